Context: an optimization exercise on an open-source flow, tuned for small area, a short achievable clock period and few clock cycles per item. The choices shown serve that exercise and are no tape-out recipe.
Function was checked by simulation only, so behaviour that the tests miss may differ from the original.
The runs stand in the order in which they began. Some may have run side by side, so a run need not build on the results above it, and the first need not be the original design.
Some runs may be left out. An edit can pass the tests and still lose a function that they never use.
Power is estimated from default activity; no workload was simulated.

--- design/flow/run.sh ---
#!/bin/bash
# synth_recipe.tcl (not shown) runs the flow's synth.tcl, then flattens the netlist and writes it again
# the make line also repeats each setting of config.mk as NAME=value (left out here)
make -C /OpenROAD-flow-scripts/flow DESIGN_CONFIG=/design/flow/config.mk WORK_HOME=/design/flow/orfs CLKGATE_MAP_FILE= SYNTH_SCRIPT=/design/flow/synth_recipe.tcl finish
--- design/flow/config.mk ---
export PLATFORM = sky130hd
export DESIGN_NAME = kth_largest_stream_tracker_unit
export DESIGN_NICKNAME = kth_largest_stream_tracker_unit
export VERILOG_FILES = /design/flow/design.v
export SDC_FILE = /design/flow/constraint.sdc
export NUM_CORES = 4
export LEC_CHECK = 0
export CAP_MARGIN = 20
export CORE_MARGIN = 2
export CORE_UTILIZATION = 40
export PLACE_DENSITY = 0.6
export SLEW_MARGIN = 20
--- design/flow/constraint.sdc ---
create_clock -name core_clock -period 9.0 [get_ports {clk}]
set_input_delay 1.8000 -clock core_clock [delete_from_list [all_inputs] [get_ports {clk}]]
set_output_delay 1.8000 -clock core_clock [all_outputs]
set_load 0.01 [all_outputs]
--- design/flow/design.v ---
package kst_pkg;
  localparam int MAX_KEEP_DEF = 64;
  localparam int       ADDR_W         = 3;
  localparam int       KEEP_W         = 7;
  localparam bit [0:0] REG_KEEP_COUNT = 1'b0;
  localparam logic [KEEP_W-1:0] KEEP_RESET = 7'd8;
  typedef enum logic [2:0] {
    S_IDLE,
    S_START,
    S_UP,
    S_DN_L,
    S_DN_C,
    S_FIN,
    S_OUT
  } state_t;
  typedef enum logic [3:0] {
    OP_NONE,
    OP_LOAD,
    OP_APPEND,
    OP_DN_START,
    OP_UP_STEP,
    OP_DN_LEFT,
    OP_DN_STEP,
    OP_WR_FIN,
    OP_PUSH
  } op_t;
  typedef struct packed {
    logic app;            
    logic repl;           
    logic app_root;       
    logic first_leaf;     
    logic up_move;        
    logic up_top;         
    logic dn_move;        
    logic dn_next_leaf;   
    logic out_free;       
  } stat_t;
endpackage
module kst_ram #(
  parameter int WIDTH = 32,
  parameter int DEPTH = 64,
  localparam int AW = (DEPTH > 1) ? $clog2(DEPTH) : 1
) (
  input  logic             clk,
  input  logic             we,
  input  logic [AW-1:0]    waddr,
  input  logic [WIDTH-1:0] wdata,
  input  logic [AW-1:0]    raddr,
  output logic [WIDTH-1:0] rdata
);
  logic [WIDTH-1:0] mem [DEPTH];
  always_ff @(posedge clk) begin
    if (we) begin
      mem[waddr] <= wdata;
    end
    rdata <= mem[raddr];
  end
endmodule
module kst_ctrl (
  input  logic           clk,
  input  logic           rst,
  input  logic           in_valid,
  output logic           in_ready,
  input  kst_pkg::stat_t st,
  output kst_pkg::op_t   op
);
  kst_pkg::state_t state, state_next;
  always_ff @(posedge clk) begin
    if (rst) begin
      state <= kst_pkg::S_IDLE;
    end else begin
      state <= state_next;
    end
  end
  always_comb begin
    state_next = state;
    unique case (state)
      kst_pkg::S_IDLE: begin
        if (in_valid) state_next = kst_pkg::S_START;
      end
      kst_pkg::S_START: begin
        priority if (st.app) begin
          state_next = st.app_root ? kst_pkg::S_OUT : kst_pkg::S_UP;
        end else if (st.repl) begin
          state_next = st.first_leaf ? kst_pkg::S_OUT : kst_pkg::S_DN_L;
        end else begin
          state_next = kst_pkg::S_OUT;
        end
      end
      kst_pkg::S_UP: begin
        if (!st.up_move) state_next = kst_pkg::S_OUT;
        else if (st.up_top) state_next = kst_pkg::S_FIN;
      end
      kst_pkg::S_DN_L: state_next = kst_pkg::S_DN_C;
      kst_pkg::S_DN_C: begin
        priority if (!st.dn_move) state_next = kst_pkg::S_OUT;
        else if (st.dn_next_leaf) state_next = kst_pkg::S_FIN;
        else state_next = kst_pkg::S_DN_L;
      end
      kst_pkg::S_FIN: state_next = kst_pkg::S_OUT;
      kst_pkg::S_OUT: begin
        if (st.out_free) state_next = kst_pkg::S_IDLE;
      end
      default: state_next = kst_pkg::S_IDLE;
    endcase
  end
  always_comb begin
    op       = kst_pkg::OP_NONE;
    in_ready = 1'b0;
    unique case (state)
      kst_pkg::S_IDLE: begin
        in_ready = 1'b1;
        if (in_valid) op = kst_pkg::OP_LOAD;
      end
      kst_pkg::S_START: begin
        priority if (st.app) op = kst_pkg::OP_APPEND;
        else if (st.repl) op = kst_pkg::OP_DN_START;
        else op = kst_pkg::OP_NONE;
      end
      kst_pkg::S_UP:   op = kst_pkg::OP_UP_STEP;
      kst_pkg::S_DN_L: op = kst_pkg::OP_DN_LEFT;
      kst_pkg::S_DN_C: op = kst_pkg::OP_DN_STEP;
      kst_pkg::S_FIN:  op = kst_pkg::OP_WR_FIN;
      kst_pkg::S_OUT: begin
        if (st.out_free) op = kst_pkg::OP_PUSH;
      end
      default: op = kst_pkg::OP_NONE;
    endcase
  end
endmodule
module kst_dpath #(
  parameter int MAX_KEEP = kst_pkg::MAX_KEEP_DEF
) (
  input  logic                       clk,
  input  logic                       rst,
  input  kst_pkg::op_t               op,
  output kst_pkg::stat_t             st,
  input  logic [kst_pkg::KEEP_W-1:0] keep_count,
  input  logic signed [31:0]         score,
  output logic                       out_valid,
  input  logic                       out_ready,
  output logic signed [31:0]         kth_value,
  output logic                       filled
);
  localparam int AW = (MAX_KEEP > 1) ? $clog2(MAX_KEEP) : 1;
  localparam int CW = $clog2(MAX_KEEP + 1);
  localparam int EW = CW + 1;
  localparam int KW = (CW > kst_pkg::KEEP_W) ? CW : kst_pkg::KEEP_W;
  logic [CW-1:0]      cnt;
  logic [AW-1:0]      pos;
  logic signed [31:0] xval;
  logic signed [31:0] lval;
  logic signed [31:0] root;
  logic               ram_we;
  logic [AW-1:0]      ram_waddr;
  logic signed [31:0] ram_wdata;
  logic [AW-1:0]      ram_raddr;
  logic signed [31:0] rdata;
  logic [KW-1:0] k_ext, k_lim, cnt_k;
  always_comb begin
    k_ext = KW'(keep_count);
    cnt_k = KW'(cnt);
    if (k_ext == '0) k_lim = KW'(1);
    else if (k_ext > KW'(MAX_KEEP)) k_lim = KW'(MAX_KEEP);
    else k_lim = k_ext;
  end
  logic [EW-1:0] pos_e, cnt_e, lft_e, rgt_e, best_e, nl_e;
  logic [CW-1:0] cnt_m1;
  logic [AW-1:0] par, par2, par_cnt, pos_m1, par_m1;
  always_comb begin
    pos_e   = EW'(pos);
    cnt_e   = EW'(cnt);
    lft_e   = (pos_e << 1) + EW'(1);
    rgt_e   = lft_e + EW'(1);
    cnt_m1  = cnt - CW'(1);
    par_cnt = AW'(cnt_m1 >> 1);
    pos_m1  = pos - AW'(1);
    par     = pos_m1 >> 1;
    par_m1  = par - AW'(1);
    par2    = par_m1 >> 1;
  end
  logic               l_lt, r_ok, r_lt;
  logic signed [31:0] cand, best_val;
  always_comb begin
    l_lt     = (lft_e < cnt_e) && (lval < xval);
    r_ok     = rgt_e < cnt_e;
    cand     = l_lt ? lval : xval;
    r_lt     = r_ok && (rdata < cand);
    best_val = r_lt ? rdata : lval;
    best_e   = r_lt ? rgt_e : lft_e;
    nl_e     = (best_e << 1) + EW'(1);
  end
  always_comb begin
    st.app          = cnt_k < k_lim;
    st.repl         = root < xval;
    st.app_root     = cnt == '0;
    st.first_leaf   = cnt_e <= EW'(1);
    st.up_move      = xval < rdata;
    st.up_top       = par == '0;
    st.dn_move      = l_lt || r_lt;
    st.dn_next_leaf = nl_e >= cnt_e;
    st.out_free     = !out_valid || out_ready;
  end
  always_comb begin
    ram_we    = 1'b0;
    ram_waddr = pos;
    ram_wdata = xval;
    ram_raddr = pos;
    unique case (op)
      kst_pkg::OP_APPEND: begin
        if (cnt == '0) begin
          ram_we    = 1'b1;
          ram_waddr = '0;
        end else begin
          ram_raddr = par_cnt;
        end
      end
      kst_pkg::OP_DN_START: begin
        if (st.first_leaf) begin
          ram_we    = 1'b1;
          ram_waddr = '0;
        end else begin
          ram_raddr = AW'(1);
        end
      end
      kst_pkg::OP_UP_STEP: begin
        ram_we = 1'b1;
        if (st.up_move) begin
          ram_wdata = rdata;
          ram_raddr = par2;
        end
      end
      kst_pkg::OP_DN_LEFT: ram_raddr = AW'(rgt_e);
      kst_pkg::OP_DN_STEP: begin
        ram_we    = 1'b1;
        ram_wdata = st.dn_move ? best_val : xval;
        ram_raddr = AW'(nl_e);
      end
      kst_pkg::OP_WR_FIN: ram_we = 1'b1;
      default: ;
    endcase
  end
  kst_ram #(
    .WIDTH (32),
    .DEPTH (MAX_KEEP)
  ) u_heap (
    .clk   (clk),
    .we    (ram_we),
    .waddr (ram_waddr),
    .wdata (ram_wdata),
    .raddr (ram_raddr),
    .rdata (rdata)
  );
  always_ff @(posedge clk) begin
    unique case (op)
      kst_pkg::OP_LOAD:     xval <= score;
      kst_pkg::OP_APPEND:   pos  <= AW'(cnt);
      kst_pkg::OP_DN_START: pos  <= '0;
      kst_pkg::OP_UP_STEP:  if (st.up_move) pos <= par;
      kst_pkg::OP_DN_LEFT:  lval <= rdata;
      kst_pkg::OP_DN_STEP:  if (st.dn_move) pos <= AW'(best_e);
      default: ;
    endcase
    if (ram_we && ram_waddr == '0) begin
      root <= ram_wdata;
    end
    if (op == kst_pkg::OP_PUSH) begin
      kth_value <= root;
      filled    <= !st.app;
    end
  end
  always_ff @(posedge clk) begin
    if (rst) begin
      cnt       <= '0;
      out_valid <= 1'b0;
    end else begin
      if (op == kst_pkg::OP_APPEND) begin
        cnt <= cnt + CW'(1);
      end
      if (op == kst_pkg::OP_PUSH) begin
        out_valid <= 1'b1;
      end else if (out_ready) begin
        out_valid <= 1'b0;
      end
    end
  end
endmodule
module kth_largest_stream_tracker_unit #(
  parameter int MAX_KEEP = kst_pkg::MAX_KEEP_DEF
) (
  input  logic                       clk,
  input  logic                       rst,
  input  logic                       psel,
  input  logic                       penable,
  input  logic                       pwrite,
  input  logic [kst_pkg::ADDR_W-1:0] paddr,
  input  logic [31:0]                pwdata,
  output logic [31:0]                prdata,
  output logic                       pready,
  input  logic                       score_valid,
  output logic                       score_ready,
  input  logic signed [31:0]         score,
  output logic                       result_valid,
  input  logic                       result_ready,
  output logic signed [31:0]         kth_value,
  output logic                       filled
);
  logic [kst_pkg::KEEP_W-1:0] keep_count;
  logic                       cfg_wr;
  kst_pkg::stat_t             st;
  kst_pkg::op_t               op;
  assign pready = 1'b1;
  assign cfg_wr = psel && penable && pwrite && pready &&
                  (paddr[2] == kst_pkg::REG_KEEP_COUNT);
  always_ff @(posedge clk) begin
    if (rst) begin
      keep_count <= kst_pkg::KEEP_RESET;
    end else if (cfg_wr) begin
      keep_count <= pwdata[kst_pkg::KEEP_W-1:0];
    end
  end
  always_comb begin
    prdata = '0;
    if (paddr[2] == kst_pkg::REG_KEEP_COUNT) begin
      prdata = 32'(keep_count);
    end
  end
  kst_ctrl u_ctrl (
    .clk      (clk),
    .rst      (rst),
    .in_valid (score_valid),
    .in_ready (score_ready),
    .st       (st),
    .op       (op)
  );
  kst_dpath #(
    .MAX_KEEP (MAX_KEEP)
  ) u_dpath (
    .clk        (clk),
    .rst        (rst),
    .op         (op),
    .st         (st),
    .keep_count (keep_count),
    .score      (score),
    .out_valid  (result_valid),
    .out_ready  (result_ready),
    .kth_value  (kth_value),
    .filled     (filled)
  );
endmodule
==> key figures, run 1 <==
Logic synthesis
  • Seq/Total Area, Yosys: 0.734
  • Syn_area_per_cell: 14.2 µm²
  • Top cells by count, synth: edfxtp_1, nand2_1, a21oi_1
  • Top-count cell post-synth: edfxtp_1
  • Largest family of logic cells by synthesized area: compound AO/OA/AOI/OAI gates
  • Most used DFF post-synth: edfxtp_1
  • XOR/XNOR Fraction of Synth Area: 0.00232
  • Post-synth top area share: 0.723
  • Simple-Gate Fraction of Synth Area: 0.0863
  • Top cell type by total area after synthesis: edfxtp_1
  • Post-synth ARST share: 0
  • FF+latch count, synth: 2233
  • EDFF count, synth: 2183
  • Adder-cell share of the synthesized area: 0.0214
  • Mapped Cells: 6377
  • Post-Syn Area: between 90000 and 100000 µm²
  • Compound-Gate Fraction of Synth Area: 0.104
  • Count of cell types in the netlist: 76
  • Synth Warn #: 4
  • Main area contributors after synthesis: edfxtp_1, nand2_1, a22oi_1
  • Post-synthesis mux area share: 0.0275

Clocking
  • CTS sink count: 2233
  • CTS root buf: clkbuf_16
  • TritonCTS Buffers: between 200 and 250
  • Clk Latency, worst-skew pair: 0.88 ns
  • PostCTS Resize Cnt: 0
  • Hold buffers post-CTS: 0
  • Clk buf depth: 3
  • Post-CTS Setup Inserts: 0
  • Clock-pin transition on the worst setup and hold timing paths: about 0.060 ns
  • CTS tree: done
  • CTS H-tree depth: 4

STA
  • Max-slew violations: 0
  • Worst Tran Pin Value: ~1.1 ns
  • Fin. Hold Viols: 0
  • Final worst-path cycle share: 0.913
  • Final hold slack: around 0.45 ns
  • RSZ-0062 raised after global routing: false
  • Final setup fails: 0
  • Final setup TNS: 0 ns
  • Worst Skew: 0.0574 ns
  • Final Critical Period: 8.22 ns
  • Rel. slew slack: 0.254
  • Max Freq: 122 MHz

Worst hold path
  • HP Start: u_dpath.root[22]
  • HP Class: register to register

Flow run
  • # Max-Cap Violations: 0

Floorplanning
  • Starting Density: 0.403
  • Site row count: 174
  • Die area: ~230000 µm²
  • I/O pins: 142
  • Die height: 480 µm
  • Core footprint: ~230000 µm²
  • Die Wd: 480 µm

Placement
  • GP Congestion: 0.874
  • DPL Wire Length: 151000 µm
  • IO Port Bufs: 88

Routing
  • First-pass detailed-route iteration total: 6
  • Vias: 57000
  • Initial DRC count: between 7000 and 8000
  • Final WL: between 200000 and 300000 µm
  • DRC: 0
  • Wire per inst: 26.7 µm
  • Vias per cell: 5.83
  • Final ANT Viol Nets: 0

Setup path
  • Critical Path RT: ~9.8 ns
  • Crit path DAT: 9.03 ns
  • Reg-to-reg critical path startpoint: u_dpath.xval[31]
  • Endpoint class of the critical path: register
  • WS Path Type: register to register
  • Crit. Startpoint: u_dpath.xval[31]
  • Critical Path Start Type: register
  • Critical Path Fanout Max: 37

Cells and area
  • Layout net count: 6819
  • Share of cells above drive strength 1: 0.120
  • Area Growth Syn to Fin: 15.3%
  • Core Util, Final: 0.464

Global route
  • Largest net degree at the start of global routing: ~140
  • Total track usage: 0.221
  • First-pass GRT wire length: 376000 µm
  • Initial antenna violation count: 10
  • Remaining global-route overflow: 0
  • Vias in the first global route: 54400

Status
  • Status: finished clean
==> registers in the layout (all words and copies together), names as in the netlist <==
signal / count
u_ctrl.state: 3
u_dpath.lval: 32
u_dpath.root: 32
u_dpath.out_valid: 1
u_dpath.u_heap.mem: 2048
keep_count: 7
u_dpath.filled: 1
u_dpath.cnt: 7
u_dpath.pos: 6
u_dpath.u_heap.rdata: 32
u_dpath.xval: 32
u_dpath.kth_value: 32
==> routing by layer <==
| metal | part of all wire | GRT usage |
|---|---|---|
| met4 | 0.031 | 0.0726 |
| met5 | 0 | 0 |
| met3 | 0.091 | 0.0410 |
| met1 | 0.42 | 0.314 |
| met2 | 0.46 | 0.344 |
==> stage by stage <==
stage	worst slack [ns]	instances	instance area [µm²]
2_1_floorplan	1.47	6401	90700
3_3_place_gp	0.895	9353	97000
3_5_place_dp	0.875	9355	97100
4_1_cts	0.831	9773	104000
5_1_grt	0.388	9775	104000
6_report	0.779	9780	105000
==> worst paths after layout <==
check        cells after the start                  endpoint  slack, ns
max                             25  u_dpath.u_heap.rdata[23]       0.78
min                              0     u_dpath.kth_value[22]       0.45
max reg2reg                     25  u_dpath.u_heap.rdata[23]       0.78
min reg2reg                      0     u_dpath.kth_value[22]       0.45
==> critical path, stage by stage (launching register included) <==
cell and delay [ns]:
edfxtp_1 0.49, inv_1 0.19, ha_1 0.38, and4_1 0.30
nand3_1 0.11, or3_4 0.43, a2111oi_4 0.34, nor3_1 0.19
nor3_2 0.21, buf_4 0.38, mux2i_1 0.44, ha_1 0.30
nand2_1 0.07, nor3_1 0.43, o2111ai_1 0.24, o211a_1 0.23
a21oi_1 0.22, or3b_4 0.45, a21o_1 0.22, buf_4 0.19
a311o_1 0.47, nor2_4 0.58, buf_12 0.35, nand3_1 0.15
a41oi_1 0.51, a2111o_1 0.18
==> final cells by class <==
type,count,area (µm²)
fill,19400,121000
sequential,2233,66600
multi-input combinational,3656,22600
clock buffer,306,6120
timing repair buffer,391,3830
tap,2992,3740
clock inverter,112,1290
inverter,84,315
antenna,6,15.0
==> placed cells by master (no fill, tap or decap), types with 7 or more instances in the layout <==
master              n
edfxtp_1         2183
nand2_1          1188
a21oi_1           613
a22oi_1           419
nand3_1           412
buf_4             248
clkbuf_16         227
ha_1              155
mux2i_1           105
nor2_1             93
clkdlybuf4s50_1    88
inv_1              83
a221o_1            72
nor2_4             70
clkbuf_1           65
mux4_2             64
buf_12             52
dfxtp_1            50
o21ai_0            40
a31oi_1            38
a41oi_1            33
a2111o_1           33
clkinv_2           33
clkinv_1           32
a221o_2            30
a21boi_0           30
conb_1             26
bufinv_16          22
nand4_1            19
a21o_1             18
xnor2_1            17
nor2b_1            16
nor3_1             15
a211oi_1           14
clkbuf_8           14
o211ai_1           11
and3_1              7
xor2_1              7
nand2b_1            7
==> kinds of logic (layout without fill, tap and decap cells) <==
family / count (synthesis) / after routing
simple gates: 1869 / 1869
buf+inv: 512 / 893
flops: 2233 / 2233
compound gates: 1413 / 1413
other cells: 2 / 32
mux: 169 / 169
xor+xnor: 24 / 24
fa+ha+maj: 155 / 155
Testbench counts, summed over its fixed seeds: cycles 13,684, items 3,200.
Power of run 1 is not shown: default switching activity piles up to over one toggle a cycle in this logic, so the estimate is an artifact.
==> inputs of run 2 (changes only) <==
==> design/flow/design.v (replaced) <==
package kst_pkg;
  localparam int MAX_KEEP_DEF = 64;
  localparam int       ADDR_W         = 3;
  localparam int       KEEP_W         = 7;
  localparam bit [0:0] REG_KEEP_COUNT = 1'b0;
  localparam logic [KEEP_W-1:0] KEEP_RESET = 7'd8;
endpackage
module kst_ram #(
  parameter int WIDTH = 32,
  parameter int DEPTH = 64
) (
  input  logic                    clk,
  input  logic                    rst,
  input  logic                    fire,     
  input  logic                    app,      
  input  logic signed [WIDTH-1:0] s,
  output logic signed [WIDTH-1:0] min_val   
);
  logic signed [WIDTH-1:0] e [DEPTH];
  logic [DEPTH-1:0]        valid;
  logic [DEPTH:0]          c;           
  always_comb begin
    c[DEPTH] = 1'b0;
    for (int i = 0; i < DEPTH; i++) c[i] = valid[i] && (s > e[i]);
  end
  assign min_val = e[0];
  always_ff @(posedge clk) begin
    if (rst) begin
      valid <= '0;
    end else if (fire && app) begin
      valid <= {valid[DEPTH-2:0], 1'b1};
    end
  end
  for (genvar i = 0; i < DEPTH; i++) begin : g_slot
    logic cm, take_s, take_dn, take_up;
    always_comb begin
      cm      = (i == 0) ? 1'b1 : c[(i == 0) ? 0 : i-1];
      take_s  = app ? (!c[i] && cm) : (c[i] && !c[i+1]);
      take_dn = app && !c[i] && !cm;
      take_up = !app && c[i+1];
    end
    always_ff @(posedge clk) begin
      if (fire) begin
        if (take_s) e[i] <= s;
        else if (take_dn) e[i] <= e[(i == 0) ? 0 : i-1];
        else if (take_up) e[i] <= e[(i == DEPTH-1) ? i : i+1];
      end
    end
  end
endmodule
module kst_ctrl (
  input  logic clk,
  input  logic rst,
  input  logic in_valid,
  output logic in_ready,
  input  logic out_ready,
  output logic load_s,     
  output logic fire,       
  output logic o_load_p,   
  output logic o_load_q,   
  output logic q_load_p,   
  output logic out_valid
);
  logic v_a, p_v, q_v, o_v;
  logic o_free, p_moved;
  assign fire     = v_a && !(p_v && q_v);
  assign in_ready = !v_a || !(p_v && q_v);
  assign load_s   = in_ready;
  assign o_free   = !o_v || out_ready;
  assign o_load_q = o_free && q_v;
  assign o_load_p = o_free && !q_v && p_v;
  assign q_load_p = p_v && (o_free ? q_v : !q_v);
  assign p_moved  = p_v && (o_free || !q_v);
  assign out_valid = o_v;
  always_ff @(posedge clk) begin
    if (rst) begin
      v_a <= 1'b0;
      p_v <= 1'b0;
      q_v <= 1'b0;
      o_v <= 1'b0;
    end else begin
      if (in_ready) v_a <= in_valid;
      p_v <= fire || (p_v && !p_moved);
      if (o_free) begin
        o_v <= q_v || p_v;
        q_v <= q_v && p_v;
      end else if (p_v && !q_v) begin
        q_v <= 1'b1;
      end
    end
  end
endmodule
module kst_dpath #(
  parameter int MAX_KEEP = kst_pkg::MAX_KEEP_DEF
) (
  input  logic                       clk,
  input  logic                       rst,
  input  logic [kst_pkg::KEEP_W-1:0] keep_count,
  input  logic signed [31:0]         score,
  input  logic                       load_s,
  input  logic                       fire,
  input  logic                       o_load_p,
  input  logic                       o_load_q,
  input  logic                       q_load_p,
  output logic signed [31:0]         kth_value,
  output logic                       filled
);
  localparam int CW = $clog2(MAX_KEEP + 1);
  localparam int KW = (CW > kst_pkg::KEEP_W) ? CW : kst_pkg::KEEP_W;
  logic signed [31:0] s;
  logic [CW-1:0]      cnt;
  logic               app;
  logic signed [31:0] min_val;
  logic               filled_p;
  logic signed [31:0] q_val;
  logic               q_filled;
  logic [KW-1:0] k_ext, k_lim, cnt_k;
  always_comb begin
    k_ext = KW'(keep_count);
    cnt_k = KW'(cnt);
    if (k_ext == '0) k_lim = KW'(1);
    else if (k_ext > KW'(MAX_KEEP)) k_lim = KW'(MAX_KEEP);
    else k_lim = k_ext;
    app = cnt_k < k_lim;
  end
  always_ff @(posedge clk) begin
    if (load_s) s <= score;
  end
  kst_ram #(
    .WIDTH (32),
    .DEPTH (MAX_KEEP)
  ) u_arr (
    .clk     (clk),
    .rst     (rst),
    .fire    (fire),
    .app     (app),
    .s       (s),
    .min_val (min_val)
  );
  always_ff @(posedge clk) begin
    if (rst) begin
      cnt <= '0;
    end else if (fire && app) begin
      cnt <= cnt + CW'(1);
    end
  end
  always_ff @(posedge clk) begin
    if (fire) filled_p <= !(app && (cnt_k + KW'(1) < k_lim));
  end
  always_ff @(posedge clk) begin
    if (q_load_p) begin
      q_val    <= min_val;
      q_filled <= filled_p;
    end
    if (o_load_q) begin
      kth_value <= q_val;
      filled    <= q_filled;
    end else if (o_load_p) begin
      kth_value <= min_val;
      filled    <= filled_p;
    end
  end
endmodule
module kth_largest_stream_tracker_unit #(
  parameter int MAX_KEEP = kst_pkg::MAX_KEEP_DEF
) (
  input  logic                       clk,
  input  logic                       rst,
  input  logic                       psel,
  input  logic                       penable,
  input  logic                       pwrite,
  input  logic [kst_pkg::ADDR_W-1:0] paddr,
  input  logic [31:0]                pwdata,
  output logic [31:0]                prdata,
  output logic                       pready,
  input  logic                       score_valid,
  output logic                       score_ready,
  input  logic signed [31:0]         score,
  output logic                       result_valid,
  input  logic                       result_ready,
  output logic signed [31:0]         kth_value,
  output logic                       filled
);
  logic [kst_pkg::KEEP_W-1:0] keep_count;
  logic                       cfg_wr;
  logic                       load_s, fire, o_load_p, o_load_q, q_load_p;
  assign pready = 1'b1;
  assign cfg_wr = psel && penable && pwrite && pready &&
                  (paddr[2] == kst_pkg::REG_KEEP_COUNT);
  always_ff @(posedge clk) begin
    if (rst) begin
      keep_count <= kst_pkg::KEEP_RESET;
    end else if (cfg_wr) begin
      keep_count <= pwdata[kst_pkg::KEEP_W-1:0];
    end
  end
  always_comb begin
    prdata = '0;
    if (paddr[2] == kst_pkg::REG_KEEP_COUNT) begin
      prdata = 32'(keep_count);
    end
  end
  kst_ctrl u_ctrl (
    .clk       (clk),
    .rst       (rst),
    .in_valid  (score_valid),
    .in_ready  (score_ready),
    .out_ready (result_ready),
    .load_s    (load_s),
    .fire      (fire),
    .o_load_p  (o_load_p),
    .o_load_q  (o_load_q),
    .q_load_p  (q_load_p),
    .out_valid (result_valid)
  );
  kst_dpath #(
    .MAX_KEEP (MAX_KEEP)
  ) u_dpath (
    .clk        (clk),
    .rst        (rst),
    .keep_count (keep_count),
    .score      (score),
    .load_s     (load_s),
    .fire       (fire),
    .o_load_p   (o_load_p),
    .o_load_q   (o_load_q),
    .q_load_p   (q_load_p),
    .kth_value  (kth_value),
    .filled     (filled)
  );
endmodule
==> key figures, run 2 <==
Global route
  • Total track usage: 0.224
  • Vias in the first global route: ~120k
  • First-pass GRT wire length: roughly 750000 µm
  • Largest net degree at the start of global routing: 92
  • Remaining global-route overflow: 0
  • Initial antenna violation count: 13

Logic synthesis
  • Seq/Total Area, Yosys: 0.396
  • Main area contributors after synthesis: edfxtp_1, ha_1, mux2i_1
  • Most used DFF post-synth: edfxtp_1
  • Post-synth top area share: 0.386
  • Top-count cell post-synth: edfxtp_1
  • Syn_area_per_cell: 10.7 µm²
  • Post-Syn Area: 167000 µm²
  • Top cell type by total area after synthesis: edfxtp_1
  • EDFF count, synth: 2147
  • Synth Warn #: 5
  • FF+latch count, synth: 2229
  • Post-synth ARST share: 0
  • Top cells by count, synth: edfxtp_1, ha_1, inv_1
  • Count of cell types in the netlist: 107
  • Mapped Cells: ~16000

STA
  • Rel. slew slack: 0.195
  • Final worst-path cycle share: 0.653
  • Max Freq: 170 MHz
  • RSZ-0062 raised after global routing: false
  • Max-slew violations: 0
  • Worst Skew: 0.0458 ns
  • Final setup fails: 0
  • Worst Tran Pin Value: 1.19 ns
  • Final setup TNS: 0 ns
  • Final Critical Period: between 5 and 6 ns
  • Fin. Hold Viols: 0
  • Worst setup margin: roughly 3.1 ns

Placement
  • Placed cell count: 20700
  • IO Port Bufs: between 80 and 90
  • Worst slack, placed: 3.21 ns
  • DPL Wire Length: approximately 370000 µm
  • Post-DP Area: 176000 µm²
  • GP Congestion: 0.890

Routing
  • Final WL: 491000 µm
  • First-pass detailed-route iteration total: 6
  • Initial DRC count: 9589
  • DRC: 0
  • Wire per inst: around 23 µm
  • Vias: ~120k
  • Vias per cell: 5.75
  • Final ANT Viol Nets: 0

Cells and area
  • Finished Layout Cells: between 20000 and 25000
  • Largest register by flop count: u_dpath.u_arr.e
  • Commonest non-fill, non-tap cells in the layout: edfxtp_1, ha_1, inv_1, mux2i_1, mux2_2
  • Top flop regs: u_dpath.u_arr.e x2048, u_dpath.u_arr.valid x64
  • Commonest non-fill, non-tap cell in the layout: edfxtp_1
  • Post-route cell area: 185000 µm²
  • Layout net count: 17600
  • Max reg flops: 2048
  • Area of the multi-input gates: 90900 µm²
  • Share of cells above drive strength 1: 0.154
  • FF+latch area: between 60000 and 70000 µm²
  • Area Growth Syn to Fin: 10.7%
  • Fill cells: 38900

Pwr
  • Peak supply drop: around 0.00014 V
  • Power, Total: 28.8 mW
  • Pwr/cell area: 156 nW/µm²
  • Leakage power: 82.3 nW

Clocking
  • CTS H-tree depth: 5
  • PostCTS Resize Cnt: 0
  • TritonCTS Buffers: 275
  • Post-CTS Setup Inserts: 0
  • CTS sink count: between 2000 and 2500
  • Hold buffers post-CTS: 0
  • CTS tree: done
  • CTS root buf: clkbuf_16
  • Clock-pin transition on the worst setup and hold timing paths: 0.06 ns
  • Clk buf depth: 4
  • Clk Latency, worst-skew pair: 0.92 ns

Setup path
  • Critical-path cell list: buf_12 -> ha_1 -> nand3_1 -> a21oi_1 -> a2111oi_0 -> o21ai_0 -> o31ai_4 -> buf_4 -> nand3_1 -> buf_4 -> o22ai_1 -> a21oi_1
  • Max incr delay on CP: 1.00 ns
  • CP max stage cell: edfxtp_1
  • Crit path DAT: 6.47 ns
  • WS Path Type: register to register
  • Critical Path Start Type: register
  • Kind of cell adding the most delay to the critical path: compound AO/OA/AOI/OAI gates
  • Crit path buf inv count: 3
  • Endpoint class of the critical path: register
  • Critical Path RT: 9.59 ns
  • Critical Path Fanout Max: 60

Floorplanning
  • Die height: 650 µm
  • Die Wd: 650 µm
  • Die area: 423000 µm²
  • I/O pins: 142
  • Starting Density: 0.401
  • Core footprint: 416000 µm²
  • Site row count: 237

Status
  • Status: finished clean

Flow run
  • # Max-Cap Violations: 0

Worst hold path
  • HP Class: register to register
[run 2: changes by cell type after synthesis, moves of 159 or more]
cell | previous run | this run
inv_1 | 83 | 2058
ha_1 | 155 | 2064
mux2i_1 | 105 | 1502
mux2_2 | 0 | 1296
nand2_1 | 1189 | 746
a21oi_1 | 613 | 1027
nand4_1 | 19 | 418
o21ai_0 | 41 | 425
a22oi_1 | 419 | 79
nor2_1 | 163 | 408
o22ai_1 | 1 | 227
clkbuf_1 | 262 | 480
nand3_1 | 413 | 244
o221a_2 | 1 | 160
[run 2: worst register-to-register path: cells and delay by family (launching register included)]
kind,cells,cell delay (ns)
AOI/OAI and AO/OA,6,2.08
adders and majority gates,1,0.50
buffers and inverters,3,1.27
DFF,1,1.00
and+or+nand+nor,2,0.72
[run 2: layer usage]
layer,vias up,part of all wire,track usage
met5,-,0,0
met4,0,0.035,0.0747
met3,858,0.044,0.0205
met2,3067,0.48,0.386
met1,59900,0.44,0.296
li1,58000,-,-
[run 2: kinds of logic (layout without fill, tap and decap cells)]
logic type	Yosys count	count (layout)	share of synthesized area
AO/OA/AOI/OAI	2975	2975	0.118
adder cells (fa/ha/maj)	2064	2064	0.155
XOR/XNOR	9	9	0.000472
flip-flops	2229	2229	0.396
other	2	31	0.0000450
AND/OR/NAND/NOR	2519	2519	0.0770
buffers and inverters	2892	2965	0.0693
multiplexers	2910	2910	0.185
[run 2: per-stage QoR]
step / hold slack, ns / utilization
6_report: 0.431 / 0.444
3_5_place_dp: 0.432 / 0.422
2_1_floorplan: 0.422 / -
5_1_grt: 0.446 / 0.444
3_3_place_gp: 0.428 / 0.422
4_1_cts: 0.433 / 0.443
[run 2: final timing paths]
| check | from | end | slack (ns) | cells after the start |
|---|---|---|---|---|
| max | u_dpath.s[22] | u_dpath.u_arr.e[50][31] | 3.12 | 12 |
| min | u_dpath.u_arr.e[0][1] | u_dpath.q_val[1] | 0.43 | 0 |
| min reg2reg | u_dpath.u_arr.e[0][1] | u_dpath.q_val[1] | 0.43 | 0 |
| max reg2reg | u_dpath.s[22] | u_dpath.u_arr.e[50][31] | 3.12 | 12 |
[run 2: cell type report]
cell class                 count  share of cell area
multi-input combinational  10500               0.492
antenna                        5           0.0000677
sequential                  2229               0.358
inverter                    2060              0.0419
timing repair buffer         412              0.0238
tap                         5497              0.0372
clock inverter               138             0.00706
clock buffer                 355              0.0402
[run 2: where the power goes]
part	switching (mW)	internal (mW)
clock	4.83	6.38
sequential	0.361	12.1
combinational	3.00	2.05
total	8.19	20.6
Testbench counts for the RTL of run 2, summed over its fixed seeds: cycles 3,224, items 3,200.
==> inputs of run 3 (changes only) <==
==> design/flow/design.v (replaced) <==
package kst_pkg;
  localparam int MAX_KEEP_DEF = 64;
  localparam int       ADDR_W         = 3;
  localparam int       KEEP_W         = 7;
  localparam bit [0:0] REG_KEEP_COUNT = 1'b0;
  localparam logic [KEEP_W-1:0] KEEP_RESET = 7'd8;
endpackage
module kst_ram #(
  parameter int WIDTH = 32,
  parameter int DEPTH = 64
) (
  input  logic                    clk,
  input  logic                    rst,
  input  logic                    adv,      
  input  logic                    fire,     
  input  logic                    app,      
  input  logic signed [WIDTH-1:0] s_x,      
  input  logic signed [WIDTH-1:0] s_y,      
  output logic signed [WIDTH-1:0] min_nxt   
);
  logic signed [WIDTH-1:0] r [DEPTH];    
  logic [DEPTH-1:0] valid;
  logic [DEPTH-1:0] cr;           
  logic [DEPTH+1:0] c;            
  logic [DEPTH+1:0] raw;          
  logic [DEPTH-1:0] valid_nxt;
  logic [DEPTH-1:0] c_nxt;        
  logic             x_gt_y;       
  always_comb begin
    raw[0]       = 1'b1;
    raw[DEPTH+1] = 1'b0;
    for (int i = 0; i < DEPTH; i++) raw[i+1] = s_x > r[i];
  end
  assign x_gt_y = s_x > s_y;
  assign valid_nxt = (fire && app) ? {valid[DEPTH-2:0], 1'b1} : valid;
  always_ff @(posedge clk) begin
    if (rst) begin
      valid <= '0;
    end else begin
      valid <= valid_nxt;
    end
  end
  always_comb begin
    c[0]       = 1'b1;
    c[DEPTH+1] = 1'b0;
    c[DEPTH:1] = cr;
  end
  for (genvar i = 0; i < DEPTH; i++) begin : g_slot
    logic             cm, ci, cn;    
    logic             ts, td, tu, en;
    logic [WIDTH-1:0] lo, hi, nr;
    always_comb begin
      cm = c[i];
      ci = c[i+1];
      cn = c[i+2];
      lo = r[(i == 0) ? 0 : i-1];
      hi = r[(i == DEPTH-1) ? i : i+1];
      ts = app ? (!ci && cm) : (ci && !cn);
      td = app && !cm;
      tu = !app && cn;
      en = fire && (app ? !ci : ci);
      nr = ts ? s_y : td ? lo : hi;
      c_nxt[i] = valid_nxt[i] &&
                 (!en ? raw[i+1] :
                  ts  ? x_gt_y :
                  td  ? raw[i] : raw[i+2]);
    end
    always_ff @(posedge clk) begin
      if (en) r[i] <= nr;
      if (adv) cr[i] <= c_nxt[i];
    end
    if (i == 0) begin : g_min
      assign min_nxt = en ? nr : r[0];
    end
  end
endmodule
module kst_ctrl (
  input  logic clk,
  input  logic rst,
  input  logic in_valid,
  output logic in_ready,
  input  logic out_ready,
  output logic load_x,     
  output logic adv,        
  output logic fire,       
  output logic o_load_r,   
  output logic o_load_q,   
  output logic q_load_r,   
  output logic out_valid
);
  logic v_x, v_y, q_v, o_v, rdy;
  logic v_x_n, v_y_n, q_v_n, o_v_n;
  logic o_free;
  assign fire     = v_y && !q_v;
  assign adv      = !v_y || !q_v;
  assign load_x   = !v_x || adv;
  assign in_ready = rdy;
  assign o_free   = !o_v || out_ready;
  assign o_load_q = o_free && q_v;
  assign o_load_r = o_free && !q_v && fire;
  assign q_load_r = !o_free && fire;
  assign out_valid = o_v;
  always_comb begin
    v_x_n = load_x ? in_valid : v_x;
    v_y_n = adv ? v_x : v_y;
    o_v_n = o_free ? (q_v || fire) : o_v;
    q_v_n = o_free ? 1'b0 : (q_v || fire);
  end
  always_ff @(posedge clk) begin
    if (rst) begin
      v_x <= 1'b0;
      v_y <= 1'b0;
      q_v <= 1'b0;
      o_v <= 1'b0;
      rdy <= 1'b1;
    end else begin
      v_x <= v_x_n;
      v_y <= v_y_n;
      q_v <= q_v_n;
      o_v <= o_v_n;
      rdy <= !v_x_n || !v_y_n || !q_v_n;
    end
  end
endmodule
module kst_dpath #(
  parameter int MAX_KEEP = kst_pkg::MAX_KEEP_DEF
) (
  input  logic                       clk,
  input  logic                       rst,
  input  logic [kst_pkg::KEEP_W-1:0] keep_nxt,    
  input  logic signed [31:0]         score,
  input  logic                       load_x,
  input  logic                       adv,
  input  logic                       fire,
  input  logic                       o_load_r,
  input  logic                       o_load_q,
  input  logic                       q_load_r,
  output logic signed [31:0]         kth_value,
  output logic                       filled
);
  localparam int CW = $clog2(MAX_KEEP + 1);
  localparam int KW = (CW > kst_pkg::KEEP_W) ? CW : kst_pkg::KEEP_W;
  logic signed [31:0] s_x, s_y;    
  logic [CW-1:0]      cnt;
  logic               app;
  logic signed [31:0] min_nxt;
  logic               filled_nxt;
  logic signed [31:0] q_val;
  logic               q_filled;
  function automatic logic [KW-1:0] eff_k(input logic [kst_pkg::KEEP_W-1:0] kc);
    logic [KW-1:0] k_ext;
    k_ext = KW'(kc);
    if (k_ext == '0) eff_k = KW'(1);
    else if (k_ext > KW'(MAX_KEEP)) eff_k = KW'(MAX_KEEP);
    else eff_k = k_ext;
  endfunction
  logic [CW-1:0] cnt_nxt;
  logic [KW-1:0] k_nxt;
  logic          app1, app2;
  assign app     = app1;
  assign cnt_nxt = (fire && app1) ? cnt + CW'(1) : cnt;
  assign k_nxt   = eff_k(keep_nxt);
  always_ff @(posedge clk) begin
    if (rst) begin
      cnt  <= '0;
      app1 <= 1'b1;
      app2 <= 1'b1;
    end else begin
      cnt  <= cnt_nxt;
      app1 <= KW'(cnt_nxt) < k_nxt;
      app2 <= KW'(cnt_nxt) + KW'(1) < k_nxt;
    end
  end
  always_ff @(posedge clk) begin
    if (load_x) begin
      s_x  <= score;
    end
    if (adv) begin
      s_y  <= s_x;
    end
  end
  kst_ram #(
    .WIDTH (32),
    .DEPTH (MAX_KEEP)
  ) u_arr (
    .clk     (clk),
    .rst     (rst),
    .adv     (adv),
    .fire    (fire),
    .app     (app),
    .s_x     (s_x),
    .s_y     (s_y),
    .min_nxt (min_nxt)
  );
  assign filled_nxt = !(app1 && app2);
  always_ff @(posedge clk) begin
    if (q_load_r) begin
      q_val    <= min_nxt;
      q_filled <= filled_nxt;
    end
    if (o_load_q) begin
      kth_value <= q_val;
      filled    <= q_filled;
    end else if (o_load_r) begin
      kth_value <= min_nxt;
      filled    <= filled_nxt;
    end
  end
endmodule
module kth_largest_stream_tracker_unit #(
  parameter int MAX_KEEP = kst_pkg::MAX_KEEP_DEF
) (
  input  logic                       clk,
  input  logic                       rst,
  input  logic                       psel,
  input  logic                       penable,
  input  logic                       pwrite,
  input  logic [kst_pkg::ADDR_W-1:0] paddr,
  input  logic [31:0]                pwdata,
  output logic [31:0]                prdata,
  output logic                       pready,
  input  logic                       score_valid,
  output logic                       score_ready,
  input  logic signed [31:0]         score,
  output logic                       result_valid,
  input  logic                       result_ready,
  output logic signed [31:0]         kth_value,
  output logic                       filled
);
  logic [kst_pkg::KEEP_W-1:0] keep_count, keep_nxt;
  logic                       cfg_wr;
  logic                       load_x, adv, fire, o_load_r, o_load_q, q_load_r;
  assign pready = 1'b1;
  assign cfg_wr = psel && penable && pwrite && pready &&
                  (paddr[2] == kst_pkg::REG_KEEP_COUNT);
  assign keep_nxt = cfg_wr ? pwdata[kst_pkg::KEEP_W-1:0] : keep_count;
  always_ff @(posedge clk) begin
    if (rst) begin
      keep_count <= kst_pkg::KEEP_RESET;
    end else begin
      keep_count <= keep_nxt;
    end
  end
  always_comb begin
    prdata = '0;
    if (paddr[2] == kst_pkg::REG_KEEP_COUNT) begin
      prdata = 32'(keep_count);
    end
  end
  kst_ctrl u_ctrl (
    .clk       (clk),
    .rst       (rst),
    .in_valid  (score_valid),
    .in_ready  (score_ready),
    .out_ready (result_ready),
    .load_x    (load_x),
    .adv       (adv),
    .fire      (fire),
    .o_load_r  (o_load_r),
    .o_load_q  (o_load_q),
    .q_load_r  (q_load_r),
    .out_valid (result_valid)
  );
  kst_dpath #(
    .MAX_KEEP (MAX_KEEP)
  ) u_dpath (
    .clk        (clk),
    .rst        (rst),
    .keep_nxt   (keep_nxt),
    .score      (score),
    .load_x     (load_x),
    .adv        (adv),
    .fire       (fire),
    .o_load_r   (o_load_r),
    .o_load_q   (o_load_q),
    .q_load_r   (q_load_r),
    .kth_value  (kth_value),
    .filled     (filled)
  );
endmodule
==> design/flow/flow/run.sh (new file) <==
#!/bin/bash
# The standard layout, with the port buffers made from plain buffers
# (buf_4) instead of the delay-buffer cells buffer_ports picks by default;
# every input and output port still gets its own buffer.
set -euo pipefail
export BUFFER_PORTS_ARGS="-buffer_cell sky130_fd_sc_hd__buf_4"
bash standard.sh finish > standard.log 2>&1
==> design/flow/standard.sh (new file) <==
#!/bin/bash
# synth_recipe.tcl (not shown) runs the flow's synth.tcl, then flattens the netlist and writes it again
# the make line also repeats each setting of config.mk as NAME=value (left out here)
make -C /OpenROAD-flow-scripts/flow DESIGN_CONFIG=/design/flow/config.mk WORK_HOME=/design/flow/orfs CLKGATE_MAP_FILE= SYNTH_SCRIPT=/design/flow/synth_recipe.tcl "${@:-finish}"
removed: design/flow/run.sh
==> key figures, run 3 <==
Logic synthesis
  • Post-synth top area share: 0.390
  • EDFF count, synth: around 2200
  • Most used DFF post-synth: edfxtp_1
  • Synth Warn #: 5
  • Top cell type by total area after synthesis: edfxtp_1
  • Post-Syn Area: approximately 170000 µm²
  • Main area contributors after synthesis: edfxtp_1, ha_1, mux2i_1
  • Post-synth ARST share: 0
  • Syn_area_per_cell: ~9.4 µm²
  • Top cells by count, synth: a21oi_1, nor2_1, inv_1
  • Seq/Total Area, Yosys: 0.404
  • Mapped Cells: 18100
  • Count of cell types in the netlist: between 90 and 100
  • FF+latch count, synth: 2327
  • Top-count cell post-synth: a21oi_1

Clocking
  • CTS H-tree depth: 5
  • CTS root buf: clkbuf_16
  • TritonCTS Buffers: 292
  • Clk buf depth: 4
  • Clk Latency, worst-skew pair: 0.96 ns
  • Clock-pin transition on the worst setup and hold timing paths: approximately 0.06 ns
  • CTS sink count: between 2000 and 2500
  • Hold buffers post-CTS: 0
  • PostCTS Resize Cnt: 0
  • CTS tree: done
  • Post-CTS Setup Inserts: 0

Cells and area
  • Fill cells: 40300
  • Layout net count: 20000
  • Share of cells above drive strength 1: 0.0602
  • Commonest non-fill, non-tap cells in the layout: a21oi_1, nor2_1, inv_1, edfxtp_1, ha_1
  • Largest register by flop count: u_dpath.u_arr.r
  • Post-route cell area: 188000 µm²
  • Area of the multi-input gates: 90600 µm²
  • FF+latch area: about 69000 µm²
  • Finished Layout Cells: roughly 24000
  • Top flop regs: u_dpath.u_arr.r x2048, u_dpath.u_arr.cr x64, u_dpath.u_arr.valid x64
  • Area Growth Syn to Fin: 10.2%
  • Commonest non-fill, non-tap cell in the layout: a21oi_1
  • Max reg flops: 2048
  • Core Util, Final: 0.443

Pwr
  • Leakage power: 92.6 nW
  • Switch share: 0.290
  • Comb pwr share: 0.148
  • Total net switching power: approximately 8.4 mW
  • Internal cell power: between 20 and 25 mW
  • Clock share of power: 0.407
  • Peak supply drop: 0.000173 V
  • Pwr/cell area: between 150 and 200 nW/µm²
  • Sequential Power Share: 0.445

Placement
  • IO Port Bufs: 88
  • Post-DP Area: 178000 µm²
  • Placed cell count: 23200
  • GP Congestion: 0.922
  • DPL Wire Length: between 400000 and 500000 µm

Flow run
  • # Max-Cap Violations: 0

STA
  • Final worst-path cycle share: 0.518
  • Worst Skew: 0.0629 ns
  • RSZ-0062 raised after global routing: false
  • Final setup TNS: 0 ns
  • Max-slew violations: 0
  • Rel. slew slack: 0.0849
  • Final setup fails: 0
  • Worst Tran Pin Value: 1.37 ns
  • Final Critical Period: 4.66 ns
  • Max Freq: about 210 MHz
  • Fin. Hold Viols: 0

Routing
  • Vias: 139000
  • Initial DRC count: 17400
  • Metal2 WL: 282000 µm
  • Met3 wire len: 58700 µm
  • First-pass detailed-route iteration total: 6
  • Wire per inst: 26.8 µm
  • Top Metal Used: met5
  • Wl on met1: approximately 260000 µm
  • Vias per cell: 5.88
  • DRC: 0
  • Final ANT Viol Nets: 0
  • Final WL: 636000 µm

Global route
  • Vias in the first global route: roughly 130k
  • Total track usage: 0.283
  • Initial antenna violation count: 31
  • Remaining global-route overflow: 0
  • Largest net degree at the start of global routing: between 100 and 150
  • First-pass GRT wire length: about 900000 µm

Setup path
  • WS Path Type: register to register
  • Endpoint class of the critical path: register
  • Most used cell along the critical path: buf_4
  • Crit path DAT: approximately 5.5 ns
  • CP max stage cell: edfxtp_1
  • Critical-path cell list: buf_4 -> buf_4 -> ha_1 -> nand4_1 -> nor3_1 -> a21boi_0 -> or4b_1 -> a21oi_1 -> mux2i_1 -> o22ai_1 -> a211oi_1
  • Kind of cell adding the most delay to the critical path: buffers and inverters
  • Critical Path RT: 9.80 ns
  • Max incr delay on CP: between 0.8 and 0.9 ns
  • Critical Path Start Type: register
  • Crit path buf inv count: 2
  • Critical Path Fanout Max: 19

Status
  • Status: finished clean

Floorplanning
  • Die area: 431000 µm²
  • Die height: 656 µm
  • Starting Density: 0.402
  • Site row count: 239
  • I/O pins: roughly 140
  • Die Wd: roughly 660 µm
  • Core footprint: 424000 µm²

Worst hold path
  • HP Class: register to register
-- run 3: cell types whose count changed in the layout (fill, tap and decap cells not counted), sizes merged, moves of 64 or more --
| cell | before | now |
|---|---|---|
| nor2 | 410 | 2363 |
| a21oi | 1035 | 2979 |
| mux2 | 1407 | 47 |
| mux2i | 1503 | 2070 |
| o22ai | 227 | 21 |
| inv | 2075 | 2264 |
| nand2 | 750 | 586 |
| o221a | 160 | 1 |
| a2bb2oi | 129 | 5 |
| ha | 2064 | 2157 |
| clkdlybuf4s50 | 87 | 0 |
| buf | 325 | 410 |
| o21ai | 454 | 386 |
| a22oi | 79 | 15 |
-- run 3: per-stage QoR --
step | hold slack (ns) | setup WS (ns) | power (mW)
floorplan | 0.426 | 4.62 | 15.5
detailed placement | 0.485 | 4.43 | 17.2
global route | 0.535 | 4.15 | 29.8
finish | 0.498 | 4.34 | 28.9
global placement | 0.478 | 4.48 | 17.1
CTS | 0.494 | 4.45 | 28.9
-- run 3: power by group through the flow --
stage	Sequential (mW)	Clock [mW]	Combinational, mW
6_report	12.9	11.8	4.29
3_3_place_gp	13.1	0	4.06
3_5_place_dp	13.1	0	4.17
4_1_cts	12.8	11.9	4.20
2_1_floorplan	12.9	0	2.68
5_1_grt	12.9	12.3	4.68
-- run 3: worst paths after layout --
kind / startpoint / cells after the start / endpoint / slack (ns)
min reg2reg: u_dpath.u_arr.valid[63] / 2 / u_dpath.u_arr.valid[63] / 0.50
min: u_dpath.u_arr.valid[63] / 2 / u_dpath.u_arr.valid[63] / 0.50
max reg2reg: u_dpath.s_x[13] / 11 / u_dpath.u_arr.cr[1] / 4.34
max: u_dpath.s_x[13] / 11 / u_dpath.u_arr.cr[1] / 4.34
-- run 3: worst min-delay path, delay by kind of cell, from the launching register on --
family,cells,cell delay (ns)
flops,1,0.31
simple gates,1,0.08
compound gates,1,0.06
-- run 3: cell families (layout without fill, tap and decap cells) --
logic type,count (synthesis),in the layout,synth area share
and+or+nand+nor,4130,4130,0.108
AOI/OAI and AO/OA,4058,4058,0.132
buffers and inverters,3257,3196,0.0726
adders and majority gates,2157,2157,0.159
xor gates and xnor gates,18,18,0.000926
muxes,2117,2117,0.125
other,2,49,0.0000441
DFF,2327,2327,0.404
-- run 3: cell type report --
cell class	count	area share
flip-flops and latches	2327	0.366
multi-input cells	12500	0.483
clock buffers	399	0.0430
repair buffers	410	0.0186
diodes	23	0.000307
inverters	2252	0.0451
well taps	5663	0.0378
clock inverters	135	0.00608
-- run 3: routing by layer --
metal	GRT usage	up-vias
li1	-	64200
met1	0.373	66300
met2	0.447	7157
met3	0.0430	1665
met4	0.151	10
met5	0	-
Testbench counts for the RTL of run 3, summed over its fixed seeds: cycles 3,224, items 3,200.
==> inputs of run 4 (changes only) <==
--- a/design/flow/config.mk
+++ b/design/flow/config.mk
@@ -9,4 +9,6 @@
 export CORE_MARGIN = 2
 export CORE_UTILIZATION = 40
 export PLACE_DENSITY = 0.6
+export SETUP_SLACK_MARGIN = 5
 export SLEW_MARGIN = 20
+export TNS_END_PERCENT = 5
==> key figures, run 4 <==
Setup path
  • Critical-path cell list: buf_6 -> buf_6 -> ha_1 -> a21oi_1 -> nand2_1 -> a221o_1 -> a221oi_1 -> o21ai_0 -> o21ai_0 -> mux2_2 -> a311oi_1
  • Crit. Startpoint: u_dpath.s_x[10]
  • WS Path Type: register to register
  • Kind of cell adding the most delay to the critical path: compound AO/OA/AOI/OAI gates
  • Max incr delay on CP: 0.67 ns
  • Critical Path Fanout Max: 36
  • Reg-to-reg critical path startpoint: u_dpath.s_x[10]
  • Endpoint class of the critical path: register
  • Critical Path RT: between 9 and 10 ns
  • Critical Path Start Type: register
  • CP max stage cell: a221oi_1
  • Crit path DAT: 4.85 ns
  • Crit path buf inv count: 2

Routing
  • Wire per inst: roughly 25 µm
  • Final WL: between 500000 and 600000 µm
  • DRC: 0
  • Initial DRC count: around 16000
  • Vias per cell: 5.73
  • First-pass detailed-route iteration total: 9
  • Vias: 136000
  • Final ANT Viol Nets: 0

Logic synthesis
  • Most used DFF post-synth: edfxtp_1
  • Post-Syn Area: 170000 µm²
  • EDFF count, synth: 2210
  • Seq/Total Area, Yosys: 0.404
  • Top-count cell post-synth: a21oi_1
  • Synth Warn #: 5
  • Syn_area_per_cell: between 9 and 10 µm²
  • Post-synth ARST share: 0
  • Mapped Cells: 18100
  • Post-synth top area share: 0.390
  • Top cells by count, synth: a21oi_1, nor2_1, inv_1
  • FF+latch count, synth: about 2300
  • Count of cell types in the netlist: 92
  • Top cell type by total area after synthesis: edfxtp_1
  • Main area contributors after synthesis: edfxtp_1, ha_1, mux2i_1

Cells and area
  • Commonest non-fill, non-tap cells in the layout: a21oi_1, nor2_1, inv_1, edfxtp_1, ha_1
  • Commonest non-fill, non-tap cell in the layout: a21oi_1
  • Finished Layout Cells: 23700
  • Top flop regs: u_dpath.u_arr.r x2048, u_dpath.u_arr.cr x64, u_dpath.u_arr.valid x64
  • Max reg flops: 2048
  • Fill cells: just over 40000
  • Largest register by flop count: u_dpath.u_arr.r
  • Post-route cell area: approximately 190000 µm²
  • Layout net count: 20000
  • Share of cells above drive strength 1: 0.0605
  • Area Growth Syn to Fin: 10.2%
  • Core Util, Final: 0.443

Clocking
  • Clk buf depth: 4
  • CTS root buf: clkbuf_16
  • CTS sink count: about 2300
  • Clk Latency, worst-skew pair: 0.96 ns
  • TritonCTS Buffers: about 290
  • CTS H-tree depth: 5
  • Hold buffers post-CTS: 0
  • Clock-pin transition on the worst setup and hold timing paths: 0.06 ns
  • CTS tree: done

Floorplanning
  • I/O pins: 142
  • Die area: around 430000 µm²
  • Die height: 656 µm
  • Site row count: approximately 240
  • Starting Density: 0.402
  • Core footprint: 424000 µm²
  • Die Wd: 656 µm

Global route
  • Total track usage: 0.265
  • Largest net degree at the start of global routing: 68
  • Initial antenna violation count: 26
  • Remaining global-route overflow: 0
  • Vias in the first global route: 127000
  • First-pass GRT wire length: about 860000 µm

STA
  • Final worst-path cycle share: 0.465
  • RSZ-0062 raised after global routing: true
  • Final setup TNS: 0 ns
  • Worst Skew: 0.0756 ns
  • Rel. slew slack: 0.194
  • Final setup fails: 0
  • Final Critical Period: around 4.2 ns
  • Worst setup margin: 4.81 ns
  • Max Freq: 239 MHz
  • Final hold slack: 0.499 ns
  • Max-slew violations: 0
  • Worst Tran Pin Value: 1.21 ns
  • Fin. Hold Viols: 0

Placement
  • Worst slack, placed: 4.52 ns
  • DPL Wire Length: a little over 400000 µm
  • Post-DP Area: 178000 µm²
  • IO Port Bufs: 88
  • GP Congestion: 0.910
  • Placed cell count: about 23000

Worst hold path
  • HP Start: u_dpath.u_arr.valid[63]
  • HP Class: register to register

Status
  • Status: finished clean

Pwr
  • Pwr/cell area: 154 nW/µm²
  • Power, Total: roughly 29 mW
  • Leakage power: 92.5 nW
  • Peak supply drop: 0.000141 V

Flow run
  • # Max-Cap Violations: 0
[run 4: cell counts after synthesis]
Identical to the previous run, type by type.
[run 4: layer usage]
| layer | wire [µm] | track usage | up-vias |
|---|---|---|---|
| met1 | 251000 | 0.364 | 64500 |
| met2 | 266000 | 0.424 | 5900 |
| met4 | 25200 | 0.0988 | 8 |
| met5 | 57 | 0 | - |
| li1 | - | - | 64200 |
| met3 | 49700 | 0.0353 | 1210 |
[run 4: cell type report]
type / count / area [µm²] / share of cell area
sequential: 2327 / 68700 / 0.366
antenna: 6 / 15.0 / 0.0000800
tap: 5663 / 7090 / 0.0378
timing repair buffer: 412 / 3480 / 0.0186
multi-input combinational: 12500 / 90700 / 0.483
clock buffer: 384 / 7860 / 0.0419
inverter: 2252 / 8460 / 0.0451
clock inverter: 136 / 1300 / 0.00693
[run 4: logic make-up after synthesis]
kind of cell    share of synthesized area
compound gates                      0.132
xor+xnor                         0.000926
fa+ha+maj                           0.159
buf+inv                            0.0726
flops                               0.404
mux                                 0.125
other cells                     0.0000441
simple gates                        0.108
[run 4: power breakdown]
part / switching [mW] / total, mW / leakage (nW) / internal (mW)
clock network: 5.07 / 11.7 / 4.48 / 6.68
registers: 0.451 / 12.8 / 21.5 / 12.3
logic: 2.75 / 4.28 / 66.6 / 1.53
total: 8.27 / 28.8 / 92.5 / 20.6
[run 4: final timing paths]
| check | to | slack [ns] | depth (start not counted) |
|---|---|---|---|
| min reg2reg | u_dpath.u_arr.valid[63] | 0.50 | 2 |
| max reg2reg | u_dpath.u_arr.cr[16] | 4.81 | 11 |
| max | u_dpath.u_arr.cr[16] | 4.81 | 11 |
| min | u_dpath.u_arr.valid[63] | 0.50 | 2 |
[run 4: worst reg2reg max path, stage by stage, from the launching register on]
cell      delay [ns]
edfxtp_1        0.34
buf_6           0.45
buf_6           0.69
ha_1            0.40
a21oi_1         0.15
nand2_1         0.07
a221o_1         0.30
a221oi_1        0.67
o21ai_0         0.20
o21ai_0         0.37
mux2_2          0.23
a311oi_1        0.08
[run 4: repair_timing]
item / 4_1_cts / 5_1_grt
gates resized for setup: 19 / 17
setup buffers: 4 / 2
pin swaps: 0 / 0
cloned: 0 / 0
setup endpoints to repair: 91 / 97
==> inputs of run 5 (changes only) <==
--- a/design/flow/design.v
+++ b/design/flow/design.v
@@ -15,10 +15,12 @@
   input  logic                    fire,     
   input  logic                    app,      
   input  logic signed [WIDTH-1:0] s_x,      
+  input  logic        [WIDTH-1:0] s_xn,     
   input  logic signed [WIDTH-1:0] s_y,      
+  input  logic        [WIDTH-1:0] s_yn,     
   output logic signed [WIDTH-1:0] min_nxt   
 );
-  logic signed [WIDTH-1:0] r [DEPTH];    
+  logic [WIDTH-1:0] r [DEPTH];    
   logic [DEPTH-1:0] valid;
   logic [DEPTH-1:0] cr;           
   logic [DEPTH+1:0] c;            
@@ -26,12 +28,48 @@
   logic [DEPTH-1:0] valid_nxt;
   logic [DEPTH-1:0] c_nxt;        
   logic             x_gt_y;       
+  function automatic logic gt_tree(input logic [31:0] g_in, input logic [31:0] ge_in);
+    logic [31:0] g, ge;
+    g  = g_in;
+    ge = ge_in;
+    for (int l = 0; l < 5; l++) begin
+      for (int j = 0; j < (16 >> l); j++) begin
+        g[j]  = g[2*j+1] || (ge[2*j+1] && g[2*j]);
+        ge[j] = g[2*j+1] || (ge[2*j+1] && ge[2*j]);
+      end
+    end
+    gt_tree = g[0];
+  endfunction
   always_comb begin
     raw[0]       = 1'b1;
     raw[DEPTH+1] = 1'b0;
-    for (int i = 0; i < DEPTH; i++) raw[i+1] = s_x > r[i];
+    for (int i = 0; i < DEPTH; i++) begin
+      logic [WIDTH-1:0] g, ge;
+      for (int j = 0; j < WIDTH; j++) begin
+        if ((i % 2 == 0) != (j == WIDTH-1)) begin
+          g[j]  = (i % 2 == 0) ? !(s_xn[j] || r[i][j]) : !(s_x[j] || r[i][j]);
+          ge[j] = (i % 2 == 0) ? !(s_xn[j] && r[i][j]) : !(s_x[j] && r[i][j]);
+        end else begin
+          g[j]  = (i % 2 == 0) ? (s_xn[j] && r[i][j]) : (s_x[j] && r[i][j]);
+          ge[j] = (i % 2 == 0) ? (s_xn[j] || r[i][j]) : (s_x[j] || r[i][j]);
+        end
+      end
+      raw[i+1] = gt_tree(g, ge);
+    end
+  end
+  always_comb begin
+    logic [WIDTH-1:0] g, ge;
+    for (int j = 0; j < WIDTH; j++) begin
+      if (j == WIDTH-1) begin
+        g[j]  = s_xn[j] && s_y[j];
+        ge[j] = s_xn[j] || s_y[j];
+      end else begin
+        g[j]  = s_x[j] && s_yn[j];
+        ge[j] = s_x[j] || s_yn[j];
+      end
+    end
+    x_gt_y = gt_tree(g, ge);
   end
-  assign x_gt_y = s_x > s_y;
   assign valid_nxt = (fire && app) ? {valid[DEPTH-2:0], 1'b1} : valid;
   always_ff @(posedge clk) begin
     if (rst) begin
@@ -48,18 +86,19 @@
   for (genvar i = 0; i < DEPTH; i++) begin : g_slot
     logic             cm, ci, cn;    
     logic             ts, td, tu, en;
-    logic [WIDTH-1:0] lo, hi, nr;
+    logic [WIDTH-1:0] sx, lo, hi, nr;
     always_comb begin
       cm = c[i];
       ci = c[i+1];
       cn = c[i+2];
+      sx = (i % 2 == 0) ? s_yn : s_y;
       lo = r[(i == 0) ? 0 : i-1];
       hi = r[(i == DEPTH-1) ? i : i+1];
       ts = app ? (!ci && cm) : (ci && !cn);
       td = app && !cm;
       tu = !app && cn;
       en = fire && (app ? !ci : ci);
-      nr = ts ? s_y : td ? lo : hi;
+      nr = ~(({WIDTH{ts}} & sx) | ({WIDTH{td}} & lo) | ({WIDTH{tu}} & hi));
       c_nxt[i] = valid_nxt[i] &&
                  (!en ? raw[i+1] :
                   ts  ? x_gt_y :
@@ -141,6 +180,7 @@
   localparam int CW = $clog2(MAX_KEEP + 1);
   localparam int KW = (CW > kst_pkg::KEEP_W) ? CW : kst_pkg::KEEP_W;
   logic signed [31:0] s_x, s_y;    
+  logic        [31:0] s_xn, s_yn;  
   logic [CW-1:0]      cnt;
   logic               app;
   logic signed [31:0] min_nxt;
@@ -174,9 +214,11 @@
   always_ff @(posedge clk) begin
     if (load_x) begin
       s_x  <= score;
+      s_xn <= ~score;
     end
     if (adv) begin
       s_y  <= s_x;
+      s_yn <= s_xn;
     end
   end
   kst_ram #(
@@ -189,7 +231,9 @@
     .fire    (fire),
     .app     (app),
     .s_x     (s_x),
+    .s_xn    (s_xn),
     .s_y     (s_y),
+    .s_yn    (s_yn),
     .min_nxt (min_nxt)
   );
   assign filled_nxt = !(app1 && app2);
==> design/flow/flow/run.sh (replaced) <==
#!/bin/bash
# The standard layout, with two changes:
# - the port buffers are plain buffers (buf_4) instead of the delay-buffer
#   cells buffer_ports picks by default; every port still gets a buffer;
# - global routing offers less of met1/met2 (flow/fastroute.tcl), which
#   moves long wires to the upper layers and eases detailed routing.
set -euo pipefail
export BUFFER_PORTS_ARGS="-buffer_cell sky130_fd_sc_hd__buf_4"
export FASTROUTE_TCL="$PWD/flow/fastroute.tcl"
bash standard.sh finish > standard.log 2>&1
==> design/flow/flow/fastroute.tcl (new file) <==
# Global routing layers as the platform sets them, but with less of met1
# and met2 offered to the global router, so that long wires go up to
# met3/met4 and leave the lower layers for pin access.
set_global_routing_layer_adjustment met1 0.5
set_global_routing_layer_adjustment met2 0.35
set_global_routing_layer_adjustment met3-met5 0.2
set_routing_layers -clock met3-met5
set_routing_layers -signal met1-met5
==> key figures, run 5 <==
Global route
  • Vias in the first global route: 137000
  • Total track usage: 0.489
  • First-pass GRT wire length: 1020000 µm
  • Remaining global-route overflow: 0
  • Initial antenna violation count: 92
  • Largest net degree at the start of global routing: 96

Flow run
  • # Max-Cap Violations: 0

Logic synthesis
  • Main area contributors after synthesis: edfxtp_1, a222oi_1, maj3_1
  • Top-count cell post-synth: edfxtp_1
  • Most used DFF post-synth: edfxtp_1
  • Count of cell types in the netlist: 96
  • Syn_area_per_cell: about 11 µm²
  • Seq/Total Area, Yosys: 0.503
  • Post-synth ARST share: 0
  • Mapped Cells: roughly 13000
  • Post-Syn Area: approximately 140000 µm²
  • FF+latch count, synth: ~2400
  • Top cell type by total area after synthesis: edfxtp_1
  • EDFF count, synth: between 2000 and 2500
  • Synth Warn #: 5
  • Post-synth top area share: 0.487
  • Top cells by count, synth: edfxtp_1, a222oi_1, clkbuf_1

Routing
  • Wire per inst: 42.3 µm
  • Initial DRC count: 22800
  • Vias per cell: 7.91
  • First-pass detailed-route iteration total: 22
  • DRC: 0
  • Final ANT Viol Nets: 0
  • Vias: about 140k
  • Final WL: roughly 730000 µm

Clocking
  • CTS root buf: clkbuf_16
  • Hold buffers post-CTS: 0
  • Clock-pin transition on the worst setup and hold timing paths: 0.06 ns
  • Clk Latency, worst-skew pair: 1.01 ns
  • TritonCTS Buffers: 290
  • CTS H-tree depth: 5
  • CTS tree: done
  • Clk buf depth: 4
  • CTS sink count: 2391

Placement
  • Post-DP Area: 146000 µm²
  • Placed cell count: 16700
  • DPL Wire Length: 484000 µm
  • GP Congestion: around 1.0
  • IO Port Bufs: 88

Cells and area
  • Finished Layout Cells: 17400
  • Post-route cell area: about 160000 µm²
  • Max reg flops: 2048
  • Top flop regs: u_dpath.u_arr.r x2048, u_dpath.u_arr.cr x64, u_dpath.u_arr.valid x64
  • Largest register by flop count: u_dpath.u_arr.r
  • Share of cells above drive strength 1: 0.114
  • Area Growth Syn to Fin: 11.7%
  • Layout net count: 12600
  • Commonest non-fill, non-tap cell in the layout: edfxtp_1
  • Commonest non-fill, non-tap cells in the layout: edfxtp_1, a222oi_1, o21ai_0, a21oi_1, nor2_1

Floorplanning
  • Die Wd: 596 µm
  • Starting Density: 0.402
  • I/O pins: 142
  • Site row count: approximately 220
  • Die height: 596 µm
  • Die area: approximately 360000 µm²
  • Core footprint: 349000 µm²

STA
  • Final Critical Period: ~4.3 ns
  • Final setup fails: 0
  • Final worst-path cycle share: 0.475
  • Worst Skew: 0.0674 ns
  • Worst Tran Pin Value: 1.32 ns
  • Final setup TNS: 0 ns
  • RSZ-0062 raised after global routing: true
  • Max-slew violations: 0
  • Max Freq: between 200 and 250 MHz
  • Rel. slew slack: 0.118
  • Fin. Hold Viols: 0

Setup path
  • Max incr delay on CP: between 0.8 and 0.9 ns
  • Most used cell along the critical path: o21ai_0
  • CP max stage cell: nor3_1
  • Critical-path cell list: buf_4 -> or2_2 -> buf_6 -> o21ai_0 -> a22o_1 -> a31oi_1 -> o21ai_0 -> a41oi_1 -> nor3_1 -> o31ai_2 -> o21ai_0 -> a311oi_1
  • Critical Path Start Type: register
  • Critical Path Fanout Max: 25
  • Critical Path RT: approximately 9.7 ns
  • Endpoint class of the critical path: register
  • WS Path Type: register to register
  • Crit path DAT: approximately 5.0 ns

Worst hold path
  • HP Class: register to register

Pwr
  • Power, Total: 29.5 mW
  • Peak supply drop: 0.000163 V
  • Pwr/cell area: 188 nW/µm²
  • Leakage power: 49.3 nW

Status
  • Status: finished clean
run 5: worst paths after layout:
| path | startpoint | end | slack (ns) | cells past startpoint |
|---|---|---|---|---|
| worst max-delay path | u_dpath.s_x[11] | u_dpath.u_arr.cr[46] | 4.73 | 12 |
| worst min-delay path | u_dpath.u_arr.valid[63] | u_dpath.u_arr.valid[63] | 0.51 | 2 |
| worst max register to register | u_dpath.s_x[11] | u_dpath.u_arr.cr[46] | 4.73 | 12 |
| worst min register to register | u_dpath.u_arr.valid[63] | u_dpath.u_arr.valid[63] | 0.51 | 2 |
run 5: repair_timing:
item                       CTS  global route
pin swaps                    3            13
setup endpoints to repair   67            70
setup buffers               16            18
resized for setup           55           115
cloned                       0             3
run 5: worst max-delay path: cells and delay by family (launching register included):
family / cells / cell delay [ns]
AOI/OAI and AO/OA: 8 / 1.50
and+or+nand+nor: 2 / 1.39
buffers and inverters: 2 / 0.55
DFF: 1 / 0.36
run 5: final cells by class:
type	instances	area (µm²)
tap	4599	5750
inverter	207	791
fill	32100	192000
clock inverter	155	1440
antenna	132	330
timing repair buffer	644	5830
sequential	2391	70600
clock buffer	364	7800
multi-input combinational	8875	64100
run 5: power by group:
group	total, mW	internal [mW]	switching (mW)
clock network	12.0	6.81	5.20
logic	4.23	1.27	2.96
registers	13.3	12.7	0.578
run 5: cell families after synthesis:
logic type | Yosys count | share of synthesized area
other | 2 | 0.0000535
DFF | 2391 | 0.503
and+or+nand+nor | 1908 | 0.0585
adders and majority gates | 722 | 0.0541
muxes | 116 | 0.00864
xor gates and xnor gates | 11 | 0.000687
AOI/OAI and AO/OA | 6092 | 0.324
buffers and inverters | 1792 | 0.0507
run 5: per-stage QoR:
step                      setup WS (ns)  utilization  hold slack, ns
after global placement             3.75        0.418           0.485
after detailed placement           3.63        0.418           0.492
after floorplan                    4.89            -           0.421
after CTS                          4.85        0.445           0.506
final                              4.73        0.449           0.507
after global routing               4.83        0.448           0.536
run 5: per-layer routing:
| layer | GRT usage | vias to the layer above | part of all wire |
|---|---|---|---|
| met4 | 0.425 | 107 | 0.11 |
| met2 | 0.618 | 12700 | 0.39 |
| li1 | - | 54500 | - |
| met3 | 0.362 | 3801 | 0.19 |
| met1 | 0.576 | 66300 | 0.31 |
| met5 | 0.0694 | - | 0.0044 |
Testbench counts for the RTL of run 5, summed over its fixed seeds: cycles 3,224, items 3,200.
==> inputs of run 6 (changes only) <==
--- a/design/flow/design.v
+++ b/design/flow/design.v
@@ -15,9 +15,7 @@
   input  logic                    fire,     
   input  logic                    app,      
   input  logic signed [WIDTH-1:0] s_x,      
-  input  logic        [WIDTH-1:0] s_xn,     
   input  logic signed [WIDTH-1:0] s_y,      
-  input  logic        [WIDTH-1:0] s_yn,     
   output logic signed [WIDTH-1:0] min_nxt   
 );
   logic [WIDTH-1:0] r [DEPTH];    
@@ -46,12 +44,12 @@
     for (int i = 0; i < DEPTH; i++) begin
       logic [WIDTH-1:0] g, ge;
       for (int j = 0; j < WIDTH; j++) begin
-        if ((i % 2 == 0) != (j == WIDTH-1)) begin
-          g[j]  = (i % 2 == 0) ? !(s_xn[j] || r[i][j]) : !(s_x[j] || r[i][j]);
-          ge[j] = (i % 2 == 0) ? !(s_xn[j] && r[i][j]) : !(s_x[j] && r[i][j]);
+        if (j == WIDTH-1) begin
+          g[j]  = !s_x[j] && r[i][j];
+          ge[j] = !s_x[j] || r[i][j];
         end else begin
-          g[j]  = (i % 2 == 0) ? (s_xn[j] && r[i][j]) : (s_x[j] && r[i][j]);
-          ge[j] = (i % 2 == 0) ? (s_xn[j] || r[i][j]) : (s_x[j] || r[i][j]);
+          g[j]  = s_x[j] && !r[i][j];
+          ge[j] = s_x[j] || !r[i][j];
         end
       end
       raw[i+1] = gt_tree(g, ge);
@@ -61,11 +59,11 @@
     logic [WIDTH-1:0] g, ge;
     for (int j = 0; j < WIDTH; j++) begin
       if (j == WIDTH-1) begin
-        g[j]  = s_xn[j] && s_y[j];
-        ge[j] = s_xn[j] || s_y[j];
+        g[j]  = !s_x[j] && s_y[j];
+        ge[j] = !s_x[j] || s_y[j];
       end else begin
-        g[j]  = s_x[j] && s_yn[j];
-        ge[j] = s_x[j] || s_yn[j];
+        g[j]  = s_x[j] && !s_y[j];
+        ge[j] = s_x[j] || !s_y[j];
       end
     end
     x_gt_y = gt_tree(g, ge);
@@ -86,19 +84,18 @@
   for (genvar i = 0; i < DEPTH; i++) begin : g_slot
     logic             cm, ci, cn;    
     logic             ts, td, tu, en;
-    logic [WIDTH-1:0] sx, lo, hi, nr;
+    logic [WIDTH-1:0] lo, hi, nr;
     always_comb begin
       cm = c[i];
       ci = c[i+1];
       cn = c[i+2];
-      sx = (i % 2 == 0) ? s_yn : s_y;
       lo = r[(i == 0) ? 0 : i-1];
       hi = r[(i == DEPTH-1) ? i : i+1];
       ts = app ? (!ci && cm) : (ci && !cn);
       td = app && !cm;
       tu = !app && cn;
       en = fire && (app ? !ci : ci);
-      nr = ~(({WIDTH{ts}} & sx) | ({WIDTH{td}} & lo) | ({WIDTH{tu}} & hi));
+      nr = ts ? s_y : td ? lo : hi;
       c_nxt[i] = valid_nxt[i] &&
                  (!en ? raw[i+1] :
                   ts  ? x_gt_y :
@@ -180,7 +177,6 @@
   localparam int CW = $clog2(MAX_KEEP + 1);
   localparam int KW = (CW > kst_pkg::KEEP_W) ? CW : kst_pkg::KEEP_W;
   logic signed [31:0] s_x, s_y;    
-  logic        [31:0] s_xn, s_yn;  
   logic [CW-1:0]      cnt;
   logic               app;
   logic signed [31:0] min_nxt;
@@ -214,11 +210,9 @@
   always_ff @(posedge clk) begin
     if (load_x) begin
       s_x  <= score;
-      s_xn <= ~score;
     end
     if (adv) begin
       s_y  <= s_x;
-      s_yn <= s_xn;
     end
   end
   kst_ram #(
@@ -231,9 +225,7 @@
     .fire    (fire),
     .app     (app),
     .s_x     (s_x),
-    .s_xn    (s_xn),
     .s_y     (s_y),
-    .s_yn    (s_yn),
     .min_nxt (min_nxt)
   );
   assign filled_nxt = !(app1 && app2);
==> design/flow/flow/run.sh (replaced) <==
#!/bin/bash
# The standard layout, with the port buffers made from plain buffers
# (buf_4) instead of the delay-buffer cells buffer_ports picks by default;
# every input and output port still gets its own buffer.
set -euo pipefail
export BUFFER_PORTS_ARGS="-buffer_cell sky130_fd_sc_hd__buf_4"
bash standard.sh finish > standard.log 2>&1
removed: design/flow/flow/fastroute.tcl
==> key figures, run 6 <==
Status
  • Status: finished clean

Clocking
  • CTS H-tree depth: 5
  • CTS root buf: clkbuf_16
  • Hold buffers post-CTS: 0
  • Clock-pin transition on the worst setup and hold timing paths: 0.06 ns
  • TritonCTS Buffers: 288
  • CTS sink count: 2327
  • CTS tree: done
  • Clk Latency, worst-skew pair: 0.96 ns
  • Clk buf depth: 4

Setup path
  • Endpoint class of the critical path: register
  • Reg-to-reg critical path startpoint: u_dpath.s_x[16]
  • Reg-to-reg setup timing slack: a little under 5 ns
  • Critical Path RT: 9.70 ns
  • Critical Path Fanout Max: 33
  • Crit path DAT: just under 5 ns
  • Critical Path Start Type: register
  • Reg2Reg Depth: 12
  • WS Path Type: register to register
  • Worst flop-to-flop path endpoint: u_dpath.u_arr.cr[23]

Logic synthesis
  • Top cell type by total area after synthesis: edfxtp_1
  • Top cells by count, synth: a21oi_1, nor2_1, edfxtp_1
  • EDFF count, synth: 2210
  • Most used DFF post-synth: edfxtp_1
  • FF+latch count, synth: approximately 2300
  • Top-count cell post-synth: a21oi_1
  • Post-synth top area share: 0.421
  • Seq/Total Area, Yosys: 0.436
  • Syn_area_per_cell: 9.10 µm²
  • Post-Syn Area: 157000 µm²
  • Synth Warn #: 5
  • Post-synth ARST share: 0
  • Main area contributors after synthesis: edfxtp_1, mux2i_1, a21oi_1
  • Mapped Cells: 17300
  • Count of cell types in the netlist: 94

Routing
  • First-pass detailed-route iteration total: 10
  • DRC: 0
  • Vias: 145000
  • Vias per cell: 6.54
  • Wire per inst: 31.0 µm
  • Final ANT Viol Nets: 0
  • Initial DRC count: 23700
  • Final WL: 685000 µm

STA
  • Final setup fails: 0
  • Final worst-path cycle share: 0.461
  • Fin. Hold Viols: 0
  • RSZ-0062 raised after global routing: true
  • Worst Tran Pin Value: 1.24 ns
  • Worst Skew: between 0.08 and 0.09 ns
  • Final hold slack: 0.466 ns
  • Final setup TNS: 0 ns
  • Max Freq: 241 MHz
  • Rel. slew slack: 0.176
  • Final Critical Period: 4.15 ns
  • Max-slew violations: 0

Cells and area
  • Largest register by flop count: u_dpath.u_arr.r
  • Commonest non-fill, non-tap cells in the layout: a21oi_1, nor2_1, edfxtp_1, mux2i_1, o21ai_0
  • Top flop regs: u_dpath.u_arr.r x2048, u_dpath.u_arr.cr x64, u_dpath.u_arr.valid x64
  • Area Growth Syn to Fin: 11.0%
  • Share of cells above drive strength 1: 0.0837
  • Fill cells: 37100
  • Layout net count: between 15000 and 20000
  • Commonest non-fill, non-tap cell in the layout: a21oi_1
  • Max reg flops: 2048

Floorplanning
  • Site row count: 230
  • Die height: 631 µm
  • I/O pins: 142
  • Die Wd: 631 µm
  • Starting Density: 0.401
  • Core footprint: 392000 µm²
  • Die area: 399000 µm²

Worst hold path
  • Hold endpoint: u_dpath.q_filled
  • Hold path depth: 1
  • HP Class: register to register
  • HP Start: u_dpath.app2

Global route
  • First-pass GRT wire length: approximately 940000 µm
  • Remaining global-route overflow: 0
  • Met1 usage: 0.436
  • Total track usage: 0.321
  • Met2 Usage GRT: 0.455
  • Largest net degree at the start of global routing: 82
  • Met3 GRT Util: 0.103
  • GR peak layer: met2
  • Vias in the first global route: 128000
  • Initial antenna violation count: 37

Placement
  • IO Port Bufs: 88
  • DPL Wire Length: 460000 µm
  • GP Congestion: 0.948

Pwr
  • Leakage power: 73.5 nW
  • Pwr/cell area: 169 nW/µm²
  • Peak supply drop: 0.000144 V
  • Power, Total: between 20 and 30 mW

Flow run
  • # Max-Cap Violations: 0
[run 6: power breakdown]
group / internal, mW / leakage [nW] / switching, mW
clock network: 6.60 / 4.36 / 5.04
registers: 12.4 / 21.5 / 0.584
logic: 1.63 / 47.7 / 3.21
[run 6: kinds of logic (layout without fill, tap and decap cells)]
kind of cell,Yosys count,count (layout),synth area share
multiplexers,2146,2146,0.137
flip-flops,2327,2327,0.436
AND/OR/NAND/NOR,4126,4130,0.112
buffers and inverters,2202,1727,0.0548
AO/OA/AOI/OAI,5882,5883,0.220
adder cells (fa/ha/maj),609,609,0.0400
other,2,82,0.0000477
XOR/XNOR,13,13,0.000723
[run 6: worst max-delay path by stage]
stage | start | to | depth (start not counted)
finish | u_dpath.s_x[16] | u_dpath.u_arr.cr[23] | 12
global route | u_dpath.s_x[20] | u_dpath.u_arr.cr[5] | 15
CTS | u_dpath.app1 | u_dpath.app2 | 14
detailed placement | u_dpath.s_x[28] | u_dpath.u_arr.cr[32] | 12
global placement | u_dpath.s_x[28] | u_dpath.u_arr.cr[32] | 12
floorplan | paddr[2] | u_dpath.app2 | 11
[run 6: layer usage]
metal	vias to the layer above	part of all wire
met2	10900	0.41
met4	26	0.060
met1	69300	0.39
met3	1828	0.15
met5	-	0.00063
li1	62600	-
[run 6: metrics by stage]
step	util	setup WS (ns)	instances	instance area (µm²)
after global routing	0.445	4.87	22100	175000
after detailed placement	0.417	3.26	21500	164000
after global placement	0.417	3.38	21500	164000
after floorplan	-	4.84	17300	158000
after CTS	0.442	4.85	22000	173000
final	0.445	4.85	22100	175000
[run 6: timing repair]
item                                    CTS  global route
setup buffers                            18            23
cloned                                    2            15
endpoints found under the setup margin   65            80
gates resized for setup                 105           196
pin swaps                                11            16
[run 6: critical path, cell delays in order, from the launching register on]
cell and delay (ns):
edfxtp_1 0.46, buf_6 0.30, nand2_8 0.30, buf_6 0.35, o21ai_0 0.14, a31o_2 0.26, maj3_1 0.36, a2111oi_0 0.52
o211ai_1 0.27, a21oi_2 0.35, a21bo_2 0.18, a21oi_1 0.04, o221a_2 0.27
[run 6: final cells by class]
type                       instances  area [µm²]  share of cell area
clock buffer                     392        7900              0.0452
timing repair buffer             589        5520              0.0316
antenna                           56         140            0.000802
clock inverter                   121        1050             0.00602
inverter                         623        2630              0.0150
multi-input combinational      12800       82200               0.471
tap                             5220        6530              0.0374
timing repair inverter             2        22.5            0.000129
sequential                      2327       68700               0.393
Testbench counts for the RTL of run 6, summed over its fixed seeds: cycles 3,224, items 3,200.

==> what the ideal ports hide <==
The results above use ideal ports. As a check the final layouts listed here were re-extracted and re-timed, cells and wires unchanged. Step 1 (the two cells are an assumption about what drives the block):
set clk [get_ports {clk}]
set_driving_cell -lib_cell sky130_fd_sc_hd__clkbuf_16 $clk
set_driving_cell -lib_cell sky130_fd_sc_hd__buf_2 [delete_from_list [all_inputs] $clk]
Step 2 also shifts input and output timing later by t, the mid clock arrival at the registers, as if the neighbouring blocks saw the same clock. a / b / c = ideal / step 1 / step 2; a / b = the first two.
| run | t (ns) | setup WS [ns] | worst register clock-pin slew, ns | worst slew at a driven data input, ns |
|---|---|---|---|---|
| run 1 | 0.938 | 0.779 / 0.779 / 0.779 | 0.07 / 0.07 | 0.06 |
| run 2 | 1.022 | 3.125 / 3.125 / 3.125 | 0.07 / 0.07 | 0.20 |
| run 3 | 1.046 | 4.335 / 4.335 / 4.335 | 0.07 / 0.07 | 0.08 |
| run 4 | 1.032 | 4.812 / 4.812 / 4.579 | 0.07 / 0.07 | 0.07 |
| run 5 | 1.093 | 4.729 / 4.729 / 4.427 | 0.07 / 0.07 | 0.08 |
| run 6 | 1.044 | 4.847 / 4.847 / 4.211 | 0.07 / 0.07 | 0.12 |
After both steps every run listed still meets setup and hold. The setup slack of run 6, which loses most, moves by 0.000 ns with the drivers and by -0.636 ns with both steps.
